Context: an optimization exercise on an open-source flow, tuned for small area. The choices shown serve that exercise and are no tape-out recipe. At most, simulation tests tie the RTL to the original design; equivalence was not proved. Order is by start time. A run may have started before the one above it ended, and the first run may already hold edits. Some runs may be left out. An edit can pass the tests and still lose a function that they never use. For runs 2, 3 and 11, only the layout was checked, not whether the RTL still works.

==> design/flow/design.v <==
package wsk_pkg;
  localparam int unsigned KeyLen    = 24;
  localparam int unsigned HdrLen    = 19;
  localparam int unsigned AcceptLen = 28;
  function automatic logic [7:0] hdr_char(input logic [4:0] idx);
    logic [7:0] c;
    case (idx)
      5'd0:  c = "S";
      5'd1:  c = "e";
      5'd2:  c = "c";
      5'd3:  c = "-";
      5'd4:  c = "W";
      5'd5:  c = "e";
      5'd6:  c = "b";
      5'd7:  c = "S";
      5'd8:  c = "o";
      5'd9:  c = "c";
      5'd10: c = "k";
      5'd11: c = "e";
      5'd12: c = "t";
      5'd13: c = "-";
      5'd14: c = "K";
      5'd15: c = "e";
      5'd16: c = "y";
      5'd17: c = ":";
      5'd18: c = " ";
      default: c = 8'h00;
    endcase
    hdr_char = c;
  endfunction
  function automatic logic [7:0] b64_char(input logic [5:0] v);
    logic [7:0] c;
    if (v < 6'd26)      c = 8'("A") + 8'(v);
    else if (v < 6'd52) c = 8'("a") + 8'(v - 6'd26);
    else if (v < 6'd62) c = 8'("0") + 8'(v - 6'd52);
    else if (v == 6'd62) c = 8'("+");
    else                c = 8'("/");
    b64_char = c;
  endfunction
endpackage
module websocket_accept_key_engine (
  input  logic       clk_i,
  input  logic       rst_ni,
  input  logic       in_valid_i,
  output logic       in_stall_o,
  input  logic [7:0] rx_byte_i,
  output logic       out_valid_o,
  input  logic       out_stall_i,
  output logic [7:0] accept_char_o,
  output logic [4:0] char_index_o,
  output logic       last_o
);
  localparam logic [2:0] StHdr = 3'd0, StKey = 3'd1, StComp = 3'd2, StOut = 3'd3,
                         StDone = 3'd4;
  localparam logic [8*40-1:0] MsgTail = {"258EAFA5-E914-47DA-95CA-C5AB0DC85B11", 32'h80000000};
  localparam logic [255:0] H0Bytes =
    {96'h0, 160'h67452301_EFCDAB89_98BADCFE_10325476_C3D2E1F0};
  logic [2:0]   state_q;
  logic [9:0]   cnt_q;
  logic [511:0] ring_q;
  logic [23:0]  dl_q;
  logic [159:0] s_q, h_q;
  logic [2:0]   cy_q;
  logic [1:0]   bsv_q;
  logic [1:0] c;
  logic comp, load, r1, r2, rnd, ff1, genw, key_en, in_acc, out_acc;
  logic [9:0] rc;
  assign c       = cnt_q[1:0];
  assign comp    = (state_q == StComp);
  assign load    = comp && (cnt_q < 10'd64);
  assign r1      = comp && (cnt_q >= 10'd64)  && (cnt_q < 10'd384);
  assign ff1     = comp && (cnt_q >= 10'd384) && (cnt_q < 10'd404);
  assign r2      = comp && (cnt_q >= 10'd404) && (cnt_q < 10'd724);
  assign rnd     = r1 || r2;
  assign genw    = load || (comp && (cnt_q >= 10'd340) && (cnt_q < 10'd404));
  assign rc      = cnt_q - (r1 ? 10'd64 : 10'd404);
  assign in_stall_o  = !(state_q == StHdr || state_q == StKey || state_q == StDone);
  assign in_acc      = in_valid_i && !in_stall_o;
  assign out_valid_o = (state_q == StOut);
  assign out_acc     = out_valid_o && !out_stall_i;
  assign key_en      = (state_q == StKey && in_acc) || (comp && !load);
  logic [7:0] gen_w, gen_h;
  always_comb begin
    gen_w = 8'h00;
    if (cnt_q >= 10'd24 && cnt_q < 10'd64) gen_w = MsgTail[8*(63 - cnt_q[5:0]) +: 8];
    if (cnt_q == 10'd402) gen_w = 8'h01;
    if (cnt_q == 10'd403) gen_w = 8'hE0;
    gen_h = H0Bytes[8*(cnt_q[4:0] - 5'd12) +: 8];
  end
  logic [7:0] bb, cc, dd, ee, a5, f, kc, wv, t;
  logic [10:0] sum;
  assign bb = s_q[103:96];
  assign cc = s_q[71:64];
  assign dd = s_q[39:32];
  assign ee = s_q[7:0];
  assign a5 = {s_q[130:128], (c == 2'd0) ? s_q[159:155] : s_q[127:123]};
  always_comb begin
    logic [31:0] k;
    if (rc < 10'd80) begin
      f = (bb & cc) | (~bb & dd);          k = 32'h5A827999;
    end else if (rc < 10'd160) begin
      f = bb ^ cc ^ dd;                    k = 32'h6ED9EBA1;
    end else if (rc < 10'd240) begin
      f = (bb & cc) | (bb & dd) | (cc & dd); k = 32'h8F1BBCDC;
    end else begin
      f = bb ^ cc ^ dd;                    k = 32'hCA62C1D6;
    end
    kc = k[8*c +: 8];
    case (c)
      2'd0: wv = ring_q[31:24];
      2'd1: wv = ring_q[15:8];
      2'd2: wv = dl_q[7:0];
      default: wv = dl_q[23:16];
    endcase
    if (rnd) sum = 11'(a5) + 11'(f) + 11'(ee) + 11'(kc) + 11'(wv) + ((c == 2'd0) ? 11'd0 : 11'(cy_q));
    else     sum = 11'(ee) + 11'(h_q[7:0]) + ((c == 2'd0) ? 11'd0 : 11'(cy_q));
  end
  assign t = sum[7:0];
  logic [7:0] x, wnew;
  logic       xb;
  assign x  = ring_q[7:0] ^ ring_q[71:64] ^ ring_q[263:256] ^ ring_q[423:416];
  assign xb = (c == 2'd3) ? (dl_q[23] ^ ring_q[47] ^ ring_q[239] ^ ring_q[399])
                          : (ring_q[15] ^ ring_q[79] ^ ring_q[271] ^ ring_q[431]);
  assign wnew = {x[6:0], xb};
  logic [7:0] rot_b, s_top, h_top, w_top;
  assign rot_b = (c == 2'd3) ? {bsv_q, s_q[103:98]} : s_q[105:98];
  assign s_top = load ? gen_h : t;
  assign h_top = load ? gen_h : (ff1 ? t : h_q[7:0]);
  assign w_top = genw ? gen_w : (rnd ? wnew : t);
  always_ff @(posedge clk_i) begin
    s_q   <= {s_top, s_q[159:104], rnd ? rot_b : s_q[103:96], s_q[95:8]};
    h_q   <= {h_top, h_q[159:8]};
    cy_q  <= sum[10:8];
    if (c == 2'd0) bsv_q <= s_q[97:96];
    dl_q  <= {dl_q[15:0], ring_q[7:0]};
    ring_q[511:192] <= {w_top, ring_q[511:200]};
    if (key_en) ring_q[191:0] <= {(state_q == StKey) ? rx_byte_i : ring_q[199:192], ring_q[191:8]};
  end
  always_ff @(posedge clk_i or negedge rst_ni) begin
    if (!rst_ni) begin
      state_q <= StHdr; cnt_q <= '0;
    end else begin
      case (state_q)
        StHdr: if (in_acc) begin
          if (rx_byte_i == wsk_pkg::hdr_char(cnt_q[4:0])) begin
            if (cnt_q[4:0] == 5'(wsk_pkg::HdrLen - 1)) begin
              state_q <= StKey; cnt_q <= '0;
            end else cnt_q <= cnt_q + 10'd1;
          end else cnt_q <= (rx_byte_i == 8'h53) ? 10'd1 : 10'd0;
        end
        StKey: if (in_acc) begin
          if (cnt_q[4:0] == 5'(wsk_pkg::KeyLen - 1)) begin
            state_q <= StComp; cnt_q <= '0;
          end else cnt_q <= cnt_q + 10'd1;
        end
        StComp: begin
          if (cnt_q == 10'd787) begin
            state_q <= StOut; cnt_q <= '0;
          end else cnt_q <= cnt_q + 10'd1;
        end
        StOut: if (out_acc) begin
          if (last_o) state_q <= StDone;
          else cnt_q <= cnt_q + 10'd1;
        end
        default: ;
      endcase
    end
  end
  logic [5:0] digit;
  always_comb begin
    digit = 6'd0;
    for (int i = 0; i < 26; i++)
      if (cnt_q[4:0] == 5'(i)) digit = ring_q[159-6*i -: 6];
    if (cnt_q[4:0] == 5'd26) digit = {ring_q[3:0], 2'b00};
  end
  assign char_index_o  = cnt_q[4:0];
  assign last_o        = (cnt_q[4:0] == 5'(wsk_pkg::AcceptLen));
  assign accept_char_o = last_o ? 8'h00 :
                         (cnt_q[4:0] == 5'(wsk_pkg::AcceptLen - 1) ? 8'("=") : wsk_pkg::b64_char(digit));
endmodule
==> design/flow/run.sh <==
#!/bin/bash
# synth_recipe.tcl (not shown) runs the flow's synth.tcl, then flattens the netlist and writes it again
# the make line also repeats each setting of config.mk as NAME=value (left out here)
make -C /OpenROAD-flow-scripts/flow DESIGN_CONFIG=/design/flow/config.mk WORK_HOME=/design/flow/orfs CLKGATE_MAP_FILE= SYNTH_SCRIPT=/design/flow/synth_recipe.tcl finish
==> design/flow/config.mk <==
export PLATFORM = sky130hd
export DESIGN_NAME = websocket_accept_key_engine
export DESIGN_NICKNAME = websocket_accept_key_engine
export VERILOG_FILES = /design/flow/design.v
export SDC_FILE = /design/flow/constraint.sdc
export NUM_CORES = 4
export LEC_CHECK = 0
export CAP_MARGIN = 20
export CORE_MARGIN = 2
export CORE_UTILIZATION = 40
export SLEW_MARGIN = 20
==> design/flow/constraint.sdc <==
create_clock -name core_clock -period 10.0 [get_ports {clk_i}]
set_input_delay 2.0000 -clock core_clock [delete_from_list [all_inputs] [get_ports {clk_i}]]
set_output_delay 2.0000 -clock core_clock [all_outputs]
set_load 0.01 [all_outputs]
==> results of run 1 <==
## logic make-up (layout without fill, tap and decap cells)
family | count (synthesis) | count (layout) | synth area share, %
buffers and inverters | 159 | 270 | 2.62
and+or+nand+nor | 381 | 381 | 7.01
AOI/OAI and AO/OA | 419 | 419 | 10.5
adders and majority gates | 90 | 90 | 5.18
xor gates and xnor gates | 54 | 54 | 1.73
DFF | 874 | 874 | 71.2
muxes | 42 | 42 | 1.76
## placed cells by master (no fill, tap or decap), types with 10 or more instances in the layout
| cell type | synthesis | final |
|---|---|---|
| dfrtp_1 | 13 | 12 |
| a21oi_1 | 94 | 94 |
| fa_1 | 39 | 39 |
| o21ai_0 | 103 | 102 |
| o221ai_1 | 14 | 14 |
| o31ai_1 | 17 | 17 |
| xor2_1 | 15 | 15 |
| ha_1 | 51 | 48 |
| mux2_2 | 18 | 18 |
| a211oi_1 | 18 | 18 |
| o22ai_1 | 10 | 10 |
| inv_1 | 65 | 65 |
| mux2i_1 | 21 | 21 |
| xnor2_1 | 39 | 39 |
| clkbuf_1 | 42 | 14 |
| clkbuf_16 | 0 | 85 |
| and3_1 | 12 | 12 |
| clkbuf_8 | 0 | 11 |
| o211ai_1 | 10 | 10 |
| nor3_1 | 18 | 18 |
| nor2b_1 | 26 | 26 |
| nand3_1 | 38 | 38 |
| and2_1 | 11 | 11 |
| clkdlybuf4s50_1 | 0 | 27 |
| a31oi_1 | 10 | 10 |
| nand2b_1 | 24 | 24 |
| nand2_1 | 110 | 110 |
| edfxtp_1 | 194 | 194 |
| clkinv_2 | 0 | 14 |
| buf_4 | 12 | 17 |
| a21o_1 | 10 | 10 |
| dfxtp_1 | 667 | 667 |
| a221o_1 | 10 | 10 |
| nor2_1 | 84 | 84 |
## state kept, by name, summed over array words and instances (netlist names)
name     cells
cnt_q       10
h_q        160
state_q      3
s_q        160
cy_q         3
ring_q     512
dl_q        24
bsv_q        2
## metal layers
metal / share of wire (%) / vias up / wire length, um / GRT usage, %
met1: 47 / 7438 / 27100 / 23.4
met5: 0.015 / - / 9 / 0
met2: 44 / 557 / 25700 / 25.0
met4: 2.6 / 2 / 1510 / 5.75
met3: 6.5 / 106 / 3750 / 3.43
li1: - / 7245 / - / -
## area by class of cell
type	instances	area (sq um)	share of cell area [%]
Clock buffer	110	2330	7.45
Clock inverter	44	519	1.66
Inverter	71	267	0.851
Multi-Input combinational cell	986	7180	22.9
Sequential cell	874	19500	62.3
Tap cell	873	1090	3.49
Timing Repair Buffer	45	418	1.33
## through the flow
| stage | hold WS (ns) | cell area [sq um] | worst slack, ns | cells | utilization, % |
|---|---|---|---|---|---|
| floorplan | 0.310 | 27400 | 3.26 | 2019 | - |
| detailed placement | 0.312 | 28500 | 1.88 | 2849 | 42.1 |
| global placement | 0.310 | 28500 | 2.07 | 2849 | 42.1 |
| global route | 0.319 | 31300 | 0.635 | 3003 | 46.4 |
| finish | 0.301 | 31300 | 1.18 | 3003 | 46.4 |
| CTS | 0.303 | 31300 | 1.18 | 3003 | 46.4 |
## how the worst min path moves through the flow
stage | from | to | slack [ns] | depth (start not counted)
after floorplan | dl_q[8] | dl_q[16] | 0.31 | 0
after global placement | ring_q[218] | ring_q[210] | 0.31 | 0
after detailed placement | ring_q[338] | ring_q[330] | 0.31 | 0
after CTS | s_q[48] | s_q[40] | 0.30 | 0
after global routing | s_q[48] | s_q[40] | 0.32 | 0
final | s_q[48] | s_q[40] | 0.30 | 0
## critical path, stage by stage, from the launching register on
cell	delay (ns)
dfrtp_1	0.86
clkinv_1	0.59
ha_2	0.63
buf_4	0.32
nor2b_1	0.26
a221o_1	0.41
a41oi_1	0.23
nor4_1	0.08
o31ai_1	0.38
a31oi_1	0.18
a31oi_2	0.42
inv_1	0.12
ha_1	0.23
xor2_1	0.15
and2_1	0.15
a211oi_1	0.21
nor3_1	0.07
a311oi_1	0.27
clkdlybuf4s50_1	0.59
==> flow_summary.json, run 1 <==
{
  "cts_buffer_depth": 3,
  "rows": 95,
  "cts_tree": "built",
  "fp.dieH_um": 266,
  "setup_violations": 0,
  "clk_pin_slew_ns": 0.06,
  "post_cts_buffers": 0,
  "synthTopCellsByArea": "dfxtp_1 49%, edfxtp_1 21%, fa_1 2.9%",
  "cp.arrival_ns": 6.82,
  "finalHoldViolCount": 0,
  "crit_fanout": 27,
  "synth_top_area_share_pct": 48.8,
  "clk_latency_ns": 0.63,
  "fin_worst_skew_ns": 0.0370,
  "netlist_area_sq_um": 27400,
  "avgSynthCellArea_sq_um": 13.6,
  "hpwlAfterDp_um": 39100,
  "first_pass_iters": 8,
  "r2r-start": "state_q[1]",
  "initial_utilization_pct": 40.5,
  "worst_slew_pin_slew_ns": 1.12,
  "vias_per_cell": 5.11,
  "yosysMostFrequentCell": "dfxtp_1",
  "min_path_type": "reg2reg",
  "cts_root_buf": "clkbuf_16",
  "cp-startpoint": "cnt_q[1]",
  "status": "finished clean",
  "syn_nets": 2121,
  "track_usage_pct": 16.5,
  "yosysTopAreaCell": "dfxtp_1",
  "grt_setup_unrepaired": "false",
  "coreArea_sq_um": 67500,
  "antenna_found_initial": 1,
  "clock-sinks": 874,
  "die-area_sq_um": 70500,
  "period_share_pct": 88.2,
  "setup-tns-final_ns": 0,
  "grt_max_degree": 193,
  "drc": 0,
  "async_flop_share_pct": 1.49,
  "synthTopCellsByCount": "667 x dfxtp_1, 194 x edfxtp_1, 110 x nand2_1",
  "yosysWarnings": 1,
  "rrSetupSlack_ns": 2.26,
  "ys_ff_latch": 874,
  "postCtsResizedCells": 0,
  "postRouteAntennaNets": 0,
  "htree_levels": 3,
  "drtIter0Drc": 1458,
  "seq_area_frac_synth_pct": 71.2,
  "maxCapViolCount": 0,
  "cp.required_ns": 8.00,
  "grt_pass1_vias": 15182,
  "crit_path_end": "accept_char_o[2]",
  "grt_overflow": 0,
  "synth-edff-count": 194,
  "io_pins": 28,
  "crit_path_start_kind": "flop",
  "crit_type": "reg2out",
  "die_w_um": 266,
  "ff2ff_path_depth": 25,
  "grt_pass1_wl_um": 89300,
  "gp_congestion": 0.924,
  "syn_to_final_growth_pct": 14.4,
  "fin_nets": 2163,
  "relSlewSlack_pct": 25.3,
  "report.final.slew_viol_count": 0,
  "max_freq_ghz": 0.113,
  "ys.flop_type": "dfxtp_1",
  "drive_gt1_share_pct": 10.1,
  "diodes": 0,
  "syn_inst": 2019,
  "portBuffers": 27,
  "cp-end-kind": "primary output",
  "num_vias": 15348,
  "numCtsBuffers": 83,
  "synth_cell_type_count": 94,
  "wirelength_um": 58100,
  "worstReg2RegEnd": "h_q[159]",
  "routedWlPerCell_um": 19.3,
  "hold_buffers": 0,
  "min_period_ns": 8.82,
  "num-fill-cells": 5985
}
Power of run 1 is not shown: the default activity estimate is doubtful for this run.
==> run 2, diff against run 1 <==
==> design/flow/design.v (replaced) <==
package wsk_pkg;
  localparam int unsigned KeyLen    = 24;
  localparam int unsigned HdrLen    = 19;
  localparam int unsigned AcceptLen = 28;
  function automatic logic [7:0] hdr_char(input logic [4:0] idx);
    logic [7:0] c;
    case (idx)
      5'd0:  c = "S";
      5'd1:  c = "e";
      5'd2:  c = "c";
      5'd3:  c = "-";
      5'd4:  c = "W";
      5'd5:  c = "e";
      5'd6:  c = "b";
      5'd7:  c = "S";
      5'd8:  c = "o";
      5'd9:  c = "c";
      5'd10: c = "k";
      5'd11: c = "e";
      5'd12: c = "t";
      5'd13: c = "-";
      5'd14: c = "K";
      5'd15: c = "e";
      5'd16: c = "y";
      5'd17: c = ":";
      5'd18: c = " ";
      default: c = 8'h00;
    endcase
    hdr_char = c;
  endfunction
  function automatic logic [7:0] b64_char(input logic [5:0] v);
    logic [7:0] c;
    if (v < 6'd26)      c = 8'("A") + 8'(v);
    else if (v < 6'd52) c = 8'("a") + 8'(v - 6'd26);
    else if (v < 6'd62) c = 8'("0") + 8'(v - 6'd52);
    else if (v == 6'd62) c = 8'("+");
    else                c = 8'("/");
    b64_char = c;
  endfunction
endpackage
module wsk_w2rom (
  input  logic [1:0] stage_i,
  input  logic [4:0] r_i,
  input  logic [1:0] c_i,
  output logic [7:0] b_o
);
  always_comb begin
    case ({stage_i, r_i, c_i})
      9'b00_01111_00: b_o = 8'he0;
      9'b00_01111_01: b_o = 8'h01;
      9'b00_10010_00: b_o = 8'hc0;
      9'b00_10010_01: b_o = 8'h03;
      9'b01_00001_00: b_o = 8'h80;
      9'b01_00001_01: b_o = 8'h07;
      9'b01_00011_00: b_o = 8'hc0;
      9'b01_00011_01: b_o = 8'h03;
      9'b01_00100_01: b_o = 8'h0f;
      9'b01_00111_01: b_o = 8'h1e;
      9'b01_01001_00: b_o = 8'hc0;
      9'b01_01001_01: b_o = 8'h0c;
      9'b01_01010_01: b_o = 8'h3c;
      9'b01_01011_00: b_o = 8'h40;
      9'b01_01011_01: b_o = 8'h04;
      9'b01_01101_01: b_o = 8'h78;
      9'b01_01110_01: b_o = 8'h0f;
      9'b01_01111_01: b_o = 8'h33;
      9'b01_10000_01: b_o = 8'hf0;
      9'b01_10001_01: b_o = 8'h0f;
      9'b01_10011_01: b_o = 8'hef;
      9'b01_10011_10: b_o = 8'h01;
      9'b10_00001_01: b_o = 8'hcc;
      9'b10_00010_01: b_o = 8'hc0;
      9'b10_00010_10: b_o = 8'h03;
      9'b10_00011_00: b_o = 8'h80;
      9'b10_00011_01: b_o = 8'h43;
      9'b10_00101_01: b_o = 8'h8f;
      9'b10_00101_10: b_o = 8'h07;
      9'b10_00110_01: b_o = 8'hff;
      9'b10_00111_00: b_o = 8'h80;
      9'b10_00111_01: b_o = 8'h26;
      9'b10_00111_10: b_o = 8'h03;
      9'b10_01000_10: b_o = 8'h0f;
      9'b10_01001_01: b_o = 8'hf0;
      9'b10_01010_01: b_o = 8'h33;
      9'b10_01011_01: b_o = 8'hff;
      9'b10_01011_10: b_o = 8'h1e;
      9'b10_01101_01: b_o = 8'hb8;
      9'b10_01101_10: b_o = 8'h0c;
      9'b10_01110_10: b_o = 8'h3c;
      9'b10_01111_01: b_o = 8'h0b;
      9'b10_01111_10: b_o = 8'h04;
      9'b10_10000_01: b_o = 8'hf0;
      9'b10_10001_01: b_o = 8'hff;
      9'b10_10001_10: b_o = 8'h78;
      9'b10_10010_01: b_o = 8'hf0;
      9'b10_10010_10: b_o = 8'h0f;
      9'b10_10011_01: b_o = 8'h87;
      9'b10_10011_10: b_o = 8'h33;
      9'b11_00000_10: b_o = 8'hf0;
      9'b11_00001_01: b_o = 8'hc3;
      9'b11_00001_10: b_o = 8'h0f;
      9'b11_00010_01: b_o = 8'hf0;
      9'b11_00011_01: b_o = 8'hbb;
      9'b11_00011_10: b_o = 8'hef;
      9'b11_00011_11: b_o = 8'h01;
      9'b11_00101_10: b_o = 8'hcc;
      9'b11_00110_01: b_o = 8'hf0;
      9'b11_00110_10: b_o = 8'hc0;
      9'b11_00110_11: b_o = 8'h03;
      9'b11_00111_01: b_o = 8'h80;
      9'b11_00111_10: b_o = 8'h43;
      9'b11_01001_10: b_o = 8'h8f;
      9'b11_01001_11: b_o = 8'h07;
      9'b11_01010_10: b_o = 8'hff;
      9'b11_01011_01: b_o = 8'h9e;
      9'b11_01011_10: b_o = 8'h26;
      9'b11_01011_11: b_o = 8'h03;
      9'b11_01100_11: b_o = 8'h0f;
      9'b11_01101_01: b_o = 8'hf0;
      9'b11_01101_10: b_o = 8'hf0;
      9'b11_01110_01: b_o = 8'h3c;
      9'b11_01110_10: b_o = 8'h33;
      9'b11_01111_01: b_o = 8'h88;
      9'b11_01111_10: b_o = 8'hff;
      9'b11_01111_11: b_o = 8'h1e;
      9'b11_10001_01: b_o = 8'h88;
      9'b11_10001_10: b_o = 8'hb8;
      9'b11_10001_11: b_o = 8'h0c;
      9'b11_10010_01: b_o = 8'hf0;
      9'b11_10010_11: b_o = 8'h3c;
      9'b11_10011_01: b_o = 8'h4a;
      9'b11_10011_10: b_o = 8'h0a;
      9'b11_10011_11: b_o = 8'h04;
      default: b_o = 8'h00;
    endcase
  end
endmodule
module websocket_accept_key_engine (
  input  logic       clk_i,
  input  logic       rst_ni,
  input  logic       in_valid_i,
  output logic       in_stall_o,
  input  logic [7:0] rx_byte_i,
  output logic       out_valid_o,
  input  logic       out_stall_i,
  output logic [7:0] accept_char_o,
  output logic [4:0] char_index_o,
  output logic       last_o
);
  localparam logic [3:0] StHdr  = 4'd0, StKey  = 4'd1, StLoad = 4'd2, StRnd1 = 4'd3,
                         StFf1  = 4'd4, StRnd2 = 4'd5, StFf2  = 4'd6, StXfer = 4'd7,
                         StOut  = 4'd8, StDone = 4'd9;
  localparam logic [8*36-1:0] GuidText = "258EAFA5-E914-47DA-95CA-C5AB0DC85B11";
  localparam logic [159:0] H0Bytes = 160'h67452301_EFCDAB89_98BADCFE_10325476_C3D2E1F0;
  logic [3:0]   state_q;
  logic [1:0]   c_q, sg_q;
  logic [4:0]   r_q;
  logic [511:0] ring_q;
  logic [159:0] s_q;
  logic [3:0]   cy_q;
  logic [1:0]   bsv_q;
  logic         xsv_q;
  logic load, r1, r2, rnd, ff1, ff2, xfer, emit, last_cyc, key_en, in_acc, out_acc;
  assign load = (state_q == StLoad);
  assign r1   = (state_q == StRnd1);
  assign r2   = (state_q == StRnd2);
  assign ff1  = (state_q == StFf1);
  assign ff2  = (state_q == StFf2);
  assign xfer = (state_q == StXfer);
  assign rnd  = r1 || r2;
  assign emit = xfer && (r_q[1:0] == 2'd0);
  assign last_cyc = (c_q == 2'd3) &&
                    (r_q == ((ff1 || ff2) ? 5'd4 : xfer ? 5'd16 : 5'd19));
  assign in_stall_o  = !(state_q == StHdr || state_q == StKey || state_q == StDone);
  assign in_acc      = in_valid_i && !in_stall_o;
  assign out_valid_o = (state_q == StOut);
  assign out_acc     = out_valid_o && !out_stall_i;
  assign key_en      = (state_q == StKey && in_acc) || r1 || ff1 || r2 || emit ||
                       (out_acc && (r_q[1:0] != 2'd0));
  logic [7:0] gen_w, gen_h;
  always_comb begin
    logic [6:0] l;
    l = {r_q, c_q};
    gen_w = 8'h00;
    for (int i = 0; i < 36; i++)
      if (l == 7'(44 + i)) gen_w = GuidText[8*(35 - i) +: 8];
    if (r1) gen_w = (c_q == 2'd0) ? 8'h80 : 8'h00;
    gen_h = 8'h00;
    for (int i = 0; i < 20; i++)
      if (l == 7'(i)) gen_h = H0Bytes[8*i +: 8];
  end
  logic [7:0] bb, cc, dd, ee, a5, f, kc, wv, w2, hv, t;
  assign bb = s_q[103:96];
  assign cc = s_q[71:64];
  assign dd = s_q[39:32];
  assign ee = s_q[7:0];
  wsk_w2rom u_w2 (.stage_i(sg_q), .r_i(r_q), .c_i(c_q), .b_o(w2));
  always_comb begin
    logic [31:0] k;
    logic [7:0] x;
    a5 = {s_q[130:128], (c_q == 2'd0) ? s_q[159:155] : s_q[127:123]};
    x  = cc ^ dd;
    case (sg_q)
      2'd0: begin f = dd ^ (bb & x);        k = 32'h5A827999; end
      2'd1: begin f = bb ^ x;               k = 32'h6ED9EBA1; end
      2'd2: begin f = cc ^ (x & (bb ^ cc)); k = 32'h8F1BBCDC; end
      default: begin f = bb ^ x;            k = 32'hCA62C1D6; end
    endcase
    kc = k[8*c_q +: 8];
    case (c_q)
      2'd0: wv = ring_q[63:56];
      2'd1: wv = ring_q[47:40];
      2'd2: wv = ring_q[31:24];
      default: wv = ring_q[15:8];
    endcase
    if (r2) wv = w2;
    if (!rnd) begin
      a5 = 8'h00; f = 8'h00; kc = 8'h00;
      wv = ff1 ? gen_h : ff2 ? ring_q[359:352] : 8'h00;
    end
  end
  logic [3:0] ci, co;
  always_comb begin
    logic [7:0] s1, c1, s2, c2, s3, c3, y, rc;
    ci = (c_q == 2'd0) ? 4'd0 : cy_q;
    s1 = a5 ^ f ^ ee;
    c1 = (a5 & f) | (a5 & ee) | (f & ee);
    s2 = kc ^ wv ^ s1;
    c2 = (kc & wv) | (kc & s1) | (wv & s1);
    y  = {c1[6:0], ci[0]};
    rc = {c2[6:0], ci[1]};
    s3 = s2 ^ y ^ rc;
    c3 = (s2 & y) | (s2 & rc) | (y & rc);
    y  = {c3[6:0], ci[2]};
    for (int i = 0; i < 8; i++) begin
      logic cin;
      cin  = (i == 0) ? ci[3] : rc[i-1];
      t[i] = s3[i] ^ y[i] ^ cin;
      rc[i] = (s3[i] & y[i]) | (s3[i] & cin) | (y[i] & cin);
    end
    co = {rc[7], c3[7], c2[7], c1[7]};
  end
  logic [7:0] x, wnew;
  logic       xb;
  assign x  = ring_q[7:0] ^ ring_q[71:64] ^ ring_q[263:256] ^ ring_q[423:416];
  assign xb = (c_q == 2'd3) ? xsv_q
                            : (ring_q[15] ^ ring_q[79] ^ ring_q[271] ^ ring_q[431]);
  assign wnew = {x[6:0], xb};
  logic [7:0] rot_b, s_top, w_top, k_top, s_tap;
  assign rot_b = (c_q == 2'd3) ? {bsv_q, s_q[103:98]} : s_q[105:98];
  assign s_top = (load && r_q < 5'd5) ? gen_h : t;
  always_comb begin
    case (c_q)
      2'd0: s_tap = s_q[159:152];
      2'd1: s_tap = s_q[143:136];
      2'd2: s_tap = s_q[127:120];
      default: s_tap = s_q[111:104];
    endcase
  end
  assign w_top = (load || (r1 && sg_q == 2'd0 && r_q == 5'd0)) ? gen_w :
                 r1 ? wnew : ff1 ? t : ring_q[7:0];
  assign k_top = (state_q == StKey) ? rx_byte_i : xfer ? s_tap : ring_q[231:224];
  always_ff @(posedge clk_i) begin
    s_q   <= {s_top, s_q[159:104], rnd ? rot_b : s_q[103:96], s_q[95:8]};
    cy_q  <= co;
    if (c_q == 2'd0) begin
      bsv_q <= s_q[97:96];
      xsv_q <= x[7];
    end
    ring_q[511:224] <= {w_top, ring_q[511:232]};
    if (key_en) ring_q[223:32] <= {k_top, ring_q[223:40]};
    ring_q[31:0] <= ring_q[39:8];
  end
  always_ff @(posedge clk_i or negedge rst_ni) begin
    if (!rst_ni) begin
      state_q <= StHdr; r_q <= '0; c_q <= '0; sg_q <= '0;
    end else begin
      case (state_q)
        StHdr: if (in_acc) begin
          if (rx_byte_i == wsk_pkg::hdr_char(r_q)) begin
            if (r_q == 5'(wsk_pkg::HdrLen - 1)) begin
              state_q <= StKey; r_q <= '0;
            end else r_q <= r_q + 5'd1;
          end else r_q <= (rx_byte_i == 8'h53) ? 5'd1 : 5'd0;
        end
        StKey: if (in_acc) begin
          if (r_q == 5'(wsk_pkg::KeyLen - 1)) begin
            state_q <= StLoad; r_q <= '0; c_q <= '0; sg_q <= '0;
          end else r_q <= r_q + 5'd1;
        end
        StOut: if (out_acc) begin
          if (last_o) state_q <= StDone;
          else r_q <= r_q + 5'd1;
        end
        StDone: ;
        default: begin
          c_q <= c_q + 2'd1;
          if (c_q == 2'd3) r_q <= r_q + 5'd1;
          if (last_cyc) begin
            r_q <= '0;
            if (rnd) sg_q <= sg_q + 2'd1;
            if (!rnd || sg_q == 2'd3) state_q <= state_q + 4'd1;
          end
        end
      endcase
    end
  end
  logic [7:0] b0, b1;
  logic [5:0] digit;
  assign b0 = ring_q[71:64];
  assign b1 = ring_q[79:72];
  always_comb begin
    case (r_q[1:0])
      2'd0: digit = b0[7:2];
      2'd1: digit = {b0[1:0], b1[7:4]};
      2'd2: digit = {b0[3:0], (r_q == 5'd26) ? 2'b00 : b1[7:6]};
      default: digit = b0[5:0];
    endcase
  end
  assign char_index_o  = r_q;
  assign last_o        = (r_q == 5'(wsk_pkg::AcceptLen));
  assign accept_char_o = last_o ? 8'h00 :
                         (r_q == 5'(wsk_pkg::AcceptLen - 1) ? 8'("=") : wsk_pkg::b64_char(digit));
endmodule
--- a/design/flow/config.mk
+++ b/design/flow/config.mk
@@ -5,7 +5,9 @@
 export SDC_FILE = /design/flow/constraint.sdc
 export NUM_CORES = 4
 export LEC_CHECK = 0
+export ABC_AREA = 1
 export CAP_MARGIN = 20
 export CORE_MARGIN = 2
 export CORE_UTILIZATION = 40
+export CTS_BUF_LIST = sky130_fd_sc_hd__clkbuf_4
 export SLEW_MARGIN = 20
==> run 2 against run 1 <==
Net effect:
- register-to-register slack lost 0.84 ns
- die area shrank 15%
- clock skew grew 0.047 ns
- maximum frequency grew 2.8%
- global-route usage grew 2.7 points
- non-clock buffer count shrank 9
- wire length shrank 2.8%
- setup slack gained 0.24 ns
- final cell count grew 2.7%
- clock-buffer cell count grew 141
- critical path depth grew 8
- critical path type is now reg2reg
==> flow_summary.json, run 2 <==
{
  "setup_violations": 0,
  "synthTopCellsByCount": "484 x dfxtp_1, 353 x nand2_1, 195 x edfxtp_1",
  "period_share_pct": 85.8,
  "hold_buffers": 0,
  "synthTopCellsByArea": "dfxtp_1 42%, edfxtp_1 25%, nand2_1 5.7%",
  "syn_nets": 2099,
  "report.final.slew_viol_count": 0,
  "reg.largest.list": "ring_q x512, s_q x160, r_q x5",
  "netlist_area_sq_um": 23100,
  "postCtsResizedCells": 0,
  "yosysWarnings": 2,
  "max_freq_ghz": 0.117,
  "ys.flop_type": "dfxtp_1",
  "drive_gt1_share_pct": 15.4,
  "wirelength_um": 56500,
  "ys_ff_latch": 692,
  "first_pass_iters": 11,
  "cp.arrival_ns": 9.42,
  "post_cts_buffers": 0,
  "cp-end-kind": "flop",
  "rrSetupSlack_ns": 1.42,
  "yosysMostFrequentCell": "dfxtp_1",
  "min_to": "ring_q[284]",
  "die_w_um": 244,
  "die-area_sq_um": 59700,
  "initial_utilization_pct": 40.3,
  "crit_fanout": 14,
  "finalHoldViolCount": 0,
  "hpwlAfterDp_um": 40000,
  "coreArea_sq_um": 57400,
  "clk_pin_slew_ns": 0.07,
  "clock-sinks": 692,
  "relSlewSlack_pct": 35.1,
  "setup-tns-final_ns": 0,
  "layout_commonest_cell": "dfxtp_1",
  "min-delay-start": "ring_q[292]",
  "fin_worst_skew_ns": 0.0839,
  "status": "finished clean",
  "crit_type": "reg2reg",
  "holdWs_ns": 0.276,
  "min_path_type": "reg2reg",
  "syn_inst": 2020,
  "avgSynthCellArea_sq_um": 11.4,
  "drtIter0Drc": 1065,
  "syn_to_final_growth_pct": 14.5,
  "gp_congestion": 0.937,
  "grt_overflow": 0,
  "vias_per_cell": 4.83,
  "grt_max_degree": 193,
  "yosysTopAreaCell": "dfxtp_1",
  "ff2ff_path_depth": 26,
  "cts_buffer_depth": 3,
  "worstReg2RegEnd": "ring_q[511]",
  "cp.required_ns": 10.84,
  "placed_area_sq_um": 24200,
  "final_cell_mix": "484 x dfxtp_1, 353 x nand2_1, 251 x clkbuf_4",
  "async_flop_share_pct": 1.88,
  "cts_root_buf": "clkbuf_4",
  "track_usage_pct": 19.2,
  "crit_path_start_kind": "flop",
  "num_vias": 14903,
  "fin_nets": 2259,
  "synth-edff-count": 195,
  "postRouteAntennaNets": 0,
  "grt_setup_unrepaired": "false",
  "cp-startpoint": "sg_q[0]",
  "seq_area_frac_synth_pct": 68.7,
  "grt_pass1_vias": 14852,
  "portBuffers": 27,
  "grt_pass1_wl_um": 86100,
  "finalInstanceArea_sq_um": 26500,
  "htree_levels": 4,
  "largest_register_ffs": 512,
  "min_path_cells": 0,
  "min_period_ns": 8.58,
  "synth_cell_type_count": 69,
  "antenna_found_initial": 4,
  "synth_top_area_share_pct": 41.9,
  "rows": 88,
  "cts_tree": "built",
  "routedWlPerCell_um": 18.3,
  "worst_slew_pin_slew_ns": 0.973,
  "maxCapViolCount": 0,
  "numCtsBuffers": 165,
  "r2r-start": "sg_q[0]",
  "top_register": "ring_q",
  "drc": 0,
  "clk_latency_ns": 1.00,
  "fp.dieH_um": 244,
  "io_pins": 28
}
## run 2: routing by layer
layer  global-route usage, %  share of wire [%]  up-vias
li1                        -                  -     7155
met5                       0              0.023        -
met1                    25.5                 46     7188
met2                    29.5                 46      466
met3                    4.93                5.7       92
met4                    8.57                2.9        2
## run 2: worst max-delay path, cell delays in order, from the launching register on
cell and delay (ns):
dfrtp_1 0.67, inv_1 0.39, ha_1 0.46, nor2_1 0.52, clkinv_1 0.41, o21ai_0 0.18, a21oi_1 0.06, a211oi_1 0.33
fa_1 0.51, fa_1 0.48, fa_1 0.55, inv_1 0.06, fa_1 0.42, inv_1 0.08, fa_1 0.16, inv_1 0.05
fa_1 0.38, fa_1 0.43, fa_1 0.46, fa_1 0.46, fa_1 0.43, inv_1 0.08, fa_1 0.44, nor2_1 0.15
nor2_1 0.05, o21ai_0 0.08, a31oi_1 0.11
## run 2: metrics by stage
stage / instances / util [%] / worst slack, ns
global placement: 2778 / 42.2 / 1.68
detailed placement: 2778 / 42.2 / 1.49
CTS: 3078 / 46.1 / 1.48
finish: 3083 / 46.1 / 1.42
global route: 3081 / 46.1 / 1.01
floorplan: 2020 / - / 2.23
## run 2: worst max path at each step
stage                   to  slack (ns)  cells past startpoint
2_1_floorplan  ring_q[100]        2.23                      2
5_1_grt        ring_q[511]        1.01                     26
4_1_cts        ring_q[511]        1.48                     26
6_report       ring_q[511]        1.42                     26
3_3_place_gp   ring_q[511]        1.68                     26
3_5_place_dp   ring_q[511]        1.49                     26
## run 2: cells by family after synthesis
group	after synthesis	share of synthesized area, %
compound gates	286	7.48
xor+xnor	41	1.55
fa+ha+maj	69	4.75
buf+inv	248	4.44
flops	692	68.7
mux	2	0.0866
simple gates	682	13.0
## run 2: area by class of cell
type                       count  area [sq um]
clock buffer                 251          1880
fill                        5288         30900
tap                          765           957
clock inverter                49           374
timing repair buffer          36           350
multi-input combinational   1080          6240
antenna                        5          12.5
sequential                   692         15900
inverter                     205           783
Power of run 2 is not shown: the default activity estimate is doubtful for this run.
==> run 3, diff against run 2 <==
==> design/flow/flow/run.sh (new file) <==
#!/bin/bash
# The standard layout (standard.sh), with two changes to how it is made:
#  - synthesis maps adders to plain gates instead of the library's full and
#    half adder cells (no ADDER_MAP_FILE), which gives smaller logic here;
#  - clock tree synthesis uses small clock buffers and no dummy loads.
# Registers, their names and cell types are the standard synthesis's.
set -euo pipefail
export ADDER_MAP_FILE=
export CTS_ARGS="-sink_clustering_enable -repair_clock_nets -dont_use_dummy_load -buf_list sky130_fd_sc_hd__clkbuf_4"
bash standard.sh > standard_flow.log 2>&1
==> design/flow/standard.sh (new file) <==
#!/bin/bash
# synth_recipe.tcl (not shown) runs the flow's synth.tcl, then flattens the netlist and writes it again
# the make line also repeats each setting of config.mk as NAME=value (left out here)
make -C /OpenROAD-flow-scripts/flow DESIGN_CONFIG=/design/flow/config.mk WORK_HOME=/design/flow/orfs CLKGATE_MAP_FILE= SYNTH_SCRIPT=/design/flow/synth_recipe.tcl "${@:-finish}"
--- a/design/flow/config.mk
+++ b/design/flow/config.mk
@@ -9,5 +9,4 @@
 export CAP_MARGIN = 20
 export CORE_MARGIN = 2
 export CORE_UTILIZATION = 40
-export CTS_BUF_LIST = sky130_fd_sc_hd__clkbuf_4
 export SLEW_MARGIN = 20
removed: design/flow/run.sh
==> run 3 against run 2 <==
Net effect:
- still clean on timing, DRC and antenna
- wire length grew 5.1%
- non-clock buffer count rose by 7
- global-route usage up 2.0 points
- synthesized cell count is 0.35% lower
- maximum frequency is 34% higher
- setup slack better by 2.2 ns
- largest cell class unchanged
- highest routed layer is now met4
==> flow_summary.json, run 3 <==
{
  "die_w_um": 240,
  "cp-end-kind": "primary output",
  "synth_cell_type_count": 57,
  "layout_commonest_cell": "dfxtp_1",
  "worst_slew_pin_slew_ns": 1.15,
  "grtUsageMet1_pct": 29.6,
  "largest_register_ffs": 512,
  "grt.busiest_layer": "met2",
  "ff_latch_area_sq_um": 15900,
  "max_freq_ghz": 0.156,
  "finalHoldViolCount": 0,
  "gr-usage-met3_pct": 5.40,
  "die-area_sq_um": 57500,
  "fin_worst_skew_ns": 0.129,
  "min_path_type": "reg2reg",
  "crit_type": "reg2out",
  "cts_buffer_depth": 3,
  "fin_nets": 2187,
  "met2_usage_pct": 30.0,
  "vias_per_cell": 5.06,
  "syn_inst": 2013,
  "cp.arrival_ns": 4.40,
  "yosysTopAreaCell": "dfxtp_1",
  "io_pins": 28,
  "gp_congestion": 0.970,
  "top_register": "ring_q",
  "fp.dieH_um": 240,
  "hold_buffers": 0,
  "synth-edff-count": 195,
  "setup-tns-final_ns": 0,
  "syn_nets": 2025,
  "rows": 86,
  "reg.largest.list": "ring_q x512, s_q x160, r_q x5",
  "syn_to_final_growth_pct": 10.6,
  "netlist_area_sq_um": 22300,
  "cp.required_ns": 8.00,
  "status": "finished clean",
  "synth_top_area_share_pct": 43.5,
  "hpwlAfterDp_um": 41300,
  "initial_utilization_pct": 40.4,
  "final_cell_mix": "484 x dfxtp_1, 419 x nand2_1, 195 x edfxtp_1",
  "ys.flop_type": "dfxtp_1",
  "seq_area_frac_synth_pct": 71.3,
  "avgSynthCellArea_sq_um": 11.1,
  "clock-sinks": 692,
  "grt_pass1_wl_um": 88300,
  "cts_tree": "built",
  "numCtsBuffers": 164,
  "postRouteAntennaNets": 0,
  "num_vias": 14792,
  "grt_max_degree": 189,
  "yosysMostFrequentCell": "dfxtp_1",
  "report.final.slew_viol_count": 0,
  "drtIter0Drc": 1128,
  "placed_area_sq_um": 23400,
  "crit_path_start_kind": "flop",
  "track_usage_pct": 21.2,
  "ys_ff_latch": 692,
  "antenna_found_initial": 3,
  "portBuffers": 26,
  "cts_root_buf": "clkbuf_4",
  "htree_levels": 4,
  "first_pass_iters": 9,
  "post_cts_buffers": 0,
  "clk_pin_slew_ns": 0.06,
  "coreArea_sq_um": 55100,
  "worstPathCellList": "nand2_1, o21ai_0, nand2_1, o21ai_0, nor3b_1, a2111oi_0, nor2_1, a21oi_1, clkdlybuf4s50_1",
  "grt_setup_unrepaired": "false",
  "synthTopCellsByArea": "dfxtp_1 44%, edfxtp_1 26%, nand2_1 7.1%",
  "clk_latency_ns": 0.91,
  "crit_fanout": 20,
  "routedWlPerCell_um": 20.3,
  "synthTopCellsByCount": "484 x dfxtp_1, 419 x nand2_1, 195 x edfxtp_1",
  "min_period_ns": 6.40,
  "postCtsResizedCells": 0,
  "max_stage_delay_ns": 0.68,
  "maxCapViolCount": 0,
  "yosysWarnings": 2,
  "num-fill-cells": 5288,
  "cp_slowest_cell": "dfrtp_1",
  "drive_gt1_share_pct": 11.6,
  "grt_pass1_vias": 14377,
  "wirelength_um": 59300,
  "grt_overflow": 0,
  "drc": 0,
  "setup_violations": 0,
  "relSlewSlack_pct": 23.1,
  "finalInstanceArea_sq_um": 24600,
  "async_flop_share_pct": 1.88,
  "multi_input_area_sq_um": 5590,
  "period_share_pct": 64.0
}
-- run 3: changes by cell type in the layout (fill, tap and decap cells not counted), sizes merged, moves of 17 or more --
cell    delta
clkbuf    -87
ha        -35
nand2     +71
clkinv    -37
inv       -56
nand4     +17
nand3     +44
fa        -32
-- run 3: metal layers --
layer / vias to the layer above / routed length [um]
li1: 7073 / -
met1: 7037 / 27700
met2: 547 / 25000
met3: 135 / 4160
met4: 0 / 2450
met5: - / 0
-- run 3: cells by family (layout without fill, tap and decap cells) --
kind of cell              after synthesis  in the layout  share of synthesized area (%)
AOI/OAI and AO/OA                     246            246                           6.78
xor gates and xnor gates               54             54                           2.13
buffers and inverters                 202            362                           3.69
DFF                                   692            692                           71.3
other                                   1              4                         0.0169
and+or+nand+nor                       818            818                           16.1
-- run 3: path summary, 6_finish.rpt --
check	startpoint	to	slack (ns)	cells past startpoint
setup reg to reg	r_q[0]	s_q[158]	4.74	20
max in group asynchronous	rst_ni	r_q[3]	7.98	1
setup / recovery	r_q[0]	accept_char_o[4]	3.60	9
hold / removal	s_q[146]	s_q[138]	0.26	0
min in group asynchronous	rst_ni	r_q[0]	1.54	1
hold reg to reg	s_q[146]	s_q[138]	0.26	0
-- run 3: cell type report --
| class | instances | area share, % |
|---|---|---|
| timing repair buffer | 43 | 1.63 |
| inverter | 155 | 2.38 |
| multi-input combinational | 1119 | 22.7 |
| tap | 748 | 3.80 |
| clock buffer | 164 | 5.00 |
| antenna | 3 | 0.0305 |
| sequential | 692 | 64.5 |
-- run 3: critical path: cells and delay by family, from the launching register on --
kind                   cells  cell delay [ns]
AND/OR/NAND/NOR            4             0.94
buffers and inverters      1             0.55
AO/OA/AOI/OAI              4             1.33
flip-flops                 1             0.68
-- run 3: per-stage QoR --
stage	utilization (%)	hold slack [ns]	instances	worst slack, ns
2_1_floorplan	-	0.310	2013	2.81
3_3_place_gp	42.4	0.310	2757	4.63
3_5_place_dp	42.4	0.312	2757	4.57
4_1_cts	44.7	0.251	2921	3.51
5_1_grt	44.7	0.264	2924	3.17
6_report	44.7	0.257	2924	3.60
Power of run 3 is not shown: the default activity estimate is doubtful for this run.
==> run 4, diff against run 3 <==
--- a/design/flow/design.v
+++ b/design/flow/design.v
@@ -150,8 +150,6 @@
   localparam logic [3:0] StHdr  = 4'd0, StKey  = 4'd1, StLoad = 4'd2, StRnd1 = 4'd3,
                          StFf1  = 4'd4, StRnd2 = 4'd5, StFf2  = 4'd6, StXfer = 4'd7,
                          StOut  = 4'd8, StDone = 4'd9;
-  localparam logic [8*36-1:0] GuidText = "258EAFA5-E914-47DA-95CA-C5AB0DC85B11";
-  localparam logic [159:0] H0Bytes = 160'h67452301_EFCDAB89_98BADCFE_10325476_C3D2E1F0;
   logic [3:0]   state_q;
   logic [1:0]   c_q, sg_q;
   logic [4:0]   r_q;
@@ -179,15 +177,55 @@
                        (out_acc && (r_q[1:0] != 2'd0));
   logic [7:0] gen_w, gen_h;
   always_comb begin
-    logic [6:0] l;
-    l = {r_q, c_q};
-    gen_w = 8'h00;
-    for (int i = 0; i < 36; i++)
-      if (l == 7'(44 + i)) gen_w = GuidText[8*(35 - i) +: 8];
+    case ({r_q, c_q})
+      7'd44: gen_w = 8'h32;   
+      7'd45: gen_w = 8'h35;   
+      7'd46: gen_w = 8'h38;   
+      7'd47: gen_w = 8'h45;   
+      7'd48: gen_w = 8'h41;   
+      7'd49: gen_w = 8'h46;   
+      7'd50: gen_w = 8'h41;   
+      7'd51: gen_w = 8'h35;   
+      7'd52: gen_w = 8'h2d;   
+      7'd53: gen_w = 8'h45;   
+      7'd54: gen_w = 8'h39;   
+      7'd55: gen_w = 8'h31;   
+      7'd56: gen_w = 8'h34;   
+      7'd57: gen_w = 8'h2d;   
+      7'd58: gen_w = 8'h34;   
+      7'd59: gen_w = 8'h37;   
+      7'd60: gen_w = 8'h44;   
+      7'd61: gen_w = 8'h41;   
+      7'd62: gen_w = 8'h2d;   
+      7'd63: gen_w = 8'h39;   
+      7'd64: gen_w = 8'h35;   
+      7'd65: gen_w = 8'h43;   
+      7'd66: gen_w = 8'h41;   
+      7'd67: gen_w = 8'h2d;   
+      7'd68: gen_w = 8'h43;   
+      7'd69: gen_w = 8'h35;   
+      7'd70: gen_w = 8'h41;   
+      7'd71: gen_w = 8'h42;   
+      7'd72: gen_w = 8'h30;   
+      7'd73: gen_w = 8'h44;   
+      7'd74: gen_w = 8'h43;   
+      7'd75: gen_w = 8'h38;   
+      7'd76: gen_w = 8'h35;   
+      7'd77: gen_w = 8'h42;   
+      7'd78: gen_w = 8'h31;   
+      7'd79: gen_w = 8'h31;   
+      default: gen_w = 8'h00;
+    endcase
     if (r1) gen_w = (c_q == 2'd0) ? 8'h80 : 8'h00;
-    gen_h = 8'h00;
-    for (int i = 0; i < 20; i++)
-      if (l == 7'(i)) gen_h = H0Bytes[8*i +: 8];
+  end
+  always_comb begin
+    case (r_q[2:0])
+      3'd0: gen_h = {2'b11, ~c_q, 2'b00, c_q};                    
+      3'd1: gen_h = ~{1'b1, c_q, 1'b0, 1'b1, c_q, 1'b1};          
+      3'd2: gen_h = ~{1'b0, c_q, 1'b0, 1'b0, c_q, 1'b1};          
+      3'd3: gen_h = {1'b1, c_q, 1'b0, 1'b1, c_q, 1'b1};           
+      default: gen_h = {1'b0, c_q, 1'b0, 1'b0, c_q, 1'b1};        
+    endcase
   end
   logic [7:0] bb, cc, dd, ee, a5, f, kc, wv, w2, hv, t;
   assign bb = s_q[103:96];
@@ -317,8 +355,23 @@
       default: digit = b0[5:0];
     endcase
   end
+  logic lt26, lt52, ge62;
+  logic [4:0] off, lo;
+  logic [7:0] ch;
+  assign lt26 = !digit[5] && (!digit[4] || !digit[3] || (!digit[2] && !digit[1]));
+  assign lt52 = !digit[5] || !digit[4] || (!digit[3] && !digit[2]);
+  assign ge62 = &digit[5:1];
+  assign off  = lt26 ? 5'd1 : lt52 ? 5'd7 : 5'd28;
+  always_comb begin
+    logic cy;
+    cy = 1'b0;
+    for (int i = 0; i < 5; i++) begin
+      lo[i] = digit[i] ^ off[i] ^ cy;
+      cy = (digit[i] & off[i]) | (digit[i] & cy) | (off[i] & cy);
+    end
+  end
+  assign ch = ge62 ? {5'b00101, digit[0], 2'b11} : {1'b0, lt52, !lt26, lo};
   assign char_index_o  = r_q;
   assign last_o        = (r_q == 5'(wsk_pkg::AcceptLen));
-  assign accept_char_o = last_o ? 8'h00 :
-                         (r_q == 5'(wsk_pkg::AcceptLen - 1) ? 8'("=") : wsk_pkg::b64_char(digit));
+  assign accept_char_o = last_o ? 8'h00 : (r_q == 5'(wsk_pkg::AcceptLen - 1) ? 8'("=") : ch);
 endmodule
==> design/flow/flow/run.sh (replaced) <==
#!/bin/bash
# The standard layout (standard.sh), with two changes to how it is made:
#  - synthesis maps adders to plain gates instead of the library's full and
#    half adder cells (no ADDER_MAP_FILE), which gives smaller logic here;
#  - clock tree synthesis uses small clock buffers in small clusters and no
#    dummy loads.
# Registers, their names and cell types are the standard synthesis's.
set -euo pipefail
export ADDER_MAP_FILE=
export CTS_ARGS="-sink_clustering_enable -repair_clock_nets -dont_use_dummy_load -buf_list sky130_fd_sc_hd__clkbuf_4 -sink_clustering_size 10 -sink_clustering_max_diameter 40"
bash standard.sh > standard_flow.log 2>&1
==> run 4 against run 3 <==
Net effect:
- non-clock buffer count is 9 lower
- critical path depth increased by 8
- final cell count is 4.8% lower
- critical endpoint unchanged
- clock skew decreased by 0.064 ns
- synthesized cell count decreased by 3.2%
- still clean on timing, DRC and antenna
- die area shrank 0.25%
- core utilization fell by 1.2 points
==> flow_summary.json, run 4 <==
{
  "routedWlPerCell_um": 19.4,
  "cts_root_buf": "clkbuf_4",
  "first_pass_iters": 6,
  "track_usage_pct": 19.0,
  "synth-edff-count": 195,
  "htree_levels": 3,
  "gr-usage-met3_pct": 4.00,
  "grt_pass1_wl_um": 80300,
  "worst_slew_pin_slew_ns": 1.07,
  "maxCapViolCount": 0,
  "yosysTopAreaCell": "dfxtp_1",
  "synth_cell_type_count": 65,
  "die_w_um": 240,
  "place_inst": 2686,
  "post_cts_buffers": 0,
  "relSlewSlack_pct": 28.4,
  "met2_usage_pct": 27.7,
  "wirelength_um": 53900,
  "setup_violations": 0,
  "syn_nets": 1960,
  "portBuffers": 26,
  "postRouteAntennaNets": 0,
  "period_share_pct": 66.6,
  "vias_per_cell": 4.99,
  "numCtsBuffers": 90,
  "cp.arrival_ns": 4.66,
  "final_cell_mix": "484 x dfxtp_1, 384 x nand2_1, 195 x edfxtp_1",
  "ys.flop_type": "dfxtp_1",
  "finalHoldViolCount": 0,
  "fin_worst_skew_ns": 0.0649,
  "gp_congestion": 0.942,
  "rrSetupSlack_ns": 4.85,
  "io_pins": 28,
  "grtUsageMet1_pct": 26.8,
  "coreArea_sq_um": 55000,
  "syn_inst": 1948,
  "min_path_cells": 0,
  "ff2ff_path_depth": 29,
  "cts_buffer_depth": 3,
  "cp.required_ns": 8.00,
  "cts_tree": "built",
  "status": "finished clean",
  "min-delay-start": "ring_q[282]",
  "synthTopCellsByCount": "484 x dfxtp_1, 384 x nand2_1, 195 x edfxtp_1",
  "drive_gt1_share_pct": 10.1,
  "grt_max_degree": 86,
  "fin_nets": 2042,
  "min_to": "ring_q[274]",
  "grt_setup_unrepaired": "false",
  "min_path_type": "reg2reg",
  "postCtsResizedCells": 0,
  "seq_area_frac_synth_pct": 71.5,
  "setup-tns-final_ns": 0,
  "max_freq_ghz": 0.150,
  "r2r-start": "c_q[1]",
  "rows": 86,
  "min_period_ns": 6.66,
  "hpwlAfterDp_um": 38300,
  "die-area_sq_um": 57400,
  "syn_to_final_growth_pct": 7.77,
  "async_flop_share_pct": 1.88,
  "hold_buffers": 0,
  "largest_register_ffs": 512,
  "clk_latency_ns": 0.86,
  "grt_overflow": 0,
  "drtIter0Drc": 1083,
  "yosysMostFrequentCell": "dfxtp_1",
  "num_vias": 13898,
  "worstReg2RegEnd": "ring_q[510]",
  "yosysWarnings": 2,
  "crit_path_start_kind": "flop",
  "drc": 0,
  "synthTopCellsByArea": "dfxtp_1 44%, edfxtp_1 26%, nand2_1 6.5%",
  "clk_pin_slew_ns": 0.09,
  "antenna_found_initial": 2,
  "cp-end-kind": "primary output",
  "crit_fanout": 15,
  "crit_type": "reg2out",
  "num-fill-cells": 5128,
  "netlist_area_sq_um": 22200,
  "avgSynthCellArea_sq_um": 11.4,
  "initial_utilization_pct": 40.4,
  "grt.busiest_layer": "met2",
  "grt_pass1_vias": 13233,
  "ys_ff_latch": 692,
  "report.final.slew_viol_count": 0,
  "synth_top_area_share_pct": 43.7,
  "layout_commonest_cell": "dfxtp_1",
  "clock-sinks": 692,
  "top_register": "ring_q",
  "final_cells": 2783,
  "fp.dieH_um": 240,
  "reg.largest.list": "ring_q x512, s_q x160, r_q x5"
}
==> run 4: cell count changes in the layout (fill, tap and decap cells not counted), sizes merged, moves of 5 or more <==
| cell | previous run | this run |
|---|---|---|
| clkbuf | 164 | 90 |
| nand2 | 436 | 413 |
| nor2 | 167 | 145 |
| nand3 | 123 | 105 |
| a21oi | 56 | 71 |
| nand4 | 33 | 19 |
| buf | 17 | 8 |
| inv | 152 | 144 |
| a221oi | 8 | 1 |
| a32o | 1 | 7 |
| o2111ai | 12 | 6 |
| nor4 | 9 | 4 |
==> run 4: through the flow <==
step | utilization, % | setup WS (ns) | hold WS, ns | instance area, sq um
2_1_floorplan | - | 2.81 | 0.310 | 22200
3_3_place_gp | 42.2 | 4.41 | 0.310 | 23200
3_5_place_dp | 42.2 | 4.27 | 0.312 | 23200
4_1_cts | 43.5 | 3.36 | 0.263 | 23900
5_1_grt | 43.5 | 3.00 | 0.264 | 23900
6_report | 43.5 | 3.34 | 0.267 | 23900
==> run 4: cells by family after synthesis <==
family / count (synthesis) / share of synthesized area (%)
compound gates: 265 / 7.31
xor+xnor: 58 / 2.36
buf+inv: 193 / 3.69
flops: 692 / 71.5
other cells: 1 / 0.0169
simple gates: 739 / 15.1
==> run 4: how the worst max path moves through the flow <==
stage,startpoint,endpoint,slack (ns),cells after the start
floorplan,out_stall_i,ring_q[100],2.81,1
global placement,r_q[0],accept_char_o[4],4.41,17
detailed placement,r_q[0],accept_char_o[4],4.27,17
CTS,r_q[0],accept_char_o[4],3.36,17
global route,r_q[1],accept_char_o[4],3.00,17
finish,r_q[0],accept_char_o[4],3.34,17
==> run 4: cell type report <==
type | instances | area, sq um | area share, %
antenna | 7 | 17.5 | 0.0732
clock buffer | 90 | 676 | 2.82
inverter | 149 | 573 | 2.40
multi-input combinational | 1063 | 5530 | 23.1
sequential | 692 | 15900 | 66.3
tap | 748 | 936 | 3.91
timing repair buffer | 34 | 324 | 1.35
==> run 4: worst max-delay path, cell delays in order (launching register included) <==
cell	delay (ns)
dfrtp_1	0.61
nor2_1	0.92
nand2_1	0.15
o211ai_1	0.15
o21ai_0	0.17
nor2_1	0.16
nand2_1	0.10
inv_1	0.14
nor2_1	0.08
nand2_1	0.10
nand2_1	0.08
nand3_1	0.07
nand2_1	0.08
a21oi_1	0.15
nand3b_1	0.12
nand3_1	0.07
a21oi_1	0.14
clkdlybuf4s50_1	0.55
==> run 4: metal layers <==
layer / wire, um / part of all wire, % / up-vias
met1: 25100 / 47 / 6620
met2: 23100 / 43 / 491
met4: 2320 / 4.3 / 0
met5: 0 / 0 / -
met3: 3320 / 6.2 / 120
li1: - / - / 6667
Power of run 4 is not shown: default switching activity piles up to over one toggle a cycle in this logic, so the estimate is an artifact.
==> run 5, diff against run 4 <==
==> design/flow/flow/run.sh (replaced) <==
#!/bin/bash
# The standard layout (standard.sh) with changes to how the layout is made;
# the registers, their names and cell types stay the standard synthesis's:
#  - synthesis maps adders to plain gates, not the library's full and half
#    adder cells (no ADDER_MAP_FILE), and ABC maps for area with amap (a copy
#    of ORFS's scripts with its own abc_area.script);
#  - port buffers are buf_1 cells;
#  - clock tree synthesis uses clkbuf_4 buffers in small clusters and no
#    dummy loads.
# Each tool's output goes to the ORFS logs under orfs/logs; make's output to
# standard_flow.log here.
set -euo pipefail
rm -rf orfs_scripts
cp -r "$FLOW_HOME/scripts" orfs_scripts
printf 'strash\ndch -f\namap\ntopo\n' > orfs_scripts/abc_area.script
export SCRIPTS_DIR="$PWD/orfs_scripts"
export ADDER_MAP_FILE=
export BUFFER_PORTS_ARGS="-buffer_cell sky130_fd_sc_hd__buf_1"
export CTS_ARGS="-sink_clustering_enable -repair_clock_nets -dont_use_dummy_load -buf_list sky130_fd_sc_hd__clkbuf_4 -sink_clustering_size 10 -sink_clustering_max_diameter 40"
bash standard.sh > standard_flow.log 2>&1
==> run 5 against run 4 <==
Net effect:
- die area shrank 5.6%
- critical endpoint unchanged
- critical path depth rose by 4
- wire length shrank 3.6%
- hold slack worse by 0.031 ns
- highest routed layer unchanged
- global-route usage increased by 0.54 points
==> flow_summary.json, run 5 <==
{
  "synth_top_area_share_pct": 46.3,
  "syn_nets": 1688,
  "max_freq_ghz": 0.122,
  "ys.flop_type": "dfxtp_1",
  "clk_latency_ns": 0.89,
  "period_share_pct": 82.1,
  "async_flop_share_pct": 1.88,
  "grt_overflow": 0,
  "fin_worst_skew_ns": 0.153,
  "grt_pass1_vias": 12815,
  "ys_ff_latch": 692,
  "cpLargestDelayFamily": "simple AND/OR/NAND/NOR gates",
  "reg.largest.list": "ring_q x512, s_q x160, r_q x5",
  "drtIter0Drc": 1206,
  "top_register": "ring_q",
  "min_path_type": "reg2reg",
  "numCtsBuffers": 93,
  "crit_path_start_kind": "flop",
  "gp_congestion": 0.949,
  "worst_slack_ns": 1.79,
  "post_cts_buffers": 0,
  "ff_latch_area_sq_um": 15900,
  "crit_fanout": 12,
  "clk_pin_slew_ns": 0.10,
  "track_usage_pct": 19.5,
  "relSlewSlack_pct": 25.3,
  "initial_utilization_pct": 40.7,
  "postRouteAntennaNets": 0,
  "maxCapViolCount": 0,
  "synthTopCellsByArea": "dfxtp_1 46%, edfxtp_1 28%, nor2_1 4.2%",
  "critPathBufInv": 4,
  "placed_area_sq_um": 22100,
  "final_cell_mix": "484 x dfxtp_1, 231 x nor2_1, 195 x edfxtp_1",
  "largest_register_ffs": 512,
  "htree_levels": 3,
  "cp-end-kind": "primary output",
  "grt_pass1_wl_um": 78300,
  "netlist_area_sq_um": 20900,
  "worst_slew_pin_slew_ns": 1.12,
  "vias_per_cell": 5.32,
  "max_stage_delay_ns": 0.93,
  "yosysWarnings": 2,
  "cts_tree": "built",
  "worstPathCellList": "clkinv_1, nor2_1, clkinv_1, nor3_1, nor2_1, a222oi_1, o21ai_0, nor2_1, o31ai_1, clkinv_1, nor2_1, and2_0, nor2_1, nor2_1, o22ai_1, nor2_1, nor2_1, o21ai_0, o311ai_0, a21oi_1, buf_1",
  "routedWlPerCell_um": 20.8,
  "synth-edff-count": 195,
  "yosysMostFrequentCell": "dfxtp_1",
  "hpwlAfterDp_um": 35800,
  "postCtsResizedCells": 0,
  "syn_inst": 1676,
  "antenna_found_initial": 2,
  "setup-tns-final_ns": 0,
  "cts_buffer_depth": 3,
  "synthTopCellsByCount": "484 x dfxtp_1, 233 x nor2_1, 195 x edfxtp_1",
  "drive_gt1_share_pct": 6.44,
  "cp_slowest_cell": "nor2_1",
  "die_w_um": 233,
  "layout_commonest_cell": "dfxtp_1",
  "finalInstanceArea_sq_um": 22800,
  "drc": 0,
  "yosysTopAreaCell": "dfxtp_1",
  "num-fill-cells": 4785,
  "io_pins": 28,
  "die-area_sq_um": 54200,
  "cp.required_ns": 8.00,
  "fin_nets": 1830,
  "wirelength_um": 51900,
  "seq_area_frac_synth_pct": 75.8,
  "first_pass_iters": 5,
  "multi_input_area_sq_um": 4700,
  "status": "finished clean",
  "cts_root_buf": "clkbuf_4",
  "hold_buffers": 0,
  "finalHoldViolCount": 0,
  "avgSynthCellArea_sq_um": 12.5,
  "setup_violations": 0,
  "clock-sinks": 692,
  "portBuffers": 26,
  "min_period_ns": 8.21,
  "synth_cell_type_count": 49,
  "num_vias": 13305,
  "fp.dieH_um": 233,
  "cp.arrival_ns": 6.21,
  "rows": 83,
  "grt_max_degree": 171,
  "crit_type": "reg2out",
  "holdWs_ns": 0.235,
  "grt_setup_unrepaired": "false",
  "dp_slack_ns": 2.47,
  "report.final.slew_viol_count": 0,
  "path_common_cell": "nor2_1",
  "syn_to_final_growth_pct": 8.78,
  "coreArea_sq_um": 51500
}
run 5: changes by cell type in the layout (fill, tap and decap cells not counted), sizes merged, moves of 40 or more:
cell,delta
nand3,-92
clkinv,+94
o22ai,+44
buf,+40
nor2,+88
nand2,-304
inv,-144
run 5: metal layers:
metal,wire [um],global-route usage (%)
met2,21700,27.9
met3,3850,4.93
met5,0,0
met4,2000,8.46
met1,24400,27.9
run 5: worst paths after layout:
check	start	to	slack (ns)	cells after the start
min	ring_q[37]	ring_q[29]	0.24	0
max	r_q[1]	accept_char_o[4]	1.79	21
min in group asynchronous	rst_ni	state_q[3]	1.24	1
max reg2reg	r_q[1]	ring_q[511]	2.19	30
max in group asynchronous	rst_ni	r_q[2]	8.17	1
min reg2reg	ring_q[37]	ring_q[29]	0.24	0
run 5: kinds of logic (layout without fill, tap and decap cells):
kind of cell | Yosys count | in the layout | synth area share, %
AND/OR/NAND/NOR | 469 | 469 | 9.70
flip-flops | 692 | 692 | 75.8
other | 1 | 6 | 0.0179
XOR/XNOR | 2 | 2 | 0.0837
AO/OA/AOI/OAI | 412 | 412 | 12.6
buffers and inverters | 100 | 240 | 1.81
run 5: area by class of cell:
type | instances | share of cell area (%)
Multi-Input combinational cell | 884 | 20.6
Inverter | 99 | 1.63
Tap cell | 680 | 3.74
Timing Repair Buffer | 48 | 1.21
Antenna cell | 5 | 0.0549
Sequential cell | 692 | 69.7
Clock buffer | 93 | 3.06
run 5: through the flow:
stage | utilization, % | std cells
after floorplan | - | 1676
after global placement | 42.8 | 2403
final | 44.2 | 2501
after detailed placement | 42.8 | 2403
after global routing | 44.2 | 2501
after CTS | 44.2 | 2496
Power of run 5 is not shown: the default activity estimate is doubtful for this run.
==> run 6, diff against run 5 <==
--- a/design/flow/flow/run.sh
+++ b/design/flow/flow/run.sh
@@ -16,5 +16,5 @@
 export SCRIPTS_DIR="$PWD/orfs_scripts"
 export ADDER_MAP_FILE=
 export BUFFER_PORTS_ARGS="-buffer_cell sky130_fd_sc_hd__buf_1"
-export CTS_ARGS="-sink_clustering_enable -repair_clock_nets -dont_use_dummy_load -buf_list sky130_fd_sc_hd__clkbuf_4 -sink_clustering_size 10 -sink_clustering_max_diameter 40"
+export CTS_ARGS="-sink_clustering_enable -repair_clock_nets -dont_use_dummy_load -buf_list sky130_fd_sc_hd__clkbuf_4 -sink_clustering_size 12 -sink_clustering_max_diameter 35"
 bash standard.sh > standard_flow.log 2>&1
--- a/design/flow/config.mk
+++ b/design/flow/config.mk
@@ -9,4 +9,5 @@
 export CAP_MARGIN = 20
 export CORE_MARGIN = 2
 export CORE_UTILIZATION = 40
+export PLACE_DENSITY = 0.85
 export SLEW_MARGIN = 20
==> run 6 against run 5 <==
Net effect:
- critical path depth shrank 2
- final cell count shrank 0.24%
- clock-buffer cell count shrank 2
- via count grew 1.7%
- first-iteration DRC count grew 10%
- area after synthesis is the same
- maximum frequency shrank 0.33%
- register-to-register slack gained 0.10 ns
- setup slack lost 0.027 ns
- synthesized cell count is the same
- sequential share of layout area grew 0.11 points
- largest cell class unchanged
==> flow_summary.json, run 6 <==
{
  "ys.flop_type": "dfxtp_1",
  "cts_buffer_depth": 3,
  "synthTopCellsByCount": "484 x dfxtp_1, 233 x nor2_1, 195 x edfxtp_1",
  "io_pins": 28,
  "num-fill-cells": 4712,
  "grt.busiest_layer": "met2",
  "ys_ff_latch": 692,
  "rrSetupSlack_ns": 2.29,
  "maxCapViolCount": 0,
  "cp.arrival_ns": 6.24,
  "largest_register_ffs": 512,
  "min_path_type": "reg2reg",
  "die-area_sq_um": 54200,
  "gr-usage-met3_pct": 5.17,
  "synthTopCellsByArea": "dfxtp_1 46%, edfxtp_1 28%, nor2_1 4.2%",
  "grt_overflow": 0,
  "cts_root_buf": "clkbuf_4",
  "rows": 83,
  "gp_congestion": 0.970,
  "synth_cell_type_count": 49,
  "seq_area_frac_synth_pct": 75.8,
  "postRouteAntennaNets": 0,
  "status": "finished clean",
  "die_w_um": 233,
  "period_share_pct": 82.4,
  "num_vias": 13530,
  "reg.largest.list": "ring_q x512, s_q x160, r_q x5",
  "setup-tns-final_ns": 0,
  "fin_worst_skew_ns": 0.145,
  "netlist_area_sq_um": 20900,
  "max_freq_ghz": 0.121,
  "synth_top_area_share_pct": 46.3,
  "antenna_found_initial": 3,
  "hpwlAfterDp_um": 36600,
  "vias_per_cell": 5.42,
  "fp.dieH_um": 233,
  "synth-edff-count": 195,
  "cpLargestDelayFamily": "buffers and inverters",
  "grt_setup_unrepaired": "false",
  "hold_buffers": 0,
  "yosysWarnings": 2,
  "postCtsResizedCells": 0,
  "path_common_cell": "nor2_1",
  "met2_usage_pct": 29.3,
  "setup_violations": 0,
  "cp-end-kind": "primary output",
  "htree_levels": 3,
  "coreArea_sq_um": 51500,
  "portBuffers": 26,
  "clk_pin_slew_ns": 0.11,
  "cts_tree": "built",
  "syn_nets": 1688,
  "async_flop_share_pct": 1.88,
  "cp.required_ns": 8.00,
  "grt_pass1_vias": 13081,
  "syn_to_final_growth_pct": 8.60,
  "clk_latency_ns": 0.85,
  "crit_fanout": 14,
  "initial_utilization_pct": 40.7,
  "min_period_ns": 8.24,
  "routedWlPerCell_um": 20.8,
  "final_cell_mix": "484 x dfxtp_1, 231 x nor2_1, 195 x edfxtp_1",
  "relSlewSlack_pct": 28.7,
  "first_pass_iters": 8,
  "yosysMostFrequentCell": "dfxtp_1",
  "syn_inst": 1676,
  "crit_path_start_kind": "flop",
  "cp_slowest_cell": "dfrtp_1",
  "yosysTopAreaCell": "dfxtp_1",
  "max_stage_delay_ns": 0.77,
  "top_register": "ring_q",
  "drc": 0,
  "grtUsageMet1_pct": 26.3,
  "report.final.slew_viol_count": 0,
  "avgSynthCellArea_sq_um": 12.5,
  "layout_commonest_cell": "dfxtp_1",
  "fin_nets": 1826,
  "crit_type": "reg2out",
  "drtIter0Drc": 1327,
  "post_cts_buffers": 0,
  "track_usage_pct": 19.4,
  "clock-sinks": 692,
  "grt_max_degree": 193,
  "finalHoldViolCount": 0,
  "grt_pass1_wl_um": 78600,
  "worst_slew_pin_slew_ns": 1.07,
  "numCtsBuffers": 91,
  "worstPathCellList": "clkinv_1, nor2_1, buf_4, clkinv_1, o21ai_0, clkinv_1, o31ai_1, clkinv_1, nor2_1, and2_0, nor2_1, nor2_1, o22ai_1, nor2_1, nor2_1, o21ai_0, o311ai_0, a21oi_1, buf_1",
  "drive_gt1_share_pct": 6.24,
  "critPathBufInv": 6,
  "wirelength_um": 51900
}
[run 6: cell count changes in the layout (fill, tap and decap cells not counted)]
cell,change
a2111oi_1,-1
buf_4,-2
clkbuf_4,-2
a2111oi_0,+1
diode_2,-2
[run 6: worst reg2reg max path, delay by kind of cell (launching register included)]
kind,cells,cell delay (ns)
AO/OA/AOI/OAI,16,3.30
AND/OR/NAND/NOR,13,2.53
buffers and inverters,3,1.15
flip-flops,1,0.64
[run 6: cell families after synthesis]
family,count (synthesis),synth area share [%]
AND/OR/NAND/NOR,469,9.70
AO/OA/AOI/OAI,412,12.6
flip-flops,692,75.8
XOR/XNOR,2,0.0837
buffers and inverters,100,1.81
other,1,0.0179
[run 6: stage by stage]
stage | util [%] | setup WS [ns] | cell area (sq um) | hold WS (ns) | cells
6_report | 44.2 | 1.76 | 22700 | 0.247 | 2495
5_1_grt | 44.2 | 1.31 | 22700 | 0.256 | 2495
4_1_cts | 44.1 | 1.87 | 22700 | 0.248 | 2492
3_5_place_dp | 42.8 | 2.61 | 22100 | 0.312 | 2401
3_3_place_gp | 42.8 | 2.72 | 22000 | 0.310 | 2401
2_1_floorplan | - | 0.236 | 20900 | 0.310 | 1676
[run 6: per-layer routing]
layer / up-vias / wire, um
li1: 6325 / -
met1: 6500 / 22800
met2: 587 / 22900
met3: 118 / 4200
met4: 0 / 1980
met5: - / 0
[run 6: final timing paths]
path | cells after the start | start | endpoint
setup / recovery | 19 | r_q[0] | accept_char_o[4]
setup reg to reg | 32 | r_q[1] | ring_q[511]
hold / removal | 0 | s_q[45] | s_q[37]
hold reg to reg | 0 | s_q[45] | s_q[37]
min in group asynchronous | 1 | rst_ni | r_q[0]
max in group asynchronous | 1 | rst_ni | r_q[2]
[run 6: final cells by class]
type	count	area, sq um	area share (%)
diodes	3	7.51	0.0330
clock buffers	91	683	3.00
inverters	99	372	1.63
multi-input cells	884	4700	20.7
flip-flops and latches	692	15900	69.8
well taps	680	851	3.74
repair buffers	46	260	1.14
Power of run 6 is not shown: the default activity estimate is doubtful for this run.
==> run 7, diff against run 6 <==
--- a/design/flow/design.v
+++ b/design/flow/design.v
@@ -173,7 +173,8 @@
   assign in_acc      = in_valid_i && !in_stall_o;
   assign out_valid_o = (state_q == StOut);
   assign out_acc     = out_valid_o && !out_stall_i;
-  assign key_en      = (state_q == StKey && in_acc) || r1 || ff1 || r2 || emit ||
+  assign key_en      = (state_q == StKey && in_acc) || r1 || ff1 ||
+                       (r2 && sg_q == 2'd0 && r_q < 5'd10) || ff2 || emit ||
                        (out_acc && (r_q[1:0] != 2'd0));
   logic [7:0] gen_w, gen_h;
   always_comb begin
@@ -254,7 +255,7 @@
     if (r2) wv = w2;
     if (!rnd) begin
       a5 = 8'h00; f = 8'h00; kc = 8'h00;
-      wv = ff1 ? gen_h : ff2 ? ring_q[359:352] : 8'h00;
+      wv = ff1 ? gen_h : ff2 ? ring_q[39:32] : 8'h00;
     end
   end
   logic [3:0] ci, co;
@@ -296,7 +297,7 @@
     endcase
   end
   assign w_top = (load || (r1 && sg_q == 2'd0 && r_q == 5'd0)) ? gen_w :
-                 r1 ? wnew : ff1 ? t : ring_q[7:0];
+                 ff1 ? t : wnew;
   assign k_top = (state_q == StKey) ? rx_byte_i : xfer ? s_tap : ring_q[231:224];
   always_ff @(posedge clk_i) begin
     s_q   <= {s_top, s_q[159:104], rnd ? rot_b : s_q[103:96], s_q[95:8]};
==> design/flow/flow/run.sh (replaced) <==
#!/bin/bash
# The standard layout (standard.sh) with changes to how the layout is made;
# the registers, their names and cell types stay the standard synthesis's:
#  - synthesis maps adders to plain gates, not the library's full and half
#    adder cells (no ADDER_MAP_FILE), and ABC maps for area with amap, twice
#    (a copy of ORFS's scripts with its own abc_area.script);
#  - port buffers are buf_1 cells;
#  - clock tree synthesis uses clkbuf_4 buffers in small clusters and no
#    dummy loads.
# Each tool's output goes to the ORFS logs under orfs/logs; make's output to
# standard_flow.log here.
set -euo pipefail
rm -rf orfs_scripts
cp -r "$FLOW_HOME/scripts" orfs_scripts
printf 'strash\ndch -f\namap\nstrash\ndch -f\namap\ntopo\n' > orfs_scripts/abc_area.script
export SCRIPTS_DIR="$PWD/orfs_scripts"
export ADDER_MAP_FILE=
export BUFFER_PORTS_ARGS="-buffer_cell sky130_fd_sc_hd__buf_1"
export CTS_ARGS="-sink_clustering_enable -repair_clock_nets -dont_use_dummy_load -buf_list sky130_fd_sc_hd__clkbuf_4 -sink_clustering_size 10 -sink_clustering_max_diameter 40"
bash standard.sh > standard_flow.log 2>&1
--- a/design/flow/config.mk
+++ b/design/flow/config.mk
@@ -9,5 +9,4 @@
 export CAP_MARGIN = 20
 export CORE_MARGIN = 2
 export CORE_UTILIZATION = 40
-export PLACE_DENSITY = 0.85
 export SLEW_MARGIN = 20
==> run 7 against run 6 <==
Net effect:
- clock skew shrank 0.037 ns
- clock-buffer cell count shrank 2
- wire length shrank 3.0%
- maximum frequency grew 6.4%
- sequential share of layout area grew 0.57 points
- design area shrank 0.80%
- critical path type unchanged
- highest routed layer unchanged
==> flow_summary.json, run 7 <==
{
  "status": "finished clean",
  "clk_latency_ns": 0.85,
  "post_cts_buffers": 0,
  "first_pass_iters": 7,
  "gr-usage-met3_pct": 5.45,
  "yosysMostFrequentCell": "dfxtp_1",
  "fin_nets": 1785,
  "antenna_found_initial": 2,
  "fp.dieH_um": 232,
  "holdWs_ns": 0.260,
  "finalHoldViolCount": 0,
  "netlist_area_sq_um": 20800,
  "avgSynthCellArea_sq_um": 12.7,
  "crit_fanout": 11,
  "drtIter0Drc": 1178,
  "coreArea_sq_um": 51300,
  "relSlewSlack_pct": 33.4,
  "fin_worst_skew_ns": 0.108,
  "numCtsBuffers": 89,
  "track_usage_pct": 18.9,
  "report.final.slew_viol_count": 0,
  "crit_path_start_kind": "flop",
  "grt_pass1_vias": 12528,
  "drc": 0,
  "maxCapViolCount": 0,
  "clock-sinks": 692,
  "grt.busiest_layer": "met2",
  "min_period_ns": 7.74,
  "max_freq_ghz": 0.129,
  "yosysTopAreaCell": "dfxtp_1",
  "drive_gt1_share_pct": 6.38,
  "final_cell_mix": "484 x dfxtp_1, 228 x nor2_1, 195 x edfxtp_1",
  "hpwlAfterDp_um": 34900,
  "grt_max_degree": 150,
  "setup_violations": 0,
  "cts_root_buf": "clkbuf_4",
  "synth_top_area_share_pct": 46.7,
  "syn_inst": 1636,
  "cts_buffer_depth": 3,
  "portBuffers": 26,
  "met2_usage_pct": 27.7,
  "setup-tns-final_ns": 0,
  "post-route-util_pct": 44.0,
  "yosysWarnings": 2,
  "syn_nets": 1648,
  "final_cells": 2454,
  "io_pins": 28,
  "min_path_type": "reg2reg",
  "hold_buffers": 0,
  "async_flop_share_pct": 1.88,
  "cp.arrival_ns": 5.74,
  "grt_setup_unrepaired": "false",
  "place_inst": 2362,
  "synthTopCellsByArea": "dfxtp_1 47%, edfxtp_1 28%, nor2_1 4.2%",
  "vias_per_cell": 5.31,
  "htree_levels": 3,
  "grtUsageMet1_pct": 26.2,
  "layout_commonest_cell": "dfxtp_1",
  "ys.flop_type": "dfxtp_1",
  "cp.required_ns": 8.00,
  "rows": 83,
  "period_share_pct": 77.4,
  "worst_slew_pin_slew_ns": 0.986,
  "die_w_um": 232,
  "grt_overflow": 0,
  "top_register": "ring_q",
  "reg.largest.list": "ring_q x512, s_q x160, r_q x5",
  "crit_type": "reg2out",
  "die-area_sq_um": 53700,
  "wirelength_um": 50300,
  "cts_tree": "built",
  "gp_congestion": 0.895,
  "synth-edff-count": 195,
  "grt_pass1_wl_um": 75400,
  "ys_ff_latch": 692,
  "clk_pin_slew_ns": 0.09,
  "routedWlPerCell_um": 20.5,
  "seq_area_frac_synth_pct": 76.5,
  "postCtsResizedCells": 0,
  "synth_cell_type_count": 55,
  "synthTopCellsByCount": "484 x dfxtp_1, 230 x nor2_1, 195 x edfxtp_1",
  "largest_register_ffs": 512,
  "cp-end-kind": "primary output",
  "postRouteAntennaNets": 0,
  "syn_to_final_growth_pct": 8.70,
  "num_vias": 13041,
  "initial_utilization_pct": 40.5
}
## run 7: cell count changes after synthesis, moves of 6 or more
cell / previous run / this run
nor3_1: 36 / 26
a221oi_1: 5 / 17
a31oi_1: 25 / 11
o22ai_1: 58 / 65
o21a_1: 3 / 9
and2_0: 16 / 8
nand2_1: 109 / 100
a2111oi_0: 11 / 3
## run 7: worst max-delay path, stage by stage, from the launching register on
cell,delay [ns]
dfrtp_1,0.62
clkinv_1,0.36
nor2_1,0.58
clkinv_1,0.53
o22ai_1,0.34
a221oi_1,0.12
or2_0,0.27
o21ai_0,0.55
nor2_1,0.20
o22ai_1,0.25
o21ai_0,0.13
o21ai_0,0.16
clkinv_1,0.12
or3_1,0.32
a31oi_1,0.22
buf_1,0.18
## run 7: routing by layer
metal / vias to the layer above / wire [um]
li1: 6176 / -
met1: 6251 / 22700
met2: 494 / 21600
met3: 120 / 4240
met4: 0 / 1830
met5: - / 0
## run 7: kinds of logic (layout without fill, tap and decap cells)
logic type      count (synthesis)  count (layout)  synth area share, %
compound gates                409             409                 12.7
xor+xnor                        2               2               0.0844
buf+inv                        98             233                 1.79
flops                         692             692                 76.5
other cells                     1               4               0.0181
simple gates                  434             434                 8.98
## run 7: final timing paths
path / endpoint / cells after the start / from / slack (ns)
hold reg to reg: ring_q[281] / 0 / ring_q[289] / 0.26
hold / removal: ring_q[281] / 0 / ring_q[289] / 0.26
setup reg to reg: ring_q[511] / 33 / r_q[1] / 2.43
max in group asynchronous: r_q[3] / 1 / rst_ni / 8.19
min in group asynchronous: c_q[0] / 1 / rst_ni / 1.22
setup / recovery: accept_char_o[3] / 15 / r_q[0] / 2.26
## run 7: stage by stage
step | area (sq um) | setup WS [ns]
after floorplan | 20800 | 3.62
after CTS | 22600 | 2.25
after detailed placement | 21900 | 2.70
final | 22600 | 2.26
after global routing | 22600 | 1.71
after global placement | 21900 | 2.52
## run 7: area by class of cell
| class | instances | area, sq um |
|---|---|---|
| fill | 4820 | 28700 |
| sequential | 692 | 15900 |
| multi-input combinational | 846 | 4530 |
| tap | 680 | 851 |
| clock buffer | 89 | 668 |
| inverter | 97 | 364 |
| timing repair buffer | 47 | 268 |
| antenna | 3 | 7.51 |
Power of run 7 is not shown: the default activity estimate is doubtful for this run.
==> run 8, diff against run 7 <==
--- a/design/flow/flow/run.sh
+++ b/design/flow/flow/run.sh
@@ -12,9 +12,9 @@
 set -euo pipefail
 rm -rf orfs_scripts
 cp -r "$FLOW_HOME/scripts" orfs_scripts
-printf 'strash\ndch -f\namap\nstrash\ndch -f\namap\ntopo\n' > orfs_scripts/abc_area.script
+printf 'strash\ndch -f\namap -F 3 -A 8\nstrash\ndch -f\namap -F 3 -A 8\ntopo\n' > orfs_scripts/abc_area.script
 export SCRIPTS_DIR="$PWD/orfs_scripts"
 export ADDER_MAP_FILE=
 export BUFFER_PORTS_ARGS="-buffer_cell sky130_fd_sc_hd__buf_1"
-export CTS_ARGS="-sink_clustering_enable -repair_clock_nets -dont_use_dummy_load -buf_list sky130_fd_sc_hd__clkbuf_4 -sink_clustering_size 10 -sink_clustering_max_diameter 40"
+export CTS_ARGS="-sink_clustering_enable -repair_clock_nets -dont_use_dummy_load -buf_list sky130_fd_sc_hd__clkbuf_4 -sink_clustering_size 10 -sink_clustering_max_diameter 45"
 bash standard.sh > standard_flow.log 2>&1
==> run 8 against run 7 <==
Net effect:
- still clean
- hold slack worse by 0.010 ns
- synthesized cell count up 0.98%
- final cell count up 0.41%
- setup slack worse by 0.039 ns
- critical path type unchanged
- largest cell class unchanged
- highest routed layer unchanged
==> flow_summary.json, run 8 <==
{
  "status": "finished clean",
  "drive_gt1_share_pct": 6.23,
  "path_common_cell": "clkinv_1",
  "gr-usage-met3_pct": 4.00,
  "antenna_found_initial": 1,
  "layout_commonest_cell": "dfxtp_1",
  "largest_register_ffs": 512,
  "hold_buffers": 0,
  "drc": 0,
  "routedWlPerCell_um": 20.6,
  "netlist_area_sq_um": 20700,
  "gp_congestion": 0.927,
  "clk_pin_slew_ns": 0.10,
  "synthTopCellsByArea": "dfxtp_1 47%, edfxtp_1 28%, nor2_1 4.5%",
  "initial_utilization_pct": 40.4,
  "grt_setup_unrepaired": "false",
  "syn_nets": 1664,
  "cp.arrival_ns": 5.78,
  "grt_pass1_vias": 12579,
  "place_inst": 2377,
  "grt_overflow": 0,
  "synth_top_area_share_pct": 46.7,
  "min_period_ns": 7.78,
  "grt.busiest_layer": "met2",
  "grtUsageMet1_pct": 26.5,
  "hpwlAfterDp_um": 35000,
  "relSlewSlack_pct": 25.0,
  "portBuffers": 26,
  "yosysTopAreaCell": "dfxtp_1",
  "syn_inst": 1652,
  "reg.largest.list": "ring_q x512, s_q x160, r_q x5",
  "htree_levels": 3,
  "coreArea_sq_um": 51300,
  "vias_per_cell": 5.26,
  "ys.flop_type": "dfxtp_1",
  "setup-tns-final_ns": 0,
  "num_vias": 12970,
  "period_share_pct": 77.8,
  "first_pass_iters": 8,
  "cts_tree": "built",
  "min_path_type": "reg2reg",
  "crit_path_start_kind": "flop",
  "fin_worst_skew_ns": 0.135,
  "grt_pass1_wl_um": 76600,
  "ff2ff_path_depth": 37,
  "io_pins": 28,
  "cp_slowest_cell": "dfrtp_1",
  "met2_usage_pct": 29.8,
  "cp-end-kind": "primary output",
  "cp_num_cells": 16,
  "top_register": "ring_q",
  "worst_slew_pin_slew_ns": 1.12,
  "die-area_sq_um": 53700,
  "final_cell_mix": "484 x dfxtp_1, 244 x nor2_1, 195 x edfxtp_1",
  "synth-edff-count": 195,
  "synth_cell_type_count": 49,
  "setup_violations": 0,
  "cpLargestDelayFamily": "buffers and inverters",
  "maxCapViolCount": 0,
  "worstPathCellList": "clkinv_1, nor2_1, buf_4, clkinv_1, o21ai_0, clkinv_1, o31ai_1, clkinv_1, nor2_1, o22ai_1, o22ai_1, nor2_1, or4_1, nand3_1, a21oi_1, buf_1",
  "post_cts_buffers": 0,
  "max_freq_ghz": 0.128,
  "avgSynthCellArea_sq_um": 12.5,
  "grt_max_degree": 193,
  "num-fill-cells": 4816,
  "crit_fanout": 16,
  "final_cells": 2464,
  "seq_area_frac_synth_pct": 76.5,
  "postRouteAntennaNets": 0,
  "finalHoldViolCount": 0,
  "cp.required_ns": 8.00,
  "clk_latency_ns": 0.88,
  "track_usage_pct": 19.2,
  "syn_to_final_growth_pct": 8.64,
  "min_path_cells": 0,
  "yosysWarnings": 2,
  "synthTopCellsByCount": "484 x dfxtp_1, 246 x nor2_1, 195 x edfxtp_1",
  "cts_root_buf": "clkbuf_4",
  "die_w_um": 232,
  "postCtsResizedCells": 0,
  "ys_ff_latch": 692,
  "numCtsBuffers": 85,
  "crit_type": "reg2out",
  "holdWs_ns": 0.250,
  "clock-sinks": 692,
  "fp.dieH_um": 232,
  "critPathBufInv": 6,
  "max_stage_delay_ns": 0.62,
  "cts_buffer_depth": 3,
  "drtIter0Drc": 1235,
  "rows": 83,
  "wirelength_um": 50800,
  "fin_nets": 1796,
  "yosysMostFrequentCell": "dfxtp_1",
  "report.final.slew_viol_count": 0,
  "async_flop_share_pct": 1.88
}
## run 8: cell types whose count changed after synthesis, sizes merged, moves of 8 or more
cell / previous run / this run
a221oi: 17 / 9
a222oi: 13 / 23
nor2: 230 / 246
nand3: 9 / 19
nand2: 100 / 92
clkinv: 97 / 112
a21oi: 95 / 106
nor2b: 15 / 6
## run 8: through the flow
step                      setup WS [ns]  instance area, sq um  util (%)
after CTS                          2.15                 22500      43.9
after floorplan                    2.21                 20700         -
final                              2.22                 22500      43.9
after global routing               1.77                 22500      43.9
after global placement             3.07                 21900      42.6
after detailed placement           2.98                 21900      42.7
## run 8: layer usage
layer	vias up	part of all wire, %
met5	-	0
met4	0	2.8
met3	78	5.9
met2	409	45
met1	6297	46
li1	6186	-
## run 8: cell type report
type / count / area (sq um) / share of cell area [%]
Tap cell: 680 / 851 / 3.78
Clock buffer: 85 / 638 / 2.83
Antenna cell: 2 / 5.00 / 0.0222
Inverter: 112 / 420 / 1.87
Multi-Input combinational cell: 847 / 4480 / 19.9
Timing Repair Buffer: 46 / 260 / 1.16
Sequential cell: 692 / 15900 / 70.5
## run 8: final timing paths
path	endpoint	slack [ns]	from
worst max-delay path	accept_char_o[4]	2.22	r_q[0]
worst min-delay path	ring_q[323]	0.25	ring_q[331]
worst max register to register	ring_q[511]	2.86	r_q[0]
worst min register to register	ring_q[323]	0.25	ring_q[331]
max in group asynchronous	r_q[0]	8.19	rst_ni
min in group asynchronous	sg_q[0]	1.19	rst_ni
## run 8: logic make-up (layout without fill, tap and decap cells)
family,after synthesis,count (layout),share of synthesized area [%]
flops,692,692,76.5
compound gates,422,422,12.8
simple gates,422,422,8.44
buf+inv,113,243,2.06
xor+xnor,2,2,0.0845
other cells,1,3,0.0181
Power of run 8 is not shown: the default activity estimate is doubtful for this run.
==> run 9, diff against run 8 <==
--- a/design/flow/design.v
+++ b/design/flow/design.v
@@ -157,8 +157,8 @@
   logic [159:0] s_q;
   logic [3:0]   cy_q;
   logic [1:0]   bsv_q;
-  logic         xsv_q;
-  logic load, r1, r2, rnd, ff1, ff2, xfer, emit, last_cyc, key_en, in_acc, out_acc;
+  logic         xpv_q;
+  logic load, lrev, r1, r2, rnd, ff1, ff2, xfer, emit, last_cyc, key_en, in_acc, out_acc;
   assign load = (state_q == StLoad);
   assign r1   = (state_q == StRnd1);
   assign r2   = (state_q == StRnd2);
@@ -166,6 +166,7 @@
   assign ff2  = (state_q == StFf2);
   assign xfer = (state_q == StXfer);
   assign rnd  = r1 || r2;
+  assign lrev = load && (r_q < 5'd8);
   assign emit = xfer && (r_q[1:0] == 2'd0);
   assign last_cyc = (c_q == 2'd3) &&
                     (r_q == ((ff1 || ff2) ? 5'd4 : xfer ? 5'd16 : 5'd19));
@@ -173,59 +174,60 @@
   assign in_acc      = in_valid_i && !in_stall_o;
   assign out_valid_o = (state_q == StOut);
   assign out_acc     = out_valid_o && !out_stall_i;
-  assign key_en      = (state_q == StKey && in_acc) || r1 || ff1 ||
+  assign key_en      = (state_q == StKey && in_acc) || lrev || (load && r_q == 5'd19) ||
+                       r1 || ff1 ||
                        (r2 && sg_q == 2'd0 && r_q < 5'd10) || ff2 || emit ||
                        (out_acc && (r_q[1:0] != 2'd0));
   logic [7:0] gen_w, gen_h;
   always_comb begin
     case ({r_q, c_q})
-      7'd44: gen_w = 8'h32;   
-      7'd45: gen_w = 8'h35;   
-      7'd46: gen_w = 8'h38;   
-      7'd47: gen_w = 8'h45;   
-      7'd48: gen_w = 8'h41;   
-      7'd49: gen_w = 8'h46;   
-      7'd50: gen_w = 8'h41;   
-      7'd51: gen_w = 8'h35;   
-      7'd52: gen_w = 8'h2d;   
-      7'd53: gen_w = 8'h45;   
-      7'd54: gen_w = 8'h39;   
-      7'd55: gen_w = 8'h31;   
-      7'd56: gen_w = 8'h34;   
+      7'd40: gen_w = 8'h45;   
+      7'd41: gen_w = 8'h38;   
+      7'd42: gen_w = 8'h35;   
+      7'd43: gen_w = 8'h32;   
+      7'd44: gen_w = 8'h35;   
+      7'd45: gen_w = 8'h41;   
+      7'd46: gen_w = 8'h46;   
+      7'd47: gen_w = 8'h41;   
+      7'd48: gen_w = 8'h31;   
+      7'd49: gen_w = 8'h39;   
+      7'd50: gen_w = 8'h45;   
+      7'd51: gen_w = 8'h2d;   
+      7'd52: gen_w = 8'h37;   
+      7'd53: gen_w = 8'h34;   
+      7'd54: gen_w = 8'h2d;   
+      7'd55: gen_w = 8'h34;   
+      7'd56: gen_w = 8'h39;   
       7'd57: gen_w = 8'h2d;   
-      7'd58: gen_w = 8'h34;   
-      7'd59: gen_w = 8'h37;   
-      7'd60: gen_w = 8'h44;   
+      7'd58: gen_w = 8'h41;   
+      7'd59: gen_w = 8'h44;   
+      7'd60: gen_w = 8'h2d;   
       7'd61: gen_w = 8'h41;   
-      7'd62: gen_w = 8'h2d;   
-      7'd63: gen_w = 8'h39;   
-      7'd64: gen_w = 8'h35;   
-      7'd65: gen_w = 8'h43;   
-      7'd66: gen_w = 8'h41;   
-      7'd67: gen_w = 8'h2d;   
-      7'd68: gen_w = 8'h43;   
-      7'd69: gen_w = 8'h35;   
-      7'd70: gen_w = 8'h41;   
-      7'd71: gen_w = 8'h42;   
-      7'd72: gen_w = 8'h30;   
-      7'd73: gen_w = 8'h44;   
-      7'd74: gen_w = 8'h43;   
-      7'd75: gen_w = 8'h38;   
-      7'd76: gen_w = 8'h35;   
-      7'd77: gen_w = 8'h42;   
-      7'd78: gen_w = 8'h31;   
-      7'd79: gen_w = 8'h31;   
+      7'd62: gen_w = 8'h43;   
+      7'd63: gen_w = 8'h35;   
+      7'd64: gen_w = 8'h42;   
+      7'd65: gen_w = 8'h41;   
+      7'd66: gen_w = 8'h35;   
+      7'd67: gen_w = 8'h43;   
+      7'd68: gen_w = 8'h38;   
+      7'd69: gen_w = 8'h43;   
+      7'd70: gen_w = 8'h44;   
+      7'd71: gen_w = 8'h30;   
+      7'd72: gen_w = 8'h31;   
+      7'd73: gen_w = 8'h31;   
+      7'd74: gen_w = 8'h42;   
+      7'd75: gen_w = 8'h35;   
+      7'd79: gen_w = 8'h80;
       default: gen_w = 8'h00;
     endcase
-    if (r1) gen_w = (c_q == 2'd0) ? 8'h80 : 8'h00;
   end
   always_comb begin
-    case (r_q[2:0])
-      3'd0: gen_h = {2'b11, ~c_q, 2'b00, c_q};                    
-      3'd1: gen_h = ~{1'b1, c_q, 1'b0, 1'b1, c_q, 1'b1};          
-      3'd2: gen_h = ~{1'b0, c_q, 1'b0, 1'b0, c_q, 1'b1};          
-      3'd3: gen_h = {1'b1, c_q, 1'b0, 1'b1, c_q, 1'b1};           
-      default: gen_h = {1'b0, c_q, 1'b0, 1'b0, c_q, 1'b1};        
+    case (r_q)
+      5'd0, 5'd15: gen_h = {2'b11, ~c_q, 2'b00, c_q};               
+      5'd1, 5'd16: gen_h = ~{1'b1, c_q, 1'b0, 1'b1, c_q, 1'b1};     
+      5'd2, 5'd17: gen_h = ~{1'b0, c_q, 1'b0, 1'b0, c_q, 1'b1};     
+      5'd3, 5'd18: gen_h = {1'b1, c_q, 1'b0, 1'b1, c_q, 1'b1};      
+      default:     gen_h = {1'b0, c_q, 1'b0, 1'b0, c_q, 1'b1};      
     endcase
   end
   logic [7:0] bb, cc, dd, ee, a5, f, kc, wv, w2, hv, t;
@@ -246,13 +248,7 @@
       default: begin f = bb ^ x;            k = 32'hCA62C1D6; end
     endcase
     kc = k[8*c_q +: 8];
-    case (c_q)
-      2'd0: wv = ring_q[63:56];
-      2'd1: wv = ring_q[47:40];
-      2'd2: wv = ring_q[31:24];
-      default: wv = ring_q[15:8];
-    endcase
-    if (r2) wv = w2;
+    wv = r2 ? w2 : ring_q[7:0];
     if (!rnd) begin
       a5 = 8'h00; f = 8'h00; kc = 8'h00;
       wv = ff1 ? gen_h : ff2 ? ring_q[39:32] : 8'h00;
@@ -282,12 +278,11 @@
   logic [7:0] x, wnew;
   logic       xb;
   assign x  = ring_q[7:0] ^ ring_q[71:64] ^ ring_q[263:256] ^ ring_q[423:416];
-  assign xb = (c_q == 2'd3) ? xsv_q
-                            : (ring_q[15] ^ ring_q[79] ^ ring_q[271] ^ ring_q[431]);
+  assign xb = (c_q == 2'd0) ? (ring_q[31] ^ ring_q[95] ^ ring_q[287] ^ ring_q[447]) : xpv_q;
   assign wnew = {x[6:0], xb};
   logic [7:0] rot_b, s_top, w_top, k_top, s_tap;
   assign rot_b = (c_q == 2'd3) ? {bsv_q, s_q[103:98]} : s_q[105:98];
-  assign s_top = (load && r_q < 5'd5) ? gen_h : t;
+  assign s_top = lrev ? ring_q[7:0] : load ? gen_h : t;
   always_comb begin
     case (c_q)
       2'd0: s_tap = s_q[159:152];
@@ -296,16 +291,13 @@
       default: s_tap = s_q[111:104];
     endcase
   end
-  assign w_top = (load || (r1 && sg_q == 2'd0 && r_q == 5'd0)) ? gen_w :
-                 ff1 ? t : wnew;
-  assign k_top = (state_q == StKey) ? rx_byte_i : xfer ? s_tap : ring_q[231:224];
+  assign w_top = load ? gen_w : ff1 ? t : wnew;
+  assign k_top = (state_q == StKey) ? rx_byte_i : (xfer || lrev) ? s_tap : ring_q[231:224];
   always_ff @(posedge clk_i) begin
     s_q   <= {s_top, s_q[159:104], rnd ? rot_b : s_q[103:96], s_q[95:8]};
     cy_q  <= co;
-    if (c_q == 2'd0) begin
-      bsv_q <= s_q[97:96];
-      xsv_q <= x[7];
-    end
+    if (c_q == 2'd0) bsv_q <= s_q[97:96];
+    xpv_q <= x[7];
     ring_q[511:224] <= {w_top, ring_q[511:232]};
     if (key_en) ring_q[223:32] <= {k_top, ring_q[223:40]};
     ring_q[31:0] <= ring_q[39:8];
==> run 9 against run 8 <==
Net effect:
- via count is 1.8% lower
- non-clock buffer count down 1
- clock-buffer cell count did not move
- hold slack better by 0.037 ns
- clock skew down 0.058 ns
- maximum frequency up 0.91%
- register-to-register slack lost 0.23 ns
- die area shrank 0.30%
- area after synthesis down 0.30%
- critical path type unchanged
==> flow_summary.json, run 9 <==
{
  "status": "finished clean",
  "first_pass_iters": 5,
  "vias_per_cell": 5.20,
  "yosysMostFrequentCell": "dfxtp_1",
  "htree_levels": 3,
  "setup-tns-final_ns": 0,
  "synthTopCellsByArea": "dfxtp_1 47%, edfxtp_1 28%, nor2_1 4.3%",
  "relSlewSlack_pct": 35.0,
  "report.final.slew_viol_count": 0,
  "grt_max_degree": 193,
  "coreArea_sq_um": 51200,
  "cp.required_ns": 8.00,
  "ys.flop_type": "dfxtp_1",
  "io_pins": 28,
  "largest_register_ffs": 512,
  "wirelength_um": 48700,
  "drtIter0Drc": 1162,
  "clk_latency_ns": 0.82,
  "clock-sinks": 692,
  "worst_slew_pin_slew_ns": 0.969,
  "crit_fanout": 13,
  "post_cts_buffers": 0,
  "die_w_um": 231,
  "synth_cell_type_count": 45,
  "numCtsBuffers": 85,
  "min_period_ns": 7.71,
  "ff_latch_area_sq_um": 15900,
  "cts_tree": "built",
  "avgSynthCellArea_sq_um": 12.6,
  "min-delay-start": "ring_q[293]",
  "antenna_found_initial": 2,
  "hpwlAfterDp_um": 34100,
  "grt_setup_unrepaired": "false",
  "cp-startpoint": "r_q[1]",
  "top_register": "ring_q",
  "crit_path_start_kind": "flop",
  "r2r-start": "c_q[1]",
  "fp.dieH_um": 231,
  "grt_pass1_wl_um": 74000,
  "syn_nets": 1649,
  "setup_violations": 0,
  "seq_area_frac_synth_pct": 76.7,
  "reg.largest.list": "ring_q x512, s_q x160, r_q x5",
  "initial_utilization_pct": 40.4,
  "portBuffers": 26,
  "num_vias": 12732,
  "drive_gt1_share_pct": 6.06,
  "maxCapViolCount": 0,
  "postCtsResizedCells": 0,
  "grt_overflow": 0,
  "grt_pass1_vias": 12259,
  "die-area_sq_um": 53500,
  "multi_input_area_sq_um": 4440,
  "synth_top_area_share_pct": 47.0,
  "layout_commonest_cell": "dfxtp_1",
  "clk_pin_slew_ns": 0.09,
  "track_usage_pct": 18.5,
  "cp-end-kind": "primary output",
  "min_path_type": "reg2reg",
  "max_freq_ghz": 0.130,
  "fin_nets": 1780,
  "period_share_pct": 77.1,
  "cts_root_buf": "clkbuf_4",
  "ys_ff_latch": 692,
  "drc": 0,
  "finalHoldViolCount": 0,
  "final_cell_mix": "485 x dfxtp_1, 237 x nor2_1, 194 x edfxtp_1",
  "cp.arrival_ns": 5.71,
  "rows": 83,
  "cts_buffer_depth": 3,
  "postRouteAntennaNets": 0,
  "gp_congestion": 0.919,
  "syn_to_final_growth_pct": 8.55,
  "fin_worst_skew_ns": 0.0766,
  "yosysWarnings": 2,
  "synthTopCellsByCount": "485 x dfxtp_1, 237 x nor2_1, 194 x edfxtp_1",
  "netlist_area_sq_um": 20700,
  "hold_buffers": 0,
  "syn_inst": 1637,
  "yosysTopAreaCell": "dfxtp_1",
  "num-fill-cells": 4709,
  "async_flop_share_pct": 1.88,
  "crit_type": "reg2out",
  "synth-edff-count": 194,
  "routedWlPerCell_um": 19.9
}
[run 9: final timing paths]
path | end | slack [ns] | depth (start not counted)
min in group asynchronous | state_q[3] | 1.30 | 1
hold reg to reg | ring_q[285] | 0.29 | 0
max in group asynchronous | r_q[4] | 8.05 | 1
hold / removal | ring_q[285] | 0.29 | 0
setup / recovery | accept_char_o[4] | 2.29 | 19
setup reg to reg | ring_q[510] | 2.63 | 34
[run 9: kinds of logic (layout without fill, tap and decap cells)]
logic type / after synthesis / after routing / synth area share, %
flip-flops: 692 / 692 / 76.7
AO/OA/AOI/OAI: 419 / 419 / 12.7
AND/OR/NAND/NOR: 418 / 418 / 8.50
buffers and inverters: 105 / 234 / 1.92
XOR/XNOR: 2 / 2 / 0.0848
other: 1 / 3 / 0.0181
[run 9: metrics by stage]
step                      setup slack (ns)  hold WS [ns]  util (%)  area (sq um)  instances
after CTS                             2.25         0.293      43.8         22400       2446
after global placement                2.73         0.310      42.6         21800       2361
after global routing                  1.71         0.281      43.8         22400       2448
after detailed placement              2.65         0.312      42.6         21800       2361
final                                 2.29         0.286      43.8         22400       2448
after floorplan                       1.87         0.310         -         20700       1637
[run 9: cell type report]
cell class	count	share of cell area, %
flip-flops and latches	692	70.7
inverters	104	1.74
clock buffers	85	2.84
multi-input cells	840	19.8
repair buffers	45	1.13
well taps	680	3.79
diodes	2	0.0223
[run 9: worst max-delay path: stages (launching register included)]
cell	delay [ns]
dfrtp_1	0.67
clkinv_1	0.38
nor2_1	0.50
clkinv_1	0.44
a31oi_1	0.41
a222oi_1	0.17
o21ai_0	0.32
nor2_1	0.08
o31ai_1	0.38
clkinv_1	0.21
nor2_1	0.19
nand2_1	0.08
o21ai_0	0.10
o21ai_0	0.16
o22ai_1	0.21
nor2_1	0.08
nor2_1	0.13
o211ai_1	0.10
a21oi_1	0.16
buf_1	0.17
[run 9: per-layer routing]
| layer | track usage [%] | vias up | part of all wire [%] |
|---|---|---|---|
| met5 | 0 | - | 0 |
| met4 | 6.63 | 0 | 2.8 |
| met3 | 4.10 | 91 | 6.1 |
| met2 | 27.9 | 444 | 43 |
| met1 | 26.3 | 6061 | 48 |
| li1 | - | 6136 | - |
Power of run 9 is not shown: the default activity estimate is doubtful for this run.
==> run 10, diff against run 9 <==
--- a/design/flow/design.v
+++ b/design/flow/design.v
@@ -234,7 +234,7 @@
   assign bb = s_q[103:96];
   assign cc = s_q[71:64];
   assign dd = s_q[39:32];
-  assign ee = s_q[7:0];
+  assign ee = load ? 8'h00 : s_q[7:0];
   wsk_w2rom u_w2 (.stage_i(sg_q), .r_i(r_q), .c_i(c_q), .b_o(w2));
   always_comb begin
     logic [31:0] k;
@@ -251,7 +251,7 @@
     wv = r2 ? w2 : ring_q[7:0];
     if (!rnd) begin
       a5 = 8'h00; f = 8'h00; kc = 8'h00;
-      wv = ff1 ? gen_h : ff2 ? ring_q[39:32] : 8'h00;
+      wv = lrev ? ring_q[7:0] : (ff1 || load) ? gen_h : ff2 ? ring_q[39:32] : 8'h00;
     end
   end
   logic [3:0] ci, co;
@@ -282,7 +282,7 @@
   assign wnew = {x[6:0], xb};
   logic [7:0] rot_b, s_top, w_top, k_top, s_tap;
   assign rot_b = (c_q == 2'd3) ? {bsv_q, s_q[103:98]} : s_q[105:98];
-  assign s_top = lrev ? ring_q[7:0] : load ? gen_h : t;
+  assign s_top = t;
   always_comb begin
     case (c_q)
       2'd0: s_tap = s_q[159:152];
==> run 10 against run 9 <==
Net effect:
- final cell count fell by 0.90%
- core utilization fell by 0.17 points
- clock skew fell by 0.028 ns
- first-iteration DRC count fell by 7.4%
- clock-buffer cell count fell by 3
- critical endpoint unchanged
- die area fell by 0.38%
- critical path depth fell by 5
- sequential share of layout area rose by 0.41 points
- hold slack barely moved
==> flow_summary.json, run 10 <==
{
  "status": "finished clean",
  "crit_path_end": "accept_char_o[4]",
  "relSlewSlack_pct": 28.5,
  "cp.required_ns": 8.00,
  "grt_pass1_wl_um": 73500,
  "syn_to_final_growth_pct": 8.34,
  "rrSetupSlack_ns": 2.43,
  "hold_buffers": 0,
  "track_usage_pct": 18.4,
  "drive_gt1_share_pct": 5.85,
  "fin_worst_skew_ns": 0.0487,
  "worstReg2RegEnd": "ring_q[511]",
  "cts_buffer_depth": 3,
  "clock-sinks": 692,
  "num_vias": 12750,
  "maxCapViolCount": 0,
  "drc": 0,
  "cts_tree": "built",
  "r2r-start": "r_q[0]",
  "yosysMostFrequentCell": "dfxtp_1",
  "portBuffers": 26,
  "largest_register_ffs": 512,
  "fin_nets": 1759,
  "grt_pass1_vias": 12053,
  "syn_nets": 1631,
  "crit_path_start_kind": "flop",
  "post_cts_buffers": 0,
  "syn_inst": 1619,
  "antenna_found_initial": 2,
  "clk_latency_ns": 0.81,
  "async_flop_share_pct": 1.88,
  "report.final.slew_viol_count": 0,
  "crit_fanout": 14,
  "vias_per_cell": 5.26,
  "cp-end-kind": "primary output",
  "cts_root_buf": "clkbuf_4",
  "seq_area_frac_synth_pct": 77.0,
  "grt_setup_unrepaired": "false",
  "htree_levels": 3,
  "setup_violations": 0,
  "cp.arrival_ns": 6.00,
  "coreArea_sq_um": 51100,
  "die_w_um": 231,
  "min_path_cells": 0,
  "avgSynthCellArea_sq_um": 12.7,
  "routedWlPerCell_um": 20.1,
  "hpwlAfterDp_um": 34000,
  "top_register": "ring_q",
  "max_freq_ghz": 0.125,
  "reg.largest.list": "ring_q x512, s_q x160, r_q x5",
  "gp_congestion": 0.910,
  "netlist_area_sq_um": 20600,
  "yosysWarnings": 2,
  "finalHoldViolCount": 0,
  "ff2ff_path_depth": 32,
  "drtIter0Drc": 1076,
  "postRouteAntennaNets": 0,
  "layout_commonest_cell": "dfxtp_1",
  "min_period_ns": 8.00,
  "io_pins": 28,
  "grt_overflow": 0,
  "numCtsBuffers": 82,
  "postCtsResizedCells": 0,
  "clk_pin_slew_ns": 0.09,
  "setup-tns-final_ns": 0,
  "placed_area_sq_um": 21700,
  "crit_type": "reg2out",
  "grt_max_degree": 90,
  "synth-edff-count": 194,
  "synthTopCellsByArea": "dfxtp_1 47%, edfxtp_1 28%, nor2_1 4.1%",
  "synth_cell_type_count": 47,
  "finalInstanceArea_sq_um": 22300,
  "fp.dieH_um": 231,
  "die-area_sq_um": 53300,
  "synthTopCellsByCount": "485 x dfxtp_1, 225 x nor2_1, 194 x edfxtp_1",
  "cp-startpoint": "r_q[0]",
  "period_share_pct": 80.0,
  "first_pass_iters": 6,
  "synth_top_area_share_pct": 47.2,
  "rows": 83,
  "ys.flop_type": "dfxtp_1",
  "final_cell_mix": "485 x dfxtp_1, 225 x nor2_1, 194 x edfxtp_1",
  "ys_ff_latch": 692,
  "worst_slew_pin_slew_ns": 1.07,
  "initial_utilization_pct": 40.3,
  "yosysTopAreaCell": "dfxtp_1",
  "wirelength_um": 48800,
  "min_path_type": "reg2reg"
}
[run 10: cell count changes after synthesis, sizes merged, moves of 4 or more]
cell    before  now
nor2       237  225
or4         11    3
nor3        20   27
a21oi       99   93
a222oi      18   14
a22o         4    0
o22a         8   12
or2          8    4
or3          4    8
[run 10: layout make-up]
class / instances / area (sq um)
fillers: 4765 / 28800
flip-flops and latches: 692 / 15900
multi-input cells: 824 / 4350
well taps: 680 / 851
clock buffers: 82 / 616
inverters: 102 / 383
repair buffers: 45 / 244
diodes: 1 / 2.50
[run 10: per-stage QoR]
stage               util, %  instances  hold slack, ns  worst slack (ns)
floorplan                 -       1619           0.310              1.40
global placement       42.4       2343           0.310              2.74
detailed placement     42.4       2343           0.312              2.63
CTS                    43.6       2425           0.280              2.06
global route           43.7       2426           0.288              1.66
finish                 43.7       2426           0.287              2.00
[run 10: layer usage]
layer / global-route usage, % / routed length [um]
met1: 26.5 / 23200
met2: 27.5 / 21500
met3: 3.29 / 2570
met4: 7.16 / 1460
met5: 0 / 0
[run 10: worst min path at each step]
stage / slack (ns) / from / end
finish: 0.29 / ring_q[333] / ring_q[325]
detailed placement: 0.31 / ring_q[362] / ring_q[354]
global placement: 0.31 / ring_q[398] / ring_q[390]
global route: 0.29 / ring_q[333] / ring_q[325]
floorplan: 0.31 / ring_q[8] / ring_q[0]
CTS: 0.28 / ring_q[333] / ring_q[325]
[run 10: worst max-delay path, stage by stage (launching register included)]
cell and delay [ns]:
dfrtp_1 0.57, nor2_1 0.89, clkinv_1 0.76, o21ai_0 0.83
nor2_1 0.08, o31ai_1 0.40, clkinv_1 0.24, nor2_1 0.22
nor2_1 0.06, o21ai_0 0.32, o22ai_1 0.17, a21oi_1 0.23
o211ai_1 0.11, a21oi_1 0.17, buf_1 0.17
[run 10: cells by family (layout without fill, tap and decap cells)]
logic type | after synthesis | in the layout | synth area share [%]
AOI/OAI and AO/OA | 410 | 410 | 12.6
xor gates and xnor gates | 3 | 3 | 0.128
buffers and inverters | 103 | 229 | 1.90
DFF | 692 | 692 | 77.0
other | 1 | 2 | 0.0182
and+or+nand+nor | 410 | 410 | 8.36
Power of run 10 is not shown: the default activity estimate is doubtful for this run.
==> run 11, diff against run 10 <==
--- a/design/flow/design.v
+++ b/design/flow/design.v
@@ -147,11 +147,12 @@
   output logic [4:0] char_index_o,
   output logic       last_o
 );
-  localparam logic [3:0] StHdr  = 4'd0, StKey  = 4'd1, StLoad = 4'd2, StRnd1 = 4'd3,
-                         StFf1  = 4'd4, StRnd2 = 4'd5, StFf2  = 4'd6, StXfer = 4'd7,
-                         StOut  = 4'd8, StDone = 4'd9;
+  localparam logic [3:0] StHdr  = 4'b0000, StKey  = 4'b0001, StLoad = 4'b0010,
+                         StFf1  = 4'b0011, StR1S0 = 4'b0100, StR1S3 = 4'b0111,
+                         StFf2  = 4'b1000, StXfer = 4'b1001, StOut  = 4'b1010,
+                         StDone = 4'b1011, StR2S0 = 4'b1100, StR2S3 = 4'b1111;
   logic [3:0]   state_q;
-  logic [1:0]   c_q, sg_q;
+  logic [1:0]   c_q, sg;
   logic [4:0]   r_q;
   logic [511:0] ring_q;
   logic [159:0] s_q;
@@ -160,12 +161,13 @@
   logic         xpv_q;
   logic load, lrev, r1, r2, rnd, ff1, ff2, xfer, emit, last_cyc, key_en, in_acc, out_acc;
   assign load = (state_q == StLoad);
-  assign r1   = (state_q == StRnd1);
-  assign r2   = (state_q == StRnd2);
+  assign r1   = (state_q[3:2] == 2'b01);
+  assign r2   = (state_q[3:2] == 2'b11);
+  assign sg   = state_q[1:0];
   assign ff1  = (state_q == StFf1);
   assign ff2  = (state_q == StFf2);
   assign xfer = (state_q == StXfer);
-  assign rnd  = r1 || r2;
+  assign rnd  = state_q[2];
   assign lrev = load && (r_q < 5'd8);
   assign emit = xfer && (r_q[1:0] == 2'd0);
   assign last_cyc = (c_q == 2'd3) &&
@@ -176,7 +178,7 @@
   assign out_acc     = out_valid_o && !out_stall_i;
   assign key_en      = (state_q == StKey && in_acc) || lrev || (load && r_q == 5'd19) ||
                        r1 || ff1 ||
-                       (r2 && sg_q == 2'd0 && r_q < 5'd10) || ff2 || emit ||
+                       (state_q == StR2S0 && r_q < 5'd10) || ff2 || emit ||
                        (out_acc && (r_q[1:0] != 2'd0));
   logic [7:0] gen_w, gen_h;
   always_comb begin
@@ -235,13 +237,13 @@
   assign cc = s_q[71:64];
   assign dd = s_q[39:32];
   assign ee = load ? 8'h00 : s_q[7:0];
-  wsk_w2rom u_w2 (.stage_i(sg_q), .r_i(r_q), .c_i(c_q), .b_o(w2));
+  wsk_w2rom u_w2 (.stage_i(sg), .r_i(r_q), .c_i(c_q), .b_o(w2));
   always_comb begin
     logic [31:0] k;
     logic [7:0] x;
     a5 = {s_q[130:128], (c_q == 2'd0) ? s_q[159:155] : s_q[127:123]};
     x  = cc ^ dd;
-    case (sg_q)
+    case (sg)
       2'd0: begin f = dd ^ (bb & x);        k = 32'h5A827999; end
       2'd1: begin f = bb ^ x;               k = 32'h6ED9EBA1; end
       2'd2: begin f = cc ^ (x & (bb ^ cc)); k = 32'h8F1BBCDC; end
@@ -302,9 +304,10 @@
     if (key_en) ring_q[223:32] <= {k_top, ring_q[223:40]};
     ring_q[31:0] <= ring_q[39:8];
   end
+  always_ff @(posedge clk_i) c_q <= (state_q == StKey) ? 2'd0 : c_q + 2'd1;
   always_ff @(posedge clk_i or negedge rst_ni) begin
     if (!rst_ni) begin
-      state_q <= StHdr; r_q <= '0; c_q <= '0; sg_q <= '0;
+      state_q <= StHdr; r_q <= '0;
     end else begin
       case (state_q)
         StHdr: if (in_acc) begin
@@ -316,7 +319,7 @@
         end
         StKey: if (in_acc) begin
           if (r_q == 5'(wsk_pkg::KeyLen - 1)) begin
-            state_q <= StLoad; r_q <= '0; c_q <= '0; sg_q <= '0;
+            state_q <= StLoad; r_q <= '0;
           end else r_q <= r_q + 5'd1;
         end
         StOut: if (out_acc) begin
@@ -325,12 +328,18 @@
         end
         StDone: ;
         default: begin
-          c_q <= c_q + 2'd1;
           if (c_q == 2'd3) r_q <= r_q + 5'd1;
           if (last_cyc) begin
             r_q <= '0;
-            if (rnd) sg_q <= sg_q + 2'd1;
-            if (!rnd || sg_q == 2'd3) state_q <= state_q + 4'd1;
+            case (state_q)
+              StLoad:  state_q <= StR1S0;
+              StR1S3:  state_q <= StFf1;
+              StFf1:   state_q <= StR2S0;
+              StR2S3:  state_q <= StFf2;
+              StFf2:   state_q <= StXfer;
+              StXfer:  state_q <= StOut;
+              default: state_q <= state_q + 4'd1;   
+            endcase
           end
         end
       endcase
==> run 11 against run 10 <==
Net effect:
- core utilization is 0.17 points higher
- register-to-register slack worse by 0.11 ns
- global-route usage is 0.29 points higher
- non-clock buffer count is 6 higher
- via count is 1.1% lower
- synthesized cell count is 0.49% lower
- wire length is 1.0% higher
- maximum frequency is 4.2% higher
- setup slack better by 0.32 ns
- first-iteration DRC count is 28% higher
- hold slack worse by 0.021 ns
- critical path depth is 15 higher
==> flow_summary.json, run 11 <==
{
  "status": "finished clean",
  "grt_max_degree": 193,
  "post_cts_buffers": 0,
  "clk_pin_slew_ns": 0.10,
  "setup_violations": 0,
  "period_share_pct": 76.8,
  "min_path_type": "reg2reg",
  "gp_congestion": 0.919,
  "worst_slack_ns": 2.32,
  "hold_buffers": 0,
  "max_stage_delay_ns": 0.93,
  "syn_to_final_growth_pct": 8.81,
  "track_usage_pct": 18.7,
  "syn_inst": 1611,
  "die_w_um": 231,
  "synth_top_area_share_pct": 47.5,
  "maxCapViolCount": 0,
  "yosysTopAreaCell": "dfxtp_1",
  "crit_fanout": 24,
  "fp.dieH_um": 231,
  "finalInstanceArea_sq_um": 22400,
  "cp-end-kind": "flop",
  "top_register": "ring_q",
  "cts_root_buf": "clkbuf_4",
  "path_common_cell": "o21ai_0",
  "relSlewSlack_pct": 27.7,
  "yosysMostFrequentCell": "dfxtp_1",
  "cp.required_ns": 10.70,
  "reg.largest.list": "ring_q x512, s_q x160, r_q x5",
  "grt_setup_unrepaired": "false",
  "layout_commonest_cell": "dfxtp_1",
  "avgSynthCellArea_sq_um": 12.8,
  "async_flop_share_pct": 1.30,
  "worst_slew_pin_slew_ns": 1.09,
  "io_pins": 28,
  "critPathBufInv": 5,
  "first_pass_iters": 6,
  "num-fill-cells": 4698,
  "max_freq_ghz": 0.130,
  "num_vias": 12611,
  "clock-sinks": 690,
  "htree_levels": 3,
  "synthTopCellsByArea": "dfxtp_1 47%, edfxtp_1 28%, nor2_1 3.9%",
  "setup-tns-final_ns": 0,
  "coreArea_sq_um": 51000,
  "largest_register_ffs": 512,
  "yosysWarnings": 2,
  "drtIter0Drc": 1375,
  "final_cell_mix": "487 x dfxtp_1, 215 x nor2_1, 194 x edfxtp_1",
  "cp.arrival_ns": 8.38,
  "cts_buffer_depth": 3,
  "cp_slowest_cell": "dfrtp_1",
  "rows": 83,
  "cpLargestDelayFamily": "compound AO/OA/AOI/OAI gates",
  "ys.flop_type": "dfxtp_1",
  "initial_utilization_pct": 40.3,
  "synthTopCellsByCount": "487 x dfxtp_1, 215 x nor2_1, 194 x edfxtp_1",
  "crit_type": "reg2reg",
  "synth_cell_type_count": 50,
  "seq_area_frac_synth_pct": 76.9,
  "vias_per_cell": 5.19,
  "min_period_ns": 7.68,
  "drc": 0,
  "finalHoldViolCount": 0,
  "place_inst": 2341,
  "routedWlPerCell_um": 20.3,
  "antenna_found_initial": 3,
  "wirelength_um": 49200,
  "fin_nets": 1760,
  "synth-edff-count": 194,
  "crit_path_start_kind": "flop",
  "grt_overflow": 0,
  "dp_slack_ns": 2.47,
  "clk_latency_ns": 0.83,
  "hpwlAfterDp_um": 34000,
  "cts_tree": "built",
  "drive_gt1_share_pct": 6.36,
  "postCtsResizedCells": 0,
  "grt_pass1_wl_um": 74000,
  "postRouteAntennaNets": 0,
  "grt_pass1_vias": 12164,
  "fin_worst_skew_ns": 0.126,
  "numCtsBuffers": 85,
  "die-area_sq_um": 53200,
  "portBuffers": 26,
  "ys_ff_latch": 690,
  "netlist_area_sq_um": 20500,
  "final_cells": 2431,
  "report.final.slew_viol_count": 0,
  "syn_nets": 1623,
  "placed_area_sq_um": 21700
}
## run 11: metrics by stage
step | util (%) | hold slack (ns)
after floorplan | - | 0.310
after global placement | 42.6 | 0.310
after detailed placement | 42.6 | 0.312
after CTS | 43.8 | 0.253
after global routing | 43.8 | 0.276
final | 43.8 | 0.266
## run 11: final timing paths
kind,from,end,slack (ns),depth (start not counted)
max in group asynchronous,rst_ni,r_q[1],8.11,1
hold reg to reg,ring_q[405],ring_q[397],0.27,0
setup reg to reg,state_q[1],ring_q[510],2.32,29
min in group asynchronous,rst_ni,state_q[1],1.26,1
setup / recovery,state_q[1],ring_q[510],2.32,29
hold / removal,ring_q[405],ring_q[397],0.27,0
## run 11: layout make-up
cell class | count | area [sq um] | share of cell area, %
Sequential cell | 690 | 15800 | 70.7
Clock buffer | 85 | 638 | 2.86
Antenna cell | 5 | 12.5 | 0.0560
Timing Repair Buffer | 51 | 298 | 1.33
Tap cell | 680 | 851 | 3.81
Multi-Input combinational cell | 812 | 4350 | 19.4
Inverter | 108 | 405 | 1.81
## run 11: routing by layer
layer | vias up | GRT usage [%] | wire length (um)
met5 | - | 0 | 12
met4 | 2 | 6.92 | 1390
met3 | 87 | 5.45 | 3720
met2 | 430 | 27.3 | 20900
met1 | 5999 | 26.2 | 23200
li1 | 6093 | - | -
## run 11: kinds of logic (layout without fill, tap and decap cells)
family | Yosys count | count (layout) | synth area share [%]
AO/OA/AOI/OAI | 414 | 414 | 12.8
XOR/XNOR | 2 | 2 | 0.0853
buffers and inverters | 109 | 244 | 2.01
flip-flops | 690 | 690 | 76.9
other | 1 | 6 | 0.0183
AND/OR/NAND/NOR | 395 | 395 | 8.13
Power of run 11 is not shown: the default activity estimate is doubtful for this run.

port drivers added, routing unchanged:
The flow's constraints put no driver on any port. The routed layouts listed below were extracted and timed again, unchanged, in two steps.
Step 1: set_driving_cell puts a clkbuf_16 on clk_i and a buf_2 on each other input, an assumption about the parent block.
Step 2 times the ports against the registers' clock, not the clock port: input delays grow and output delays shrink by t, the midpoint of the rising clock arrivals with the driver on.
a / b / c = no drivers / after step 1 / after step 2; a / b = the first two.
| run | t (ns) | setup WS [ns] | worst setup path at the end | latest minus earliest clock arrival (ns) | worst register clock-pin slew, ns |
|---|---|---|---|---|---|
| run 1 | 0.678 | 1.177 / 1.116 / 1.794 | register to output | 0.040 / 0.040 | 0.07 / 0.07 |
| run 2 | 1.016 | 1.420 / 1.420 / 1.420 | register to register | 0.087 / 0.086 | 0.07 / 0.07 |
| run 3 | 0.905 | 3.604 / 3.552 / 4.457 | register to output | 0.134 / 0.135 | 0.07 / 0.07 |
| run 4 | 0.877 | 3.338 / 3.282 / 4.159 | register to output | 0.071 / 0.071 | 0.10 / 0.10 |
| run 5 | 0.873 | 1.789 / 1.736 / 2.188 | register to register | 0.167 / 0.167 | 0.11 / 0.11 |
| run 6 | 0.833 | 1.762 / 1.709 / 2.290 | register to register | 0.163 / 0.163 | 0.12 / 0.12 |
| run 7 | 0.850 | 2.256 / 2.202 / 2.428 | register to register | 0.117 / 0.117 | 0.11 / 0.11 |
| run 8 | 0.869 | 2.217 / 2.164 / 2.862 | register to register | 0.136 / 0.136 | 0.10 / 0.10 |
| run 9 | 0.835 | 2.287 / 2.232 / 2.635 | register to register | 0.076 / 0.077 | 0.12 / 0.12 |
| run 10 | 0.825 | 2.000 / 1.952 / 2.430 | register to register | 0.063 / 0.063 | 0.11 / 0.11 |
| run 11 | 0.818 | 2.319 / 2.319 / 2.319 | register to register | 0.126 / 0.126 | 0.10 / 0.10 |
After both steps setup and hold are still met in every run listed.
